Source: an optimization exercise on an open RTL-to-GDS flow (aim: small area). Production flows keep margins and buffers that such runs may drop.
Where RTL was checked, it was by simulation tests only, not by an equivalence proof against the original.
Order is by start time. A run may have started before the one above it ended, and the first run may already hold edits.
Some runs may be left out. An edit can pass the tests and still lose a function that they never use.
The RTL of run 1 was laid out without a check of its function.
Power is estimated from default activity; no workload was simulated.

$ cat design.v
`default_nettype none
package dbg_pipe_pkg;
	typedef logic [32-1:0]    word_t;
	typedef logic [5-1:0] reg_idx_t;
	typedef word_t [32-1:0] reg_file_t;
	typedef struct packed {
		word_t pc;
		word_t instruction;
	} if_snap_t;
	typedef struct packed {
		word_t    pc_plus4;
		word_t    instruction;
		word_t    write_data;
		reg_idx_t write_addr;
		word_t    alu_result_fwd;
		word_t    reg_data1;
		word_t    reg_data2;
		word_t    sign_ext;
		reg_idx_t rs;
		reg_idx_t rt;
		reg_idx_t rd;
		word_t    pc_jump;
		word_t    pc_branch;
	} id_snap_t;
	typedef struct packed {
		word_t    pc_plus4;
		word_t    reg_data1;
		word_t    reg_data2;
		word_t    sign_ext;
		reg_idx_t rt;
		reg_idx_t rd;
		logic     zero;
		word_t    alu_result;
		word_t    reg_data2_out;
		reg_idx_t dest_reg;
	} ex_snap_t;
	typedef struct packed {
		word_t address;
		word_t write_data;
		word_t read_data;
	} mem_snap_t;
	typedef struct packed {
		word_t mem_data;
		word_t alu_result;
		word_t write_data;
	} wb_snap_t;
	typedef struct packed {
		if_snap_t  if_stage;
		id_snap_t  id_stage;
		ex_snap_t  ex_stage;
		mem_snap_t mem_stage;
		wb_snap_t  wb_stage;
	} pipe_snap_t;
endpackage
`default_nettype wire
`default_nettype none
package dbg_ctrl_pkg;
	typedef enum logic [7:0] {
		cmd_run  = 8'h01,
		cmd_step = 8'h02
	} dbg_cmd_e;
	typedef enum logic [1:0] {
		mode_halt,
		mode_run,
		mode_step,
		mode_finished
	} run_mode_e;
	typedef enum logic [2:0] {
		dump_idle,
		dump_settle,
		dump_capture,
		dump_send,
		dump_wait
	} dump_state_e;
endpackage
`default_nettype wire
`timescale 1ns/100ps
`default_nettype none
module dbg_command_ctrl
(
	input  logic       clk,
	input  logic       reset,
	input  logic       rx_empty,
	input  logic [7:0] r_data,
	input  dbg_pipe_pkg::word_t      pc_plus4,
	output logic       rd_uart,
	output logic       ena_pip
);
	logic      pop_req;
	logic      mode_active;
	logic      program_end;
	dbg_ctrl_pkg::run_mode_e mode;
	assign pop_req = ~rx_empty & ~rd_uart;
	assign mode_active = (mode == dbg_ctrl_pkg::mode_run) || (mode == dbg_ctrl_pkg::mode_step);
	assign program_end = (pc_plus4 == 508);
	function automatic dbg_ctrl_pkg::run_mode_e decode_cmd(input logic [7:0] cmd);
		dbg_ctrl_pkg::run_mode_e next_mode;
		case (cmd)
			dbg_ctrl_pkg::cmd_step: next_mode = dbg_ctrl_pkg::mode_step;
			dbg_ctrl_pkg::cmd_run:  next_mode = dbg_ctrl_pkg::mode_run;
			default:  next_mode = dbg_ctrl_pkg::mode_halt;
		endcase
		decode_cmd = next_mode;
	endfunction
	always_ff @(posedge clk or posedge reset)
	begin
		if (reset)
		begin
			rd_uart <= 1'b0;
			mode    <= dbg_ctrl_pkg::mode_halt;
			ena_pip <= 1'b0;
		end
		else
		begin
			rd_uart <= pop_req;
			if (pop_req)
			begin
				ena_pip <= mode_active;
				if (mode != dbg_ctrl_pkg::mode_finished)
					mode <= decode_cmd(r_data);
			end
			else if (program_end)
			begin
				mode    <= dbg_ctrl_pkg::mode_finished;
				ena_pip <= 1'b0;
			end
			else
			begin
				ena_pip <= mode_active;
				if (mode == dbg_ctrl_pkg::mode_step)
					mode <= dbg_ctrl_pkg::mode_halt;
			end
		end
	end
endmodule
`default_nettype wire
`timescale 1ns/100ps
`default_nettype none
module dbg_snapshot_capture
(
	input  logic       clk,
	input  logic       reset,
	input  logic       capture,
	input  dbg_pipe_pkg::reg_file_t  regs,
	input  dbg_pipe_pkg::pipe_snap_t snap,
	input  logic [7:0] byte_idx,
	output logic [7:0] frame_byte
);
	logic [32-1:0][32-1:0] regs_q;
	dbg_pipe_pkg::pipe_snap_t snap_q;
	logic [0:32-1][32-1:0] reg_seq;
	logic [0:228-1][7:0] frame;
	function automatic logic [7:0] idx_byte(input dbg_pipe_pkg::reg_idx_t idx);
		idx_byte = 8'(idx);
	endfunction
	always_ff @(posedge clk or posedge reset)
	begin
		if (reset)
		begin
			regs_q <= '0;
			snap_q <= '0;
		end
		else if (capture)
		begin
			regs_q <= regs;
			snap_q <= snap;
		end
	end
	always_comb
	begin
		for (int i = 0; i < 32; i++)
			reg_seq[i] = regs_q[i];
	end
	assign frame = {
		reg_seq,
		snap_q.if_stage.pc,
		snap_q.if_stage.instruction,
		snap_q.id_stage.pc_plus4,
		snap_q.id_stage.instruction,
		snap_q.id_stage.write_data,
		idx_byte(snap_q.id_stage.write_addr),
		snap_q.id_stage.alu_result_fwd,
		snap_q.id_stage.reg_data1,
		snap_q.id_stage.reg_data2,
		snap_q.id_stage.sign_ext,
		idx_byte(snap_q.id_stage.rs),
		idx_byte(snap_q.id_stage.rt),
		idx_byte(snap_q.id_stage.rd),
		snap_q.id_stage.pc_jump,
		snap_q.id_stage.pc_branch,
		snap_q.ex_stage.pc_plus4,
		snap_q.ex_stage.reg_data1,
		snap_q.ex_stage.reg_data2,
		snap_q.ex_stage.sign_ext,
		idx_byte(snap_q.ex_stage.rt),
		idx_byte(snap_q.ex_stage.rd),
		{7'b0, snap_q.ex_stage.zero},
		snap_q.ex_stage.alu_result,
		snap_q.ex_stage.reg_data2_out,
		idx_byte(snap_q.ex_stage.dest_reg),
		snap_q.mem_stage.address,
		snap_q.mem_stage.write_data,
		snap_q.mem_stage.read_data,
		snap_q.wb_stage.mem_data,
		snap_q.wb_stage.alu_result,
		snap_q.wb_stage.write_data
	};
	assign frame_byte = frame[byte_idx];
endmodule
`default_nettype wire
`timescale 1ns/100ps
`default_nettype none
module dbg_dump_tx
(
	input  logic       clk,
	input  logic       reset,
	input  logic       dump_req,
	input  logic       tx_done_tick,
	input  logic [7:0] frame_byte,
	output logic       capture,
	output logic [7:0] byte_idx,
	output logic       wr_uart,
	output logic [7:0] w_data
);
	dbg_ctrl_pkg::dump_state_e state;
	logic [7:0]  byte_cnt;
	logic        last_byte;
	assign last_byte = (byte_cnt == 8'(228 - 1));
	assign capture   = (state == dbg_ctrl_pkg::dump_capture);
	assign byte_idx  = byte_cnt;
	always_ff @(posedge clk or posedge reset)
	begin
		if (reset)
		begin
			state    <= dbg_ctrl_pkg::dump_idle;
			byte_cnt <= '0;
			wr_uart  <= 1'b0;
		end
		else
		begin
			wr_uart <= 1'b0;
			case (state)
				dbg_ctrl_pkg::dump_idle:
				begin
					if (dump_req)
						state <= dbg_ctrl_pkg::dump_settle;
				end
				dbg_ctrl_pkg::dump_settle:
					state <= dbg_ctrl_pkg::dump_capture;
				dbg_ctrl_pkg::dump_capture:
				begin
					byte_cnt <= '0;
					state    <= dbg_ctrl_pkg::dump_send;
				end
				dbg_ctrl_pkg::dump_send:
				begin
					wr_uart <= 1'b1;
					state   <= dbg_ctrl_pkg::dump_wait;
				end
				dbg_ctrl_pkg::dump_wait:
				begin
					if (tx_done_tick)
					begin
						if (last_byte)
							state <= dbg_ctrl_pkg::dump_idle;
						else
						begin
							byte_cnt <= byte_cnt + 8'd1;
							state    <= dbg_ctrl_pkg::dump_send;
						end
					end
				end
				default:
					state <= dbg_ctrl_pkg::dump_idle;
			endcase
		end
	end
	always_ff @(posedge clk)
	begin
		if (state == dbg_ctrl_pkg::dump_send)
			w_data <= frame_byte;
	end
endmodule
`default_nettype wire
`timescale 1ns/100ps
`default_nettype none
module debug_unit
(
	input  logic       clk,
	input  logic       reset,
	input  logic       rx_empty,
	input  logic [7:0] r_data,
	output logic       rd_uart,
	input  logic       tx_done_tick,
	output logic       wr_uart,
	output logic [7:0] w_data,
	input  dbg_pipe_pkg::word_t      pc_plus4,
	input  dbg_pipe_pkg::reg_file_t  regs,
	input  dbg_pipe_pkg::pipe_snap_t snap,
	output logic       ena_pip
);
	logic       capture;
	logic [7:0] byte_idx;
	logic [7:0] frame_byte;
	dbg_command_ctrl u_command_ctrl (
		.clk      (clk),
		.reset    (reset),
		.rx_empty (rx_empty),
		.r_data   (r_data),
		.pc_plus4 (pc_plus4),
		.rd_uart  (rd_uart),
		.ena_pip  (ena_pip)
	);
	dbg_dump_tx u_dump_tx (
		.clk          (clk),
		.reset        (reset),
		.dump_req     (rd_uart),
		.tx_done_tick (tx_done_tick),
		.frame_byte   (frame_byte),
		.capture      (capture),
		.byte_idx     (byte_idx),
		.wr_uart      (wr_uart),
		.w_data       (w_data)
	);
	dbg_snapshot_capture u_snapshot_capture (
		.clk        (clk),
		.reset      (reset),
		.capture    (capture),
		.regs       (regs),
		.snap       (snap),
		.byte_idx   (byte_idx),
		.frame_byte (frame_byte)
	);
endmodule
`default_nettype wire
$ cat run.sh
#!/bin/bash
# synth_recipe.tcl (not shown) runs the flow's synth.tcl, then flattens the netlist and writes it again
# the make line also repeats each setting of config.mk as NAME=value (left out here)
make -C /OpenROAD-flow-scripts/flow DESIGN_CONFIG=/design/flow/config.mk WORK_HOME=/design/flow/orfs CLKGATE_MAP_FILE= SYNTH_SCRIPT=/design/flow/synth_recipe.tcl finish
$ cat config.mk
export PLATFORM = sky130hd
export DESIGN_NAME = debug_unit
export DESIGN_NICKNAME = debug_unit
export VERILOG_FILES = /design/flow/design.v
export SDC_FILE = /design/flow/constraint.sdc
export NUM_CORES = 4
export LEC_CHECK = 0
export CAP_MARGIN = 20
export CORE_AREA = 5 5 695 695
export DIE_AREA = 0 0 700 700
export SLEW_MARGIN = 20
$ cat constraint.sdc
create_clock -name core_clock -period 8.0 [get_ports {clk}]
set_input_delay 1.6000 -clock core_clock [delete_from_list [all_inputs] [get_ports {clk}]]
set_output_delay 1.6000 -clock core_clock [all_outputs]
set_load 0.01 [all_outputs]
==> flow_metrics.env, run 1 <==
export IMPL_syn_inst=5126
export IMPL_min_period_over_period_pct=72.2
export IMPL_slew_headroom_pct=24.6
export IMPL_yosysWarnings=3
export IMPL_max_cap_violations=0
export IMPL_cts_root_buf="clkbuf_16"
export IMPL_power_frac_seq_pct=35.7
export IMPL_drcViolationCount=0
export IMPL_drv_slew=0
export IMPL_path_buf_inv=3
export IMPL_slowest_stage="dfrtp_4"
export IMPL_grt_usage_pct=17.3
export IMPL_htree_levels=4
export IMPL_chipWidth_um=700
export IMPL_cts_resized=0
export IMPL_post_place_ws_ns=2.05
export IMPL_clock_skew_ns=0.0701
export IMPL_ant_nets=0
export IMPL_p_sw_share_pct=35.9
export IMPL_synth_seq_cells=1820
export IMPL_num_io_pins=1851
export IMPL_synth_comb_area_leader="multiplexers"
export IMPL_antenna_found_initial=261
export IMPL_clk_path_buf_depth=4
export IMPL_routedWlPerCell_um=32.7
export IMPL_p_per_area_mw_per_mm2=413
export IMPL_layout_nets=8798
export IMPL_drt_iter0_markers=3590
export IMPL_cts_setup_buffers=0
export IMPL_finalCriticalPeriod_ns=5.77
export IMPL_power_switching_uw=17200
export IMPL_worst_slack_ns=2.23
export IMPL_tns_ns=0
export IMPL_crit_chain="inv_8, ha_4, buf_4, nor2_4, buf_4, nand2_1, nor3_2, a21o_1, a32oi_1, a211oi_2, a31o_1"
export IMPL_syn_nets=6971
export IMPL_timing_rr_start="u_dump_tx.byte_cnt[2]$_DFFE_PP0P_"
export IMPL_synth_edf_count=8
export IMPL_first_pass_iters=5
export IMPL_power_share_combinational_pct=41.7
export IMPL_yosys_area_share_simple_pct=1.58
export IMPL_viasPerCell=4.10
export IMPL_crit_path_end_kind="flip-flop"
export IMPL_synth_avg_cell_area_um2=16.0
export IMPL_layout_commonest_cell="clkdlybuf4s50_1"
export IMPL_yosysUniqueCellTypes=70
export IMPL_intPower_uw=30700
export IMPL_syn_area_mm2=0.0820
export IMPL_startpoint="u_dump_tx.byte_cnt[2]$_DFFE_PP0P_"
export IMPL_cp_data_required_time_ns=8.77
export IMPL_cts_tree="built"
export IMPL_synthAdderAreaFrac_pct=0.0763
export IMPL_drive_gt1_share_pct=39.2
export IMPL_crit_arrival_ns=6.54
export IMPL_rsz0062_at_grt="no"
export IMPL_max_slew_worst_pin_slew_ns=1.12
export IMPL_clkSinkCount=1820
export IMPL_start_kind="flip-flop"
export IMPL_crit_top_cell="buf_4"
export IMPL_synth_seq_area_share_pct=55.6
export IMPL_area_delta_synth_final_pct=41.5
export IMPL_async_flop_share_pct=99.6
export IMPL_place_gp_congestion=0.837
export IMPL_hold_path_class="flip-flop to flip-flop"
export IMPL_design_die_area_mm2=0.490
export IMPL_placeableCoreArea_mm2=0.475
export IMPL_final_cell_mix="clkdlybuf4s50_1 (1850), dfrtp_1 (1809), mux2_2 (1808)"
export IMPL_finalWirelength_um=441000
export IMPL_synth_xor_area_share_pct=0.127
export IMPL_synth_area_mux_share_pct=37.8
export IMPL_grt_remaining_overflow=0
export IMPL_post_dp_hpwl_um=353000
export IMPL_clk_pin_slew_ns=0.06
export IMPL_cp_top_family="simple AND/OR/NAND/NOR gates"
export IMPL_max_freq_ghz=0.173
export IMPL_pwr_share_clk_pct=22.5
export IMPL_clk_latency_ns=0.90
export IMPL_portBuffers=1850
export IMPL_vdd_drop_max_mv=0.360
export IMPL_crit_type="flip-flop to flip-flop"
export IMPL_grt_max_degree=173
export IMPL_synth_ff_type="dfrtp_1"
export IMPL_num_vias=55200
export IMPL_hold_violations=0
export IMPL_grt_pass1_vias=59500
export IMPL_hold_buffers=0
export IMPL_crit_path_max_fanout=30
export IMPL_hold_start="u_snapshot_capture.snap_q[584]$_DFFE_PP0P_"
export IMPL_status="timing/DRC/antenna clean"
export IMPL_power_leakage_uw=0.0438
export IMPL_fp_row_count=253
export IMPL_final_setup_viol_count=0
export IMPL_fill_cells=49400
export IMPL_slowest_delay_ns=0.87
export IMPL_start_util_pct=17.3
export IMPL_synth_compound_area_share_pct=2.52
export IMPL_die_y_um=700
export IMPL_cts_made_buffers=224
export IMPL_grt_first_pass_wirelength_um=573000
## worst paths after layout
path,end,slack (ns),cells past startpoint
worst max-delay path,u_dump_tx.w_data[3]$_DFFE_PP_,2.23,11
worst min-delay path,u_snapshot_capture.snap_q[584]$_DFFE_PP0P_,0.50,1
worst max register to register,u_dump_tx.w_data[3]$_DFFE_PP_,2.23,11
worst min register to register,u_snapshot_capture.snap_q[584]$_DFFE_PP0P_,0.50,1
max in group asynchronous,u_snapshot_capture.regs_q[83]$_DFFE_PP0P_,4.72,4
min in group asynchronous,u_snapshot_capture.snap_q[312]$_DFFE_PP0P_,1.80,3
## registers in the layout (all words and copies together), names as in the netlist
register                   flops
u_command_ctrl.ena_pip         1
u_dump_tx.w_data               8
u_command_ctrl.mode            2
u_dump_tx.byte_cnt             8
u_command_ctrl.rd_uart         1
u_dump_tx.state                3
u_dump_tx.wr_uart              1
u_snapshot_capture.snap_q    772
u_snapshot_capture.regs_q   1024
## cells in the mapped netlist (all sizes together) (12+ instances only)
| library cell | number | area [um^2] |
|---|---|---|
| mux2i | 103 | 1030 |
| a221oi | 17 | 149 |
| o22ai | 30 | 188 |
| nor2 | 60 | 225 |
| nand3 | 35 | 175 |
| nor4 | 12 | 75.1 |
| clkbuf | 233 | 876 |
| o21ai | 28 | 140 |
| a31oi | 22 | 138 |
| a21oi | 46 | 230 |
| mux4 | 425 | 9570 |
| mux2 | 1808 | 20400 |
| and2 | 12 | 75.1 |
| dfrtp | 1812 | 45300 |
| a211oi | 14 | 105 |
| nand2 | 112 | 420 |
| buf | 137 | 1010 |
| a22oi | 48 | 360 |
## layer usage
layer / vias up / GRT usage (%) / share of wire [%]
met5: - / 0 / 0.16
met4: 116 / 5.08 / 2.9
met3: 589 / 4.06 / 6.0
met2: 1889 / 30.6 / 51
met1: 29400 / 20.9 / 40
li1: 23200 / - / -
## kinds of logic (layout without fill, tap and decap cells)
kind of cell	count (synthesis)	in the layout
AO/OA/AOI/OAI	292	292
XOR/XNOR	11	11
adder cells (fa/ha/maj)	5	5
buffers and inverters	380	2387
flip-flops	1820	1820
multiplexers	2336	2336
other	0	84
AND/OR/NAND/NOR	282	282
## per-stage QoR
stage | std cells | instance area [um^2] | total power (uW) | utilization (%) | hold slack, ns
finish | 13500 | 116000 | 47900 | 24.5 | 0.500
global route | 13400 | 116000 | 50500 | 24.4 | 0.508
CTS | 13400 | 116000 | 49100 | 24.4 | 0.503
detailed placement | 13000 | 108000 | 38000 | 22.8 | 0.490
global placement | 13000 | 108000 | 37800 | 22.8 | 0.483
floorplan | 5126 | 82000 | 29000 | - | 0.475
## final cells by class
type	instances	area [um^2]	area share, %
antenna	84	210	0.181
clock buffer	312	6480	5.58
clock inverter	94	1280	1.11
inverter	10	52.6	0.0453
multi-input combinational	2926	34800	30.0
sequential	1820	45600	39.3
tap	6247	7820	6.74
timing repair buffer	1971	19800	17.0
## power by group through the flow
stage | Combinational [uW] | Clock, uW | Sequential [uW]
after floorplan | 13000 | 0 | 15900
after global placement | 20600 | 0 | 17200
after detailed placement | 20800 | 0 | 17300
after CTS | 20900 | 11200 | 17100
after global routing | 21400 | 11500 | 17600
final | 20000 | 10800 | 17100
## worst reg2reg max path: stages, from the launching register on
cell	delay (ns)
dfrtp_4	0.87
inv_8	0.39
ha_4	0.52
buf_4	0.38
nor2_4	0.70
buf_4	0.58
nand2_1	0.49
nor3_2	0.62
a21o_1	0.20
a32oi_1	0.12
a211oi_2	0.58
a31o_1	0.18
==> run 2: changes to the inputs <==
--- a/design.v
+++ b/design.v
@@ -140,71 +140,73 @@
 (
 	input  logic       clk,
-	input  logic       reset,
 	input  logic       capture,
+	input  logic       shift,
+	input  logic       hold,
 	input  dbg_pipe_pkg::reg_file_t  regs,
 	input  dbg_pipe_pkg::pipe_snap_t snap,
-	input  logic [7:0] byte_idx,
 	output logic [7:0] frame_byte
 );
-	logic [32-1:0][32-1:0] regs_q;
-	dbg_pipe_pkg::pipe_snap_t snap_q;
+	logic [32-1:0][32-1:0] regs_a;
 	logic [0:32-1][32-1:0] reg_seq;
 	logic [0:228-1][7:0] frame;
+	logic [0:228-1][7:0] sr;
+	logic [0:228-1][7:0] sr_next;
+	logic       phase;
 	function automatic logic [7:0] idx_byte(input dbg_pipe_pkg::reg_idx_t idx);
 		idx_byte = 8'(idx);
 	endfunction
-	always_ff @(posedge clk or posedge reset)
-	begin
-		if (reset)
-		begin
-			regs_q <= '0;
-			snap_q <= '0;
-		end
-		else if (capture)
-		begin
-			regs_q <= regs;
-			snap_q <= snap;
-		end
-	end
+	assign regs_a = regs;
 	always_comb
 	begin
 		for (int i = 0; i < 32; i++)
-			reg_seq[i] = regs_q[i];
+			reg_seq[i] = regs_a[i];
 	end
 	assign frame = {
 		reg_seq,
-		snap_q.if_stage.pc,
-		snap_q.if_stage.instruction,
-		snap_q.id_stage.pc_plus4,
-		snap_q.id_stage.instruction,
-		snap_q.id_stage.write_data,
-		idx_byte(snap_q.id_stage.write_addr),
-		snap_q.id_stage.alu_result_fwd,
-		snap_q.id_stage.reg_data1,
-		snap_q.id_stage.reg_data2,
-		snap_q.id_stage.sign_ext,
-		idx_byte(snap_q.id_stage.rs),
-		idx_byte(snap_q.id_stage.rt),
-		idx_byte(snap_q.id_stage.rd),
-		snap_q.id_stage.pc_jump,
-		snap_q.id_stage.pc_branch,
-		snap_q.ex_stage.pc_plus4,
-		snap_q.ex_stage.reg_data1,
-		snap_q.ex_stage.reg_data2,
-		snap_q.ex_stage.sign_ext,
-		idx_byte(snap_q.ex_stage.rt),
-		idx_byte(snap_q.ex_stage.rd),
-		{7'b0, snap_q.ex_stage.zero},
-		snap_q.ex_stage.alu_result,
-		snap_q.ex_stage.reg_data2_out,
-		idx_byte(snap_q.ex_stage.dest_reg),
-		snap_q.mem_stage.address,
-		snap_q.mem_stage.write_data,
-		snap_q.mem_stage.read_data,
-		snap_q.wb_stage.mem_data,
-		snap_q.wb_stage.alu_result,
-		snap_q.wb_stage.write_data
+		snap.if_stage.pc,
+		snap.if_stage.instruction,
+		snap.id_stage.pc_plus4,
+		snap.id_stage.instruction,
+		snap.id_stage.write_data,
+		idx_byte(snap.id_stage.write_addr),
+		snap.id_stage.alu_result_fwd,
+		snap.id_stage.reg_data1,
+		snap.id_stage.reg_data2,
+		snap.id_stage.sign_ext,
+		idx_byte(snap.id_stage.rs),
+		idx_byte(snap.id_stage.rt),
+		idx_byte(snap.id_stage.rd),
+		snap.id_stage.pc_jump,
+		snap.id_stage.pc_branch,
+		snap.ex_stage.pc_plus4,
+		snap.ex_stage.reg_data1,
+		snap.ex_stage.reg_data2,
+		snap.ex_stage.sign_ext,
+		idx_byte(snap.ex_stage.rt),
+		idx_byte(snap.ex_stage.rd),
+		{7'b0, snap.ex_stage.zero},
+		snap.ex_stage.alu_result,
+		snap.ex_stage.reg_data2_out,
+		idx_byte(snap.ex_stage.dest_reg),
+		snap.mem_stage.address,
+		snap.mem_stage.write_data,
+		snap.mem_stage.read_data,
+		snap.wb_stage.mem_data,
+		snap.wb_stage.alu_result,
+		snap.wb_stage.write_data
 	};
-	assign frame_byte = frame[byte_idx];
+	always_comb
+	begin
+		for (int j = 0; j < 228 - 1; j++)
+			sr_next[j] = ~((frame[j] & {8{capture}}) | (sr[j+1] & {8{shift}}) | (sr[j] & {8{hold}}));
+		sr_next[228-1] = ~((frame[228-1] & {8{capture}}) |
+			(sr[228-1] & {8{hold}}));
+	end
+	always_ff @(posedge clk)
+	begin
+		sr    <= sr_next;
+		phase <= capture | ~phase;
+	end
+	assign frame_byte = sr[0] ^ {8{phase}};
 endmodule
 `default_nettype wire
@@ -219,66 +221,65 @@
 	input  logic [7:0] frame_byte,
 	output logic       capture,
-	output logic [7:0] byte_idx,
+	output logic       shift,
+	output logic       hold,
 	output logic       wr_uart,
 	output logic [7:0] w_data
 );
-	dbg_ctrl_pkg::dump_state_e state;
+	logic        st_idle;
+	logic        st_settle;
+	logic        st_capture;
+	logic        st_send;
+	logic        st_wait;
+	logic        nx_idle;
+	logic        nx_settle;
+	logic        nx_capture;
+	logic        nx_send;
+	logic        nx_wait;
 	logic [7:0]  byte_cnt;
 	logic        last_byte;
-	assign last_byte = (byte_cnt == 8'(228 - 1));
-	assign capture   = (state == dbg_ctrl_pkg::dump_capture);
-	assign byte_idx  = byte_cnt;
+	logic        done;
+	assign last_byte = (byte_cnt == 8'(228));
+	assign done      = st_wait & tx_done_tick;
+	assign nx_idle    = (st_idle & ~dump_req) | (done & last_byte);
+	assign nx_settle  = st_idle & dump_req;
+	assign nx_capture = st_settle;
+	assign nx_send    = st_capture | (done & ~last_byte);
+	assign nx_wait    = st_send | (st_wait & ~tx_done_tick);
 	always_ff @(posedge clk or posedge reset)
 	begin
 		if (reset)
 		begin
-			state    <= dbg_ctrl_pkg::dump_idle;
-			byte_cnt <= '0;
-			wr_uart  <= 1'b0;
+			st_idle    <= 1'b1;
+			st_settle  <= 1'b0;
+			st_capture <= 1'b0;
+			st_send    <= 1'b0;
+			st_wait    <= 1'b0;
+			capture    <= 1'b0;
+			shift      <= 1'b0;
+			hold       <= 1'b1;
+			wr_uart    <= 1'b0;
 		end
 		else
 		begin
-			wr_uart <= 1'b0;
-			case (state)
-				dbg_ctrl_pkg::dump_idle:
-				begin
-					if (dump_req)
-						state <= dbg_ctrl_pkg::dump_settle;
-				end
-				dbg_ctrl_pkg::dump_settle:
-					state <= dbg_ctrl_pkg::dump_capture;
-				dbg_ctrl_pkg::dump_capture:
-				begin
-					byte_cnt <= '0;
-					state    <= dbg_ctrl_pkg::dump_send;
-				end
-				dbg_ctrl_pkg::dump_send:
-				begin
-					wr_uart <= 1'b1;
-					state   <= dbg_ctrl_pkg::dump_wait;
-				end
-				dbg_ctrl_pkg::dump_wait:
-				begin
-					if (tx_done_tick)
-					begin
-						if (last_byte)
-							state <= dbg_ctrl_pkg::dump_idle;
-						else
-						begin
-							byte_cnt <= byte_cnt + 8'd1;
-							state    <= dbg_ctrl_pkg::dump_send;
-						end
-					end
-				end
-				default:
-					state <= dbg_ctrl_pkg::dump_idle;
-			endcase
+			st_idle    <= nx_idle;
+			st_settle  <= nx_settle;
+			st_capture <= nx_capture;
+			st_send    <= nx_send;
+			st_wait    <= nx_wait;
+			capture    <= nx_capture;
+			shift      <= nx_send;
+			hold       <= ~(nx_capture | nx_send);
+			wr_uart    <= st_send;
 		end
 	end
 	always_ff @(posedge clk)
 	begin
-		if (state == dbg_ctrl_pkg::dump_send)
-			w_data <= frame_byte;
+		if (st_capture)
+			byte_cnt <= '0;
+		else if (st_send)
+			byte_cnt <= byte_cnt + 8'd1;
 	end
+	always_ff @(posedge clk)
+		w_data <= frame_byte;
 endmodule
 `default_nettype wire
@@ -301,5 +302,6 @@
 );
 	logic       capture;
-	logic [7:0] byte_idx;
+	logic       shift;
+	logic       hold;
 	logic [7:0] frame_byte;
 	dbg_command_ctrl u_command_ctrl (
@@ -319,5 +321,6 @@
 		.frame_byte   (frame_byte),
 		.capture      (capture),
-		.byte_idx     (byte_idx),
+		.shift        (shift),
+		.hold         (hold),
 		.wr_uart      (wr_uart),
 		.w_data       (w_data)
@@ -325,9 +328,9 @@
 	dbg_snapshot_capture u_snapshot_capture (
 		.clk        (clk),
-		.reset      (reset),
 		.capture    (capture),
+		.shift      (shift),
+		.hold       (hold),
 		.regs       (regs),
 		.snap       (snap),
-		.byte_idx   (byte_idx),
 		.frame_byte (frame_byte)
 	);
==> run 2 against run 1 <==
  * Clock power is about 10% lower
  * Setup slack better by 2.4 ns
  * Area after synthesis is 29% lower
  * Routed wire length is 31% lower
  * Via count is 3.4% lower
  * Clock-buffer cell count is 12 lower
  * Fmax is 69% higher
  * Critical path type is now flip-flop to primary output
  * Highest routed layer unchanged
==> flow_metrics.env, run 2 <==
export IMPL_status="timing/DRC/antenna clean"
export IMPL_min_period_over_period_pct=42.8
export IMPL_start_kind="flip-flop"
export IMPL_drcViolationCount=0
export IMPL_fin_util_pct=19.0
export IMPL_hold_buffers=0
export IMPL_tns_ns=0
export IMPL_synth_top_cells_by_area="dfxtp_1 (63%), a222oi_1 (31%), clkbuf_1 (3.6%)"
export IMPL_largest_reg_flops=1824
export IMPL_syn_nets=6208
export IMPL_cts_resized=0
export IMPL_fp_row_count=253
export IMPL_htree_levels=4
export IMPL_syn_inst=4364
export IMPL_grt_remaining_overflow=0
export IMPL_max_slew_worst_pin_slew_ns=1.31
export IMPL_drv_slew=0
export IMPL_chipWidth_um=700
export IMPL_crit_chain="clkdlybuf4s50_1"
export IMPL_num_io_pins=1851
export IMPL_rsz0062_at_grt="no"
export IMPL_max_freq_ghz=0.292
export IMPL_regMostFlops="u_snapshot_capture.sr"
export IMPL_final_setup_viol_count=0
export IMPL_grt_max_degree=234
export IMPL_synth_seq_area_share_pct=63.9
export IMPL_crit_type="flip-flop to primary output"
export IMPL_async_flop_share_pct=0.594
export IMPL_crit_path_end_kind="primary output"
export IMPL_portBuffers=1850
export IMPL_yosysUniqueCellTypes=38
export IMPL_worst_slack_ns=4.58
export IMPL_cts_tree="built"
export IMPL_vdd_drop_max_mv=0.219
export IMPL_clk_latency_ns=0.90
export IMPL_synth_ff_type="dfxtp_1"
export IMPL_synth_edf_count=0
export IMPL_design_die_area_mm2=0.490
export IMPL_postPlaceCellArea_mm2=0.0829
export IMPL_slowest_delay_ns=0.58
export IMPL_grt_first_pass_wirelength_um=396000
export IMPL_grt_pass1_vias=49600
export IMPL_cp_data_required_time_ns=6.40
export IMPL_fin_area_mm2=0.0901
export IMPL_syn_area_mm2=0.0581
export IMPL_final_cell_mix="clkdlybuf4s50_1 (1850), dfxtp_1 (1841), a222oi_1 (1788)"
export IMPL_finalCriticalPeriod_ns=3.42
export IMPL_clkSinkCount=1852
export IMPL_yosysMostFrequentCell="dfxtp_1"
export IMPL_hold_violations=0
export IMPL_reg_largest_list="u_snapshot_capture.sr x1824, u_dump_tx.byte_cnt x8, u_dump_tx.w_data x8"
export IMPL_synth_seq_cells=1852
export IMPL_die_y_um=700
export IMPL_first_pass_iters=15
export IMPL_synth_common_cells="dfxtp_1 (1841), a222oi_1 (1788), clkbuf_1 (556)"
export IMPL_slowest_stage="clkdlybuf4s50_1"
export IMPL_cts_made_buffers=205
export IMPL_crit_arrival_ns=1.82
export IMPL_slew_headroom_pct=12.9
export IMPL_num_vias=53300
export IMPL_post_place_ws_ns=4.55
export IMPL_start_util_pct=12.3
export IMPL_antenna_found_initial=189
export IMPL_fill_cells=51600
export IMPL_ant_nets=0
export IMPL_drt_iter0_markers=11700
export IMPL_p_per_area_mw_per_mm2=387
export IMPL_finalWirelength_um=304000
export IMPL_post_dp_hpwl_um=230000
export IMPL_path_buf_inv=1
export IMPL_viasPerCell=4.30
export IMPL_power_leakage_uw=0.0301
export IMPL_cts_setup_buffers=0
export IMPL_synth_avg_cell_area_um2=13.3
export IMPL_crit_path_max_fanout=4
export IMPL_max_cap_violations=0
export IMPL_place_gp_congestion=0.840
export IMPL_netlist_area_leader_share_pct=63.4
export IMPL_yosysWarnings=3
export IMPL_clock_skew_ns=0.100
export IMPL_drive_gt1_share_pct=6.76
export IMPL_routedWlPerCell_um=24.5
export IMPL_layout_nets=7722
export IMPL_area_delta_synth_final_pct=55.0
export IMPL_layout_commonest_cell="clkdlybuf4s50_1"
export IMPL_hold_path_class="flip-flop to flip-flop"
export IMPL_clk_path_buf_depth=4
export IMPL_grt_usage_pct=11.3
export IMPL_cts_root_buf="clkbuf_16"
export IMPL_placeableCoreArea_mm2=0.475
export IMPL_clk_pin_slew_ns=0.06
export IMPL_synth_area_leader_cell="dfxtp_1"
export IMPL_reg2reg_setup_slack_ns=4.87
export IMPL_cp_top_family="buffers and inverters"
run 2: changes by cell type after synthesis, moves of 43 or more:
| cell | change |
|---|---|
| buf_2 | -48 |
| nor2_1 | -51 |
| clkbuf_1 | +324 |
| mux2_2 | -1808 |
| a222oi_1 | +1787 |
| nand2_1 | -106 |
| a21oi_1 | -43 |
| mux2i_1 | -102 |
| dfrtp_1 | -1803 |
| mux4_2 | -425 |
| dfxtp_1 | +1841 |
run 2: metrics by stage:
step	hold slack, ns	power (uW)	cells
3_5_place_dp	0.362	25400	11900
3_3_place_gp	0.359	25200	11900
6_report	0.361	34900	12400
2_1_floorplan	0.352	21000	4364
5_1_grt	0.374	36700	12400
4_1_cts	0.347	35400	12300
run 2: logic make-up after synthesis:
logic type / after synthesis / share of synthesized area, %
buffers and inverters: 616 / 4.00
DFF: 1852 / 63.9
muxes: 1 / 0.0172
AOI/OAI and AO/OA: 1837 / 31.4
adders and majority gates: 4 / 0.0861
and+or+nand+nor: 41 / 0.437
xor gates and xnor gates: 13 / 0.196
run 2: worst paths after layout:
kind	startpoint	to	cells after the start
setup / recovery	u_command_ctrl.rd_uart$_DFF_PP0_	rd_uart	1
hold / removal	u_snapshot_capture.sr[1233]$_DFF_P_	u_snapshot_capture.sr[1241]$_DFF_P_	1
setup reg to reg	u_dump_tx.capture$_DFF_PP0_	u_snapshot_capture.sr[1606]$_DFF_P_	3
hold reg to reg	u_snapshot_capture.sr[1233]$_DFF_P_	u_snapshot_capture.sr[1241]$_DFF_P_	1
max in group asynchronous	reset	u_dump_tx.shift$_DFF_PP0_	3
min in group asynchronous	reset	u_command_ctrl.ena_pip$_DFF_PP0_	3
run 2: report_power, final:
group          switching, uW  internal [uW]  leakage [uW]
combinational           1990           4510        0.0111
clock                   4110           5610       0.00340
sequential              4370          14300        0.0157
run 2: layout make-up:
type / count / area (um^2) / area share, %
clock inverter: 76 / 933 / 1.04
inverter: 8 / 30.0 / 0.0333
multi-input combinational: 1896 / 18700 / 20.7
clock buffer: 300 / 6010 / 6.67
timing repair buffer: 1915 / 19200 / 21.3
sequential: 1852 / 37100 / 41.2
tap: 6247 / 7820 / 8.67
antenna: 114 / 285 / 0.317
run 2: layer usage:
layer,up-vias,global-route usage (%),routed length (um)
met2,2662,18.8,147000
met5,-,0,290
met4,42,4.20,10600
li1,23400,-,-
met3,477,3.43,27700
met1,26800,13.6,118000
==> run 3: changes to the inputs <==
==> flow/run.sh (new file) <==
#!/bin/bash
# Standard layout, with plain buf_1 cells as the port buffers.
set -euo pipefail
export BUFFER_PORTS_ARGS="-buffer_cell sky130_fd_sc_hd__buf_1"
bash standard.sh > standard.log 2>&1
==> standard.sh (new file) <==
#!/bin/bash
# synth_recipe.tcl (not shown) runs the flow's synth.tcl, then flattens the netlist and writes it again
# the make line also repeats each setting of config.mk as NAME=value (left out here)
make -C /OpenROAD-flow-scripts/flow DESIGN_CONFIG=/design/flow/config.mk WORK_HOME=/design/flow/orfs CLKGATE_MAP_FILE= SYNTH_SCRIPT=/design/flow/synth_recipe.tcl "${@:-finish}"
removed: run.sh
==> run 3 against run 2 <==
  * Critical endpoint is now w_data[4]
  * Highest routed layer unchanged
  * Largest cell class unchanged
  * Still clean on timing, DRC and antenna
  * Die area unchanged
  * Utilization down 2.5 points
  * Total power shrank 3.2%
  * Critical path type unchanged
  * Fmax down 0.15%
==> flow_metrics.env, run 3 <==
export IMPL_synth_comb_area_leader="compound AO/OA/AOI/OAI gates"
export IMPL_synth_xor_area_share_pct=0.196
export IMPL_drt_iter0_markers=11600
export IMPL_power_total_uw=33800
export IMPL_fp_row_count=253
export IMPL_clk_latency_ns=0.87
export IMPL_grt_remaining_overflow=0
export IMPL_netlist_area_leader_share_pct=63.4
export IMPL_crit_path_end_kind="primary output"
export IMPL_design_die_area_mm2=0.490
export IMPL_start_util_pct=12.3
export IMPL_grt_max_degree=221
export IMPL_cp_top_family="buffers and inverters"
export IMPL_cts_root_buf="clkbuf_16"
export IMPL_slowest_stage="buf_1"
export IMPL_viasPerCell=4.32
export IMPL_start_kind="flip-flop"
export IMPL_slowest_delay_ns=0.64
export IMPL_finalCriticalPeriod_ns=3.43
export IMPL_yosysMostFrequentCell="dfxtp_1"
export IMPL_regMostFlops="u_snapshot_capture.sr"
export IMPL_synth_edf_count=0
export IMPL_synth_ff_type="dfxtp_1"
export IMPL_cts_setup_buffers=0
export IMPL_yosysUniqueCellTypes=38
export IMPL_crit_path_max_fanout=1
export IMPL_clock_skew_ns=0.0712
export IMPL_die_y_um=700
export IMPL_post_dp_hpwl_um=224000
export IMPL_drcViolationCount=0
export IMPL_multiInputGateArea_mm2=0.0187
export IMPL_startpoint="u_dump_tx.w_data[4]$_DFF_P_"
export IMPL_timing_rr_start="u_dump_tx.hold$_DFF_PP1_"
export IMPL_place_gp_congestion=0.890
export IMPL_cp_data_required_time_ns=6.40
export IMPL_min_period_over_period_pct=42.8
export IMPL_hold_violations=0
export IMPL_hold_path_class="flip-flop to flip-flop"
export IMPL_status="timing/DRC/antenna clean"
export IMPL_yosysWarnings=3
export IMPL_p_per_area_mw_per_mm2=432
export IMPL_hold_start="u_snapshot_capture.sr[473]$_DFF_P_"
export IMPL_synth_seq_cells=1852
export IMPL_ant_nets=0
export IMPL_final_seq_area_mm2=0.0371
export IMPL_yosys_area_share_simple_pct=0.437
export IMPL_max_freq_ghz=0.292
export IMPL_drv_slew=0
export IMPL_grt_pass1_vias=49200
export IMPL_path_buf_inv=1
export IMPL_timing_hold_ws_ns=0.380
export IMPL_synth_area_mux_share_pct=0.0172
export IMPL_tns_ns=0
export IMPL_largest_reg_flops=1824
export IMPL_first_pass_iters=14
export IMPL_grt_first_pass_wirelength_um=383000
export IMPL_vdd_drop_max_mv=0.223
export IMPL_dp_cells=11900
export IMPL_rsz0062_at_grt="no"
export IMPL_crit_chain="buf_1"
export IMPL_final_setup_viol_count=0
export IMPL_area_delta_synth_final_pct=34.4
export IMPL_cts_tree="built"
export IMPL_layout_commonest_cell="buf_1"
export IMPL_chipWidth_um=700
export IMPL_crit_arrival_ns=1.83
export IMPL_num_io_pins=1851
export IMPL_placeableCoreArea_mm2=0.475
export IMPL_synth_top_cells_by_area="dfxtp_1 (63%), a222oi_1 (31%), clkbuf_1 (3.6%)"
export IMPL_synth_compound_area_share_pct=31.4
export IMPL_clk_pin_slew_ns=0.06
export IMPL_fin_util_pct=16.5
export IMPL_syn_nets=6208
export IMPL_synth_area_leader_cell="dfxtp_1"
export IMPL_async_flop_share_pct=0.594
export IMPL_slew_headroom_pct=19.6
export IMPL_cts_made_buffers=198
export IMPL_hold_buffers=0
export IMPL_crit_type="flip-flop to primary output"
export IMPL_synth_avg_cell_area_um2=13.3
export IMPL_syn_area_mm2=0.0581
export IMPL_power_leakage_uw=0.0249
export IMPL_drive_gt1_share_pct=6.26
export IMPL_grt_usage_pct=10.9
export IMPL_reg_largest_list="u_snapshot_capture.sr x1824, u_dump_tx.byte_cnt x8, u_dump_tx.w_data x8"
export IMPL_num_vias=53400
export IMPL_antenna_found_initial=146
export IMPL_finalWirelength_um=292000
export IMPL_fill_cells=53000
export IMPL_portBuffers=1850
export IMPL_max_cap_violations=0
export IMPL_routedWlPerCell_um=23.6
export IMPL_synthAdderAreaFrac_pct=0.0861
export IMPL_final_cell_mix="buf_1 (1849), dfxtp_1 (1841), a222oi_1 (1788)"
export IMPL_synth_seq_area_share_pct=63.9
export IMPL_syn_inst=4364
export IMPL_max_slew_worst_pin_slew_ns=1.21
export IMPL_cts_resized=0
export IMPL_synth_common_cells="dfxtp_1 (1841), a222oi_1 (1788), clkbuf_1 (556)"
export IMPL_layout_nets=7713
export IMPL_clk_path_buf_depth=4
export IMPL_htree_levels=4
export IMPL_clkSinkCount=1852
export IMPL_fin_cells=12400
[run 3: cell counts after synthesis]
No cell type changed its count.
[run 3: kinds of logic after synthesis]
group,count (synthesis)
flops,1852
compound gates,1837
buf+inv,616
simple gates,41
xor+xnor,13
fa+ha+maj,4
mux,1
[run 3: layout make-up]
cell class              instances  area share, %
well taps                    6247           10.0
flip-flops and latches       1852           47.5
clock inverters                61          0.966
multi-input cells            1896           23.9
repair buffers               1913           9.82
clock buffers                 291           7.35
inverters                       8         0.0384
diodes                        113          0.362
[run 3: stage by stage]
step / setup slack (ns) / cell area, um^2
floorplan: 5.21 / 58100
global placement: 4.88 / 71300
detailed placement: 4.91 / 71300
CTS: 4.51 / 77800
global route: 4.51 / 78000
finish: 4.57 / 78100
[run 3: power breakdown]
part / internal (uW) / leakage (uW) / switching (uW)
Combinational: 3910 / 0.00604 / 2030
Sequential: 14300 / 0.0157 / 4310
Clock: 5240 / 0.00318 / 3970
Total: 23400 / 0.0249 / 10300
[run 3: worst paths after layout]
path | endpoint | slack, ns | depth (start not counted)
setup / recovery | w_data[4] | 4.57 | 1
hold / removal | u_snapshot_capture.sr[481]$_DFF_P_ | 0.38 | 1
setup reg to reg | u_snapshot_capture.sr[449]$_DFF_P_ | 4.68 | 3
hold reg to reg | u_snapshot_capture.sr[481]$_DFF_P_ | 0.38 | 1
max in group asynchronous | u_dump_tx.shift$_DFF_PP0_ | 6.75 | 2
min in group asynchronous | u_command_ctrl.ena_pip$_DFF_PP0_ | 0.79 | 2
[run 3: routing by layer]
metal / routed length [um] / track usage [%] / vias up
met5: 192 / 0 / -
met1: 115000 / 13.2 / 26700
met3: 27500 / 3.41 / 530
met2: 136000 / 17.4 / 2882
met4: 12800 / 5.05 / 28
li1: - / - / 23300
==> run 4: changes to the inputs <==
--- a/design.v
+++ b/design.v
@@ -141,6 +141,10 @@
 	input  logic       clk,
 	input  logic       capture,
-	input  logic       shift,
-	input  logic       hold,
+	input  logic       shift_a,
+	input  logic       hold_a,
+	input  logic       shift_b,
+	input  logic       hold_b,
+	input  logic       shift_c,
+	input  logic       hold_c,
 	input  dbg_pipe_pkg::reg_file_t  regs,
 	input  dbg_pipe_pkg::pipe_snap_t snap,
@@ -150,6 +154,4 @@
 	logic [0:32-1][32-1:0] reg_seq;
 	logic [0:228-1][7:0] frame;
-	logic [0:228-1][7:0] sr;
-	logic [0:228-1][7:0] sr_next;
 	logic       phase;
 	function automatic logic [7:0] idx_byte(input dbg_pipe_pkg::reg_idx_t idx);
@@ -196,17 +198,352 @@
 		snap.wb_stage.write_data
 	};
-	always_comb
-	begin
-		for (int j = 0; j < 228 - 1; j++)
-			sr_next[j] = ~((frame[j] & {8{capture}}) | (sr[j+1] & {8{shift}}) | (sr[j] & {8{hold}}));
-		sr_next[228-1] = ~((frame[228-1] & {8{capture}}) |
-			(sr[228-1] & {8{hold}}));
-	end
+	logic [219:0] in_7, sr_7;
+	assign in_7 = {
+		frame[227][7], frame[226][7], frame[225][7], frame[224][7], frame[223][7], frame[222][7],
+		frame[221][7], frame[220][7], frame[219][7], frame[218][7], frame[217][7], frame[216][7],
+		frame[215][7], frame[214][7], frame[213][7], frame[212][7], frame[211][7], frame[210][7],
+		frame[209][7], frame[208][7], frame[207][7], frame[206][7], frame[205][7], frame[204][7],
+		frame[202][7], frame[201][7], frame[200][7], frame[199][7], frame[198][7], frame[197][7],
+		frame[196][7], frame[195][7], frame[191][7], frame[190][7], frame[189][7], frame[188][7],
+		frame[187][7], frame[186][7], frame[185][7], frame[184][7], frame[183][7], frame[182][7],
+		frame[181][7], frame[180][7], frame[179][7], frame[178][7], frame[177][7], frame[176][7],
+		frame[175][7], frame[174][7], frame[173][7], frame[172][7], frame[171][7], frame[170][7],
+		frame[169][7], frame[168][7], frame[164][7], frame[163][7], frame[162][7], frame[161][7],
+		frame[160][7], frame[159][7], frame[158][7], frame[157][7], frame[156][7], frame[155][7],
+		frame[154][7], frame[153][7], frame[152][7], frame[151][7], frame[150][7], frame[149][7],
+		frame[147][7], frame[146][7], frame[145][7], frame[144][7], frame[143][7], frame[142][7],
+		frame[141][7], frame[140][7], frame[139][7], frame[138][7], frame[137][7], frame[136][7],
+		frame[135][7], frame[134][7], frame[133][7], frame[132][7], frame[131][7], frame[130][7],
+		frame[129][7], frame[128][7], frame[127][7], frame[126][7], frame[125][7], frame[124][7],
+		frame[123][7], frame[122][7], frame[121][7], frame[120][7], frame[119][7], frame[118][7],
+		frame[117][7], frame[116][7], frame[115][7], frame[114][7], frame[113][7], frame[112][7],
+		frame[111][7], frame[110][7], frame[109][7], frame[108][7], frame[107][7], frame[106][7],
+		frame[105][7], frame[104][7], frame[103][7], frame[102][7], frame[101][7], frame[100][7],
+		frame[99][7], frame[98][7], frame[97][7], frame[96][7], frame[95][7], frame[94][7],
+		frame[93][7], frame[92][7], frame[91][7], frame[90][7], frame[89][7], frame[88][7],
+		frame[87][7], frame[86][7], frame[85][7], frame[84][7], frame[83][7], frame[82][7],
+		frame[81][7], frame[80][7], frame[79][7], frame[78][7], frame[77][7], frame[76][7],
+		frame[75][7], frame[74][7], frame[73][7], frame[72][7], frame[71][7], frame[70][7],
+		frame[69][7], frame[68][7], frame[67][7], frame[66][7], frame[65][7], frame[64][7],
+		frame[63][7], frame[62][7], frame[61][7], frame[60][7], frame[59][7], frame[58][7],
+		frame[57][7], frame[56][7], frame[55][7], frame[54][7], frame[53][7], frame[52][7],
+		frame[51][7], frame[50][7], frame[49][7], frame[48][7], frame[47][7], frame[46][7],
+		frame[45][7], frame[44][7], frame[43][7], frame[42][7], frame[41][7], frame[40][7],
+		frame[39][7], frame[38][7], frame[37][7], frame[36][7], frame[35][7], frame[34][7],
+		frame[33][7], frame[32][7], frame[31][7], frame[30][7], frame[29][7], frame[28][7],
+		frame[27][7], frame[26][7], frame[25][7], frame[24][7], frame[23][7], frame[22][7],
+		frame[21][7], frame[20][7], frame[19][7], frame[18][7], frame[17][7], frame[16][7],
+		frame[15][7], frame[14][7], frame[13][7], frame[12][7], frame[11][7], frame[10][7],
+		frame[9][7], frame[8][7], frame[7][7], frame[6][7], frame[5][7], frame[4][7],
+		frame[3][7], frame[2][7], frame[1][7], frame[0][7]
+	};
+	always_ff @(posedge clk)
+		sr_7 <= ~((in_7 & {220{capture}}) | ({1'b0, sr_7[219:1]} & {220{shift_a}}) | (sr_7 & {220{hold_a}}));
+	logic [219:0] in_6, sr_6;
+	assign in_6 = {
+		frame[227][6], frame[226][6], frame[225][6], frame[224][6], frame[223][6], frame[222][6],
+		frame[221][6], frame[220][6], frame[219][6], frame[218][6], frame[217][6], frame[216][6],
+		frame[215][6], frame[214][6], frame[213][6], frame[212][6], frame[211][6], frame[210][6],
+		frame[209][6], frame[208][6], frame[207][6], frame[206][6], frame[205][6], frame[204][6],
+		frame[202][6], frame[201][6], frame[200][6], frame[199][6], frame[198][6], frame[197][6],
+		frame[196][6], frame[195][6], frame[191][6], frame[190][6], frame[189][6], frame[188][6],
+		frame[187][6], frame[186][6], frame[185][6], frame[184][6], frame[183][6], frame[182][6],
+		frame[181][6], frame[180][6], frame[179][6], frame[178][6], frame[177][6], frame[176][6],
+		frame[175][6], frame[174][6], frame[173][6], frame[172][6], frame[171][6], frame[170][6],
+		frame[169][6], frame[168][6], frame[164][6], frame[163][6], frame[162][6], frame[161][6],
+		frame[160][6], frame[159][6], frame[158][6], frame[157][6], frame[156][6], frame[155][6],
+		frame[154][6], frame[153][6], frame[152][6], frame[151][6], frame[150][6], frame[149][6],
+		frame[147][6], frame[146][6], frame[145][6], frame[144][6], frame[143][6], frame[142][6],
+		frame[141][6], frame[140][6], frame[139][6], frame[138][6], frame[137][6], frame[136][6],
+		frame[135][6], frame[134][6], frame[133][6], frame[132][6], frame[131][6], frame[130][6],
+		frame[129][6], frame[128][6], frame[127][6], frame[126][6], frame[125][6], frame[124][6],
+		frame[123][6], frame[122][6], frame[121][6], frame[120][6], frame[119][6], frame[118][6],
+		frame[117][6], frame[116][6], frame[115][6], frame[114][6], frame[113][6], frame[112][6],
+		frame[111][6], frame[110][6], frame[109][6], frame[108][6], frame[107][6], frame[106][6],
+		frame[105][6], frame[104][6], frame[103][6], frame[102][6], frame[101][6], frame[100][6],
+		frame[99][6], frame[98][6], frame[97][6], frame[96][6], frame[95][6], frame[94][6],
+		frame[93][6], frame[92][6], frame[91][6], frame[90][6], frame[89][6], frame[88][6],
+		frame[87][6], frame[86][6], frame[85][6], frame[84][6], frame[83][6], frame[82][6],
+		frame[81][6], frame[80][6], frame[79][6], frame[78][6], frame[77][6], frame[76][6],
+		frame[75][6], frame[74][6], frame[73][6], frame[72][6], frame[71][6], frame[70][6],
+		frame[69][6], frame[68][6], frame[67][6], frame[66][6], frame[65][6], frame[64][6],
+		frame[63][6], frame[62][6], frame[61][6], frame[60][6], frame[59][6], frame[58][6],
+		frame[57][6], frame[56][6], frame[55][6], frame[54][6], frame[53][6], frame[52][6],
+		frame[51][6], frame[50][6], frame[49][6], frame[48][6], frame[47][6], frame[46][6],
+		frame[45][6], frame[44][6], frame[43][6], frame[42][6], frame[41][6], frame[40][6],
+		frame[39][6], frame[38][6], frame[37][6], frame[36][6], frame[35][6], frame[34][6],
+		frame[33][6], frame[32][6], frame[31][6], frame[30][6], frame[29][6], frame[28][6],
+		frame[27][6], frame[26][6], frame[25][6], frame[24][6], frame[23][6], frame[22][6],
+		frame[21][6], frame[20][6], frame[19][6], frame[18][6], frame[17][6], frame[16][6],
+		frame[15][6], frame[14][6], frame[13][6], frame[12][6], frame[11][6], frame[10][6],
+		frame[9][6], frame[8][6], frame[7][6], frame[6][6], frame[5][6], frame[4][6],
+		frame[3][6], frame[2][6], frame[1][6], frame[0][6]
+	};
+	always_ff @(posedge clk)
+		sr_6 <= ~((in_6 & {220{capture}}) | ({1'b0, sr_6[219:1]} & {220{shift_a}}) | (sr_6 & {220{hold_a}}));
+	logic [219:0] in_5, sr_5;
+	assign in_5 = {
+		frame[227][5], frame[226][5], frame[225][5], frame[224][5], frame[223][5], frame[222][5],
+		frame[221][5], frame[220][5], frame[219][5], frame[218][5], frame[217][5], frame[216][5],
+		frame[215][5], frame[214][5], frame[213][5], frame[212][5], frame[211][5], frame[210][5],
+		frame[209][5], frame[208][5], frame[207][5], frame[206][5], frame[205][5], frame[204][5],
+		frame[202][5], frame[201][5], frame[200][5], frame[199][5], frame[198][5], frame[197][5],
+		frame[196][5], frame[195][5], frame[191][5], frame[190][5], frame[189][5], frame[188][5],
+		frame[187][5], frame[186][5], frame[185][5], frame[184][5], frame[183][5], frame[182][5],
+		frame[181][5], frame[180][5], frame[179][5], frame[178][5], frame[177][5], frame[176][5],
+		frame[175][5], frame[174][5], frame[173][5], frame[172][5], frame[171][5], frame[170][5],
+		frame[169][5], frame[168][5], frame[164][5], frame[163][5], frame[162][5], frame[161][5],
+		frame[160][5], frame[159][5], frame[158][5], frame[157][5], frame[156][5], frame[155][5],
+		frame[154][5], frame[153][5], frame[152][5], frame[151][5], frame[150][5], frame[149][5],
+		frame[147][5], frame[146][5], frame[145][5], frame[144][5], frame[143][5], frame[142][5],
+		frame[141][5], frame[140][5], frame[139][5], frame[138][5], frame[137][5], frame[136][5],
+		frame[135][5], frame[134][5], frame[133][5], frame[132][5], frame[131][5], frame[130][5],
+		frame[129][5], frame[128][5], frame[127][5], frame[126][5], frame[125][5], frame[124][5],
+		frame[123][5], frame[122][5], frame[121][5], frame[120][5], frame[119][5], frame[118][5],
+		frame[117][5], frame[116][5], frame[115][5], frame[114][5], frame[113][5], frame[112][5],
+		frame[111][5], frame[110][5], frame[109][5], frame[108][5], frame[107][5], frame[106][5],
+		frame[105][5], frame[104][5], frame[103][5], frame[102][5], frame[101][5], frame[100][5],
+		frame[99][5], frame[98][5], frame[97][5], frame[96][5], frame[95][5], frame[94][5],
+		frame[93][5], frame[92][5], frame[91][5], frame[90][5], frame[89][5], frame[88][5],
+		frame[87][5], frame[86][5], frame[85][5], frame[84][5], frame[83][5], frame[82][5],
+		frame[81][5], frame[80][5], frame[79][5], frame[78][5], frame[77][5], frame[76][5],
+		frame[75][5], frame[74][5], frame[73][5], frame[72][5], frame[71][5], frame[70][5],
+		frame[69][5], frame[68][5], frame[67][5], frame[66][5], frame[65][5], frame[64][5],
+		frame[63][5], frame[62][5], frame[61][5], frame[60][5], frame[59][5], frame[58][5],
+		frame[57][5], frame[56][5], frame[55][5], frame[54][5], frame[53][5], frame[52][5],
+		frame[51][5], frame[50][5], frame[49][5], frame[48][5], frame[47][5], frame[46][5],
+		frame[45][5], frame[44][5], frame[43][5], frame[42][5], frame[41][5], frame[40][5],
+		frame[39][5], frame[38][5], frame[37][5], frame[36][5], frame[35][5], frame[34][5],
+		frame[33][5], frame[32][5], frame[31][5], frame[30][5], frame[29][5], frame[28][5],
+		frame[27][5], frame[26][5], frame[25][5], frame[24][5], frame[23][5], frame[22][5],
+		frame[21][5], frame[20][5], frame[19][5], frame[18][5], frame[17][5], frame[16][5],
+		frame[15][5], frame[14][5], frame[13][5], frame[12][5], frame[11][5], frame[10][5],
+		frame[9][5], frame[8][5], frame[7][5], frame[6][5], frame[5][5], frame[4][5],
+		frame[3][5], frame[2][5], frame[1][5], frame[0][5]
+	};
+	always_ff @(posedge clk)
+		sr_5 <= ~((in_5 & {220{capture}}) | ({1'b0, sr_5[219:1]} & {220{shift_a}}) | (sr_5 & {220{hold_a}}));
+	logic [226:0] in_4, sr_4;
+	assign in_4 = {
+		frame[227][4], frame[226][4], frame[225][4], frame[224][4], frame[223][4], frame[222][4],
+		frame[221][4], frame[220][4], frame[219][4], frame[218][4], frame[217][4], frame[216][4],
+		frame[215][4], frame[214][4], frame[213][4], frame[212][4], frame[211][4], frame[210][4],
+		frame[209][4], frame[208][4], frame[207][4], frame[206][4], frame[205][4], frame[204][4],
+		frame[203][4], frame[202][4], frame[201][4], frame[200][4], frame[199][4], frame[198][4],
+		frame[197][4], frame[196][4], frame[195][4], frame[193][4], frame[192][4], frame[191][4],
+		frame[190][4], frame[189][4], frame[188][4], frame[187][4], frame[186][4], frame[185][4],
+		frame[184][4], frame[183][4], frame[182][4], frame[181][4], frame[180][4], frame[179][4],
+		frame[178][4], frame[177][4], frame[176][4], frame[175][4], frame[174][4], frame[173][4],
+		frame[172][4], frame[171][4], frame[170][4], frame[169][4], frame[168][4], frame[167][4],
+		frame[166][4], frame[165][4], frame[164][4], frame[163][4], frame[162][4], frame[161][4],
+		frame[160][4], frame[159][4], frame[158][4], frame[157][4], frame[156][4], frame[155][4],
+		frame[154][4], frame[153][4], frame[152][4], frame[151][4], frame[150][4], frame[149][4],
+		frame[148][4], frame[147][4], frame[146][4], frame[145][4], frame[144][4], frame[143][4],
+		frame[142][4], frame[141][4], frame[140][4], frame[139][4], frame[138][4], frame[137][4],
+		frame[136][4], frame[135][4], frame[134][4], frame[133][4], frame[132][4], frame[131][4],
+		frame[130][4], frame[129][4], frame[128][4], frame[127][4], frame[126][4], frame[125][4],
+		frame[124][4], frame[123][4], frame[122][4], frame[121][4], frame[120][4], frame[119][4],
+		frame[118][4], frame[117][4], frame[116][4], frame[115][4], frame[114][4], frame[113][4],
+		frame[112][4], frame[111][4], frame[110][4], frame[109][4], frame[108][4], frame[107][4],
+		frame[106][4], frame[105][4], frame[104][4], frame[103][4], frame[102][4], frame[101][4],
+		frame[100][4], frame[99][4], frame[98][4], frame[97][4], frame[96][4], frame[95][4],
+		frame[94][4], frame[93][4], frame[92][4], frame[91][4], frame[90][4], frame[89][4],
+		frame[88][4], frame[87][4], frame[86][4], frame[85][4], frame[84][4], frame[83][4],
+		frame[82][4], frame[81][4], frame[80][4], frame[79][4], frame[78][4], frame[77][4],
+		frame[76][4], frame[75][4], frame[74][4], frame[73][4], frame[72][4], frame[71][4],
+		frame[70][4], frame[69][4], frame[68][4], frame[67][4], frame[66][4], frame[65][4],
+		frame[64][4], frame[63][4], frame[62][4], frame[61][4], frame[60][4], frame[59][4],
+		frame[58][4], frame[57][4], frame[56][4], frame[55][4], frame[54][4], frame[53][4],
+		frame[52][4], frame[51][4], frame[50][4], frame[49][4], frame[48][4], frame[47][4],
+		frame[46][4], frame[45][4], frame[44][4], frame[43][4], frame[42][4], frame[41][4],
+		frame[40][4], frame[39][4], frame[38][4], frame[37][4], frame[36][4], frame[35][4],
+		frame[34][4], frame[33][4], frame[32][4], frame[31][4], frame[30][4], frame[29][4],
+		frame[28][4], frame[27][4], frame[26][4], frame[25][4], frame[24][4], frame[23][4],
+		frame[22][4], frame[21][4], frame[20][4], frame[19][4], frame[18][4], frame[17][4],
+		frame[16][4], frame[15][4], frame[14][4], frame[13][4], frame[12][4], frame[11][4],
+		frame[10][4], frame[9][4], frame[8][4], frame[7][4], frame[6][4], frame[5][4],
+		frame[4][4], frame[3][4], frame[2][4], frame[1][4], frame[0][4]
+	};
+	always_ff @(posedge clk)
+		sr_4 <= ~((in_4 & {227{capture}}) | ({1'b0, sr_4[226:1]} & {227{shift_b}}) | (sr_4 & {227{hold_b}}));
+	logic [226:0] in_3, sr_3;
+	assign in_3 = {
+		frame[227][3], frame[226][3], frame[225][3], frame[224][3], frame[223][3], frame[222][3],
+		frame[221][3], frame[220][3], frame[219][3], frame[218][3], frame[217][3], frame[216][3],
+		frame[215][3], frame[214][3], frame[213][3], frame[212][3], frame[211][3], frame[210][3],
+		frame[209][3], frame[208][3], frame[207][3], frame[206][3], frame[205][3], frame[204][3],
+		frame[203][3], frame[202][3], frame[201][3], frame[200][3], frame[199][3], frame[198][3],
+		frame[197][3], frame[196][3], frame[195][3], frame[193][3], frame[192][3], frame[191][3],
+		frame[190][3], frame[189][3], frame[188][3], frame[187][3], frame[186][3], frame[185][3],
+		frame[184][3], frame[183][3], frame[182][3], frame[181][3], frame[180][3], frame[179][3],
+		frame[178][3], frame[177][3], frame[176][3], frame[175][3], frame[174][3], frame[173][3],
+		frame[172][3], frame[171][3], frame[170][3], frame[169][3], frame[168][3], frame[167][3],
+		frame[166][3], frame[165][3], frame[164][3], frame[163][3], frame[162][3], frame[161][3],
+		frame[160][3], frame[159][3], frame[158][3], frame[157][3], frame[156][3], frame[155][3],
+		frame[154][3], frame[153][3], frame[152][3], frame[151][3], frame[150][3], frame[149][3],
+		frame[148][3], frame[147][3], frame[146][3], frame[145][3], frame[144][3], frame[143][3],
+		frame[142][3], frame[141][3], frame[140][3], frame[139][3], frame[138][3], frame[137][3],
+		frame[136][3], frame[135][3], frame[134][3], frame[133][3], frame[132][3], frame[131][3],
+		frame[130][3], frame[129][3], frame[128][3], frame[127][3], frame[126][3], frame[125][3],
+		frame[124][3], frame[123][3], frame[122][3], frame[121][3], frame[120][3], frame[119][3],
+		frame[118][3], frame[117][3], frame[116][3], frame[115][3], frame[114][3], frame[113][3],
+		frame[112][3], frame[111][3], frame[110][3], frame[109][3], frame[108][3], frame[107][3],
+		frame[106][3], frame[105][3], frame[104][3], frame[103][3], frame[102][3], frame[101][3],
+		frame[100][3], frame[99][3], frame[98][3], frame[97][3], frame[96][3], frame[95][3],
+		frame[94][3], frame[93][3], frame[92][3], frame[91][3], frame[90][3], frame[89][3],
+		frame[88][3], frame[87][3], frame[86][3], frame[85][3], frame[84][3], frame[83][3],
+		frame[82][3], frame[81][3], frame[80][3], frame[79][3], frame[78][3], frame[77][3],
+		frame[76][3], frame[75][3], frame[74][3], frame[73][3], frame[72][3], frame[71][3],
+		frame[70][3], frame[69][3], frame[68][3], frame[67][3], frame[66][3], frame[65][3],
+		frame[64][3], frame[63][3], frame[62][3], frame[61][3], frame[60][3], frame[59][3],
+		frame[58][3], frame[57][3], frame[56][3], frame[55][3], frame[54][3], frame[53][3],
+		frame[52][3], frame[51][3], frame[50][3], frame[49][3], frame[48][3], frame[47][3],
+		frame[46][3], frame[45][3], frame[44][3], frame[43][3], frame[42][3], frame[41][3],
+		frame[40][3], frame[39][3], frame[38][3], frame[37][3], frame[36][3], frame[35][3],
+		frame[34][3], frame[33][3], frame[32][3], frame[31][3], frame[30][3], frame[29][3],
+		frame[28][3], frame[27][3], frame[26][3], frame[25][3], frame[24][3], frame[23][3],
+		frame[22][3], frame[21][3], frame[20][3], frame[19][3], frame[18][3], frame[17][3],
+		frame[16][3], frame[15][3], frame[14][3], frame[13][3], frame[12][3], frame[11][3],
+		frame[10][3], frame[9][3], frame[8][3], frame[7][3], frame[6][3], frame[5][3],
+		frame[4][3], frame[3][3], frame[2][3], frame[1][3], frame[0][3]
+	};
+	always_ff @(posedge clk)
+		sr_3 <= ~((in_3 & {227{capture}}) | ({1'b0, sr_3[226:1]} & {227{shift_b}}) | (sr_3 & {227{hold_b}}));
+	logic [226:0] in_2, sr_2;
+	assign in_2 = {
+		frame[227][2], frame[226][2], frame[225][2], frame[224][2], frame[223][2], frame[222][2],
+		frame[221][2], frame[220][2], frame[219][2], frame[218][2], frame[217][2], frame[216][2],
+		frame[215][2], frame[214][2], frame[213][2], frame[212][2], frame[211][2], frame[210][2],
+		frame[209][2], frame[208][2], frame[207][2], frame[206][2], frame[205][2], frame[204][2],
+		frame[203][2], frame[202][2], frame[201][2], frame[200][2], frame[199][2], frame[198][2],
+		frame[197][2], frame[196][2], frame[195][2], frame[193][2], frame[192][2], frame[191][2],
+		frame[190][2], frame[189][2], frame[188][2], frame[187][2], frame[186][2], frame[185][2],
+		frame[184][2], frame[183][2], frame[182][2], frame[181][2], frame[180][2], frame[179][2],
+		frame[178][2], frame[177][2], frame[176][2], frame[175][2], frame[174][2], frame[173][2],
+		frame[172][2], frame[171][2], frame[170][2], frame[169][2], frame[168][2], frame[167][2],
+		frame[166][2], frame[165][2], frame[164][2], frame[163][2], frame[162][2], frame[161][2],
+		frame[160][2], frame[159][2], frame[158][2], frame[157][2], frame[156][2], frame[155][2],
+		frame[154][2], frame[153][2], frame[152][2], frame[151][2], frame[150][2], frame[149][2],
+		frame[148][2], frame[147][2], frame[146][2], frame[145][2], frame[144][2], frame[143][2],
+		frame[142][2], frame[141][2], frame[140][2], frame[139][2], frame[138][2], frame[137][2],
+		frame[136][2], frame[135][2], frame[134][2], frame[133][2], frame[132][2], frame[131][2],
+		frame[130][2], frame[129][2], frame[128][2], frame[127][2], frame[126][2], frame[125][2],
+		frame[124][2], frame[123][2], frame[122][2], frame[121][2], frame[120][2], frame[119][2],
+		frame[118][2], frame[117][2], frame[116][2], frame[115][2], frame[114][2], frame[113][2],
+		frame[112][2], frame[111][2], frame[110][2], frame[109][2], frame[108][2], frame[107][2],
+		frame[106][2], frame[105][2], frame[104][2], frame[103][2], frame[102][2], frame[101][2],
+		frame[100][2], frame[99][2], frame[98][2], frame[97][2], frame[96][2], frame[95][2],
+		frame[94][2], frame[93][2], frame[92][2], frame[91][2], frame[90][2], frame[89][2],
+		frame[88][2], frame[87][2], frame[86][2], frame[85][2], frame[84][2], frame[83][2],
+		frame[82][2], frame[81][2], frame[80][2], frame[79][2], frame[78][2], frame[77][2],
+		frame[76][2], frame[75][2], frame[74][2], frame[73][2], frame[72][2], frame[71][2],
+		frame[70][2], frame[69][2], frame[68][2], frame[67][2], frame[66][2], frame[65][2],
+		frame[64][2], frame[63][2], frame[62][2], frame[61][2], frame[60][2], frame[59][2],
+		frame[58][2], frame[57][2], frame[56][2], frame[55][2], frame[54][2], frame[53][2],
+		frame[52][2], frame[51][2], frame[50][2], frame[49][2], frame[48][2], frame[47][2],
+		frame[46][2], frame[45][2], frame[44][2], frame[43][2], frame[42][2], frame[41][2],
+		frame[40][2], frame[39][2], frame[38][2], frame[37][2], frame[36][2], frame[35][2],
+		frame[34][2], frame[33][2], frame[32][2], frame[31][2], frame[30][2], frame[29][2],
+		frame[28][2], frame[27][2], frame[26][2], frame[25][2], frame[24][2], frame[23][2],
+		frame[22][2], frame[21][2], frame[20][2], frame[19][2], frame[18][2], frame[17][2],
+		frame[16][2], frame[15][2], frame[14][2], frame[13][2], frame[12][2], frame[11][2],
+		frame[10][2], frame[9][2], frame[8][2], frame[7][2], frame[6][2], frame[5][2],
+		frame[4][2], frame[3][2], frame[2][2], frame[1][2], frame[0][2]
+	};
+	always_ff @(posedge clk)
+		sr_2 <= ~((in_2 & {227{capture}}) | ({1'b0, sr_2[226:1]} & {227{shift_b}}) | (sr_2 & {227{hold_b}}));
+	logic [226:0] in_1, sr_1;
+	assign in_1 = {
+		frame[227][1], frame[226][1], frame[225][1], frame[224][1], frame[223][1], frame[222][1],
+		frame[221][1], frame[220][1], frame[219][1], frame[218][1], frame[217][1], frame[216][1],
+		frame[215][1], frame[214][1], frame[213][1], frame[212][1], frame[211][1], frame[210][1],
+		frame[209][1], frame[208][1], frame[207][1], frame[206][1], frame[205][1], frame[204][1],
+		frame[203][1], frame[202][1], frame[201][1], frame[200][1], frame[199][1], frame[198][1],
+		frame[197][1], frame[196][1], frame[195][1], frame[193][1], frame[192][1], frame[191][1],
+		frame[190][1], frame[189][1], frame[188][1], frame[187][1], frame[186][1], frame[185][1],
+		frame[184][1], frame[183][1], frame[182][1], frame[181][1], frame[180][1], frame[179][1],
+		frame[178][1], frame[177][1], frame[176][1], frame[175][1], frame[174][1], frame[173][1],
+		frame[172][1], frame[171][1], frame[170][1], frame[169][1], frame[168][1], frame[167][1],
+		frame[166][1], frame[165][1], frame[164][1], frame[163][1], frame[162][1], frame[161][1],
+		frame[160][1], frame[159][1], frame[158][1], frame[157][1], frame[156][1], frame[155][1],
+		frame[154][1], frame[153][1], frame[152][1], frame[151][1], frame[150][1], frame[149][1],
+		frame[148][1], frame[147][1], frame[146][1], frame[145][1], frame[144][1], frame[143][1],
+		frame[142][1], frame[141][1], frame[140][1], frame[139][1], frame[138][1], frame[137][1],
+		frame[136][1], frame[135][1], frame[134][1], frame[133][1], frame[132][1], frame[131][1],
+		frame[130][1], frame[129][1], frame[128][1], frame[127][1], frame[126][1], frame[125][1],
+		frame[124][1], frame[123][1], frame[122][1], frame[121][1], frame[120][1], frame[119][1],
+		frame[118][1], frame[117][1], frame[116][1], frame[115][1], frame[114][1], frame[113][1],
+		frame[112][1], frame[111][1], frame[110][1], frame[109][1], frame[108][1], frame[107][1],
+		frame[106][1], frame[105][1], frame[104][1], frame[103][1], frame[102][1], frame[101][1],
+		frame[100][1], frame[99][1], frame[98][1], frame[97][1], frame[96][1], frame[95][1],
+		frame[94][1], frame[93][1], frame[92][1], frame[91][1], frame[90][1], frame[89][1],
+		frame[88][1], frame[87][1], frame[86][1], frame[85][1], frame[84][1], frame[83][1],
+		frame[82][1], frame[81][1], frame[80][1], frame[79][1], frame[78][1], frame[77][1],
+		frame[76][1], frame[75][1], frame[74][1], frame[73][1], frame[72][1], frame[71][1],
+		frame[70][1], frame[69][1], frame[68][1], frame[67][1], frame[66][1], frame[65][1],
+		frame[64][1], frame[63][1], frame[62][1], frame[61][1], frame[60][1], frame[59][1],
+		frame[58][1], frame[57][1], frame[56][1], frame[55][1], frame[54][1], frame[53][1],
+		frame[52][1], frame[51][1], frame[50][1], frame[49][1], frame[48][1], frame[47][1],
+		frame[46][1], frame[45][1], frame[44][1], frame[43][1], frame[42][1], frame[41][1],
+		frame[40][1], frame[39][1], frame[38][1], frame[37][1], frame[36][1], frame[35][1],
+		frame[34][1], frame[33][1], frame[32][1], frame[31][1], frame[30][1], frame[29][1],
+		frame[28][1], frame[27][1], frame[26][1], frame[25][1], frame[24][1], frame[23][1],
+		frame[22][1], frame[21][1], frame[20][1], frame[19][1], frame[18][1], frame[17][1],
+		frame[16][1], frame[15][1], frame[14][1], frame[13][1], frame[12][1], frame[11][1],
+		frame[10][1], frame[9][1], frame[8][1], frame[7][1], frame[6][1], frame[5][1],
+		frame[4][1], frame[3][1], frame[2][1], frame[1][1], frame[0][1]
+	};
+	always_ff @(posedge clk)
+		sr_1 <= ~((in_1 & {227{capture}}) | ({1'b0, sr_1[226:1]} & {227{shift_b}}) | (sr_1 & {227{hold_b}}));
+	logic [227:0] in_0, sr_0;
+	assign in_0 = {
+		frame[227][0], frame[226][0], frame[225][0], frame[224][0], frame[223][0], frame[222][0],
+		frame[221][0], frame[220][0], frame[219][0], frame[218][0], frame[217][0], frame[216][0],
+		frame[215][0], frame[214][0], frame[213][0], frame[212][0], frame[211][0], frame[210][0],
+		frame[209][0], frame[208][0], frame[207][0], frame[206][0], frame[205][0], frame[204][0],
+		frame[203][0], frame[202][0], frame[201][0], frame[200][0], frame[199][0], frame[198][0],
+		frame[197][0], frame[196][0], frame[195][0], frame[194][0], frame[193][0], frame[192][0],
+		frame[191][0], frame[190][0], frame[189][0], frame[188][0], frame[187][0], frame[186][0],
+		frame[185][0], frame[184][0], frame[183][0], frame[182][0], frame[181][0], frame[180][0],
+		frame[179][0], frame[178][0], frame[177][0], frame[176][0], frame[175][0], frame[174][0],
+		frame[173][0], frame[172][0], frame[171][0], frame[170][0], frame[169][0], frame[168][0],
+		frame[167][0], frame[166][0], frame[165][0], frame[164][0], frame[163][0], frame[162][0],
+		frame[161][0], frame[160][0], frame[159][0], frame[158][0], frame[157][0], frame[156][0],
+		frame[155][0], frame[154][0], frame[153][0], frame[152][0], frame[151][0], frame[150][0],
+		frame[149][0], frame[148][0], frame[147][0], frame[146][0], frame[145][0], frame[144][0],
+		frame[143][0], frame[142][0], frame[141][0], frame[140][0], frame[139][0], frame[138][0],
+		frame[137][0], frame[136][0], frame[135][0], frame[134][0], frame[133][0], frame[132][0],
+		frame[131][0], frame[130][0], frame[129][0], frame[128][0], frame[127][0], frame[126][0],
+		frame[125][0], frame[124][0], frame[123][0], frame[122][0], frame[121][0], frame[120][0],
+		frame[119][0], frame[118][0], frame[117][0], frame[116][0], frame[115][0], frame[114][0],
+		frame[113][0], frame[112][0], frame[111][0], frame[110][0], frame[109][0], frame[108][0],
+		frame[107][0], frame[106][0], frame[105][0], frame[104][0], frame[103][0], frame[102][0],
+		frame[101][0], frame[100][0], frame[99][0], frame[98][0], frame[97][0], frame[96][0],
+		frame[95][0], frame[94][0], frame[93][0], frame[92][0], frame[91][0], frame[90][0],
+		frame[89][0], frame[88][0], frame[87][0], frame[86][0], frame[85][0], frame[84][0],
+		frame[83][0], frame[82][0], frame[81][0], frame[80][0], frame[79][0], frame[78][0],
+		frame[77][0], frame[76][0], frame[75][0], frame[74][0], frame[73][0], frame[72][0],
+		frame[71][0], frame[70][0], frame[69][0], frame[68][0], frame[67][0], frame[66][0],
+		frame[65][0], frame[64][0], frame[63][0], frame[62][0], frame[61][0], frame[60][0],
+		frame[59][0], frame[58][0], frame[57][0], frame[56][0], frame[55][0], frame[54][0],
+		frame[53][0], frame[52][0], frame[51][0], frame[50][0], frame[49][0], frame[48][0],
+		frame[47][0], frame[46][0], frame[45][0], frame[44][0], frame[43][0], frame[42][0],
+		frame[41][0], frame[40][0], frame[39][0], frame[38][0], frame[37][0], frame[36][0],
+		frame[35][0], frame[34][0], frame[33][0], frame[32][0], frame[31][0], frame[30][0],
+		frame[29][0], frame[28][0], frame[27][0], frame[26][0], frame[25][0], frame[24][0],
+		frame[23][0], frame[22][0], frame[21][0], frame[20][0], frame[19][0], frame[18][0],
+		frame[17][0], frame[16][0], frame[15][0], frame[14][0], frame[13][0], frame[12][0],
+		frame[11][0], frame[10][0], frame[9][0], frame[8][0], frame[7][0], frame[6][0],
+		frame[5][0], frame[4][0], frame[3][0], frame[2][0], frame[1][0], frame[0][0]
+	};
+	always_ff @(posedge clk)
+		sr_0 <= ~((in_0 & {228{capture}}) | ({1'b0, sr_0[227:1]} & {228{shift_c}}) | (sr_0 & {228{hold_c}}));
 	always_ff @(posedge clk)
-	begin
-		sr    <= sr_next;
 		phase <= capture | ~phase;
-	end
-	assign frame_byte = sr[0] ^ {8{phase}};
+	assign frame_byte = {
+		{3{shift_a}} & ({sr_7[0], sr_6[0], sr_5[0]} ^ {3{phase}}),
+		{4{shift_b}} & ({sr_4[0], sr_3[0], sr_2[0], sr_1[0]} ^ {4{phase}}),
+		sr_0[0] ^ phase
+	};
 endmodule
 `default_nettype wire
@@ -221,6 +558,10 @@
 	input  logic [7:0] frame_byte,
 	output logic       capture,
-	output logic       shift,
-	output logic       hold,
+	output logic       shift_a,
+	output logic       hold_a,
+	output logic       shift_b,
+	output logic       hold_b,
+	output logic       shift_c,
+	output logic       hold_c,
 	output logic       wr_uart,
 	output logic [7:0] w_data
@@ -239,6 +580,23 @@
 	logic        last_byte;
 	logic        done;
+	logic [7:0]  next_idx;
+	logic        real_a;
+	logic        real_b;
+	logic        nx_shift_a;
+	logic        nx_shift_b;
 	assign last_byte = (byte_cnt == 8'(228));
 	assign done      = st_wait & tx_done_tick;
+	assign next_idx = st_capture ? 8'd0 : byte_cnt;
+	always_comb
+	begin
+		case (next_idx)
+			8'd148, 8'd165, 8'd166, 8'd167, 8'd192, 8'd193, 8'd203: real_a = 1'b0;
+			8'd194:  real_a = 1'b0;
+			default: real_a = 1'b1;
+		endcase
+		real_b = (next_idx != 8'd194);
+	end
+	assign nx_shift_a = nx_send & real_a;
+	assign nx_shift_b = nx_send & real_b;
 	assign nx_idle    = (st_idle & ~dump_req) | (done & last_byte);
 	assign nx_settle  = st_idle & dump_req;
@@ -256,6 +614,10 @@
 			st_wait    <= 1'b0;
 			capture    <= 1'b0;
-			shift      <= 1'b0;
-			hold       <= 1'b1;
+			shift_a    <= 1'b0;
+			hold_a     <= 1'b1;
+			shift_b    <= 1'b0;
+			hold_b     <= 1'b1;
+			shift_c    <= 1'b0;
+			hold_c     <= 1'b1;
 			wr_uart    <= 1'b0;
 		end
@@ -268,6 +630,10 @@
 			st_wait    <= nx_wait;
 			capture    <= nx_capture;
-			shift      <= nx_send;
-			hold       <= ~(nx_capture | nx_send);
+			shift_a    <= nx_shift_a;
+			hold_a     <= ~(nx_capture | nx_shift_a);
+			shift_b    <= nx_shift_b;
+			hold_b     <= ~(nx_capture | nx_shift_b);
+			shift_c    <= nx_send;
+			hold_c     <= ~(nx_capture | nx_send);
 			wr_uart    <= st_send;
 		end
@@ -302,6 +668,7 @@
 );
 	logic       capture;
-	logic       shift;
-	logic       hold;
+	logic       shift_a, hold_a;
+	logic       shift_b, hold_b;
+	logic       shift_c, hold_c;
 	logic [7:0] frame_byte;
 	dbg_command_ctrl u_command_ctrl (
@@ -321,6 +688,10 @@
 		.frame_byte   (frame_byte),
 		.capture      (capture),
-		.shift        (shift),
-		.hold         (hold),
+		.shift_a      (shift_a),
+		.hold_a       (hold_a),
+		.shift_b      (shift_b),
+		.hold_b       (hold_b),
+		.shift_c      (shift_c),
+		.hold_c       (hold_c),
 		.wr_uart      (wr_uart),
 		.w_data       (w_data)
@@ -329,6 +700,10 @@
 		.clk        (clk),
 		.capture    (capture),
-		.shift      (shift),
-		.hold       (hold),
+		.shift_a    (shift_a),
+		.hold_a     (hold_a),
+		.shift_b    (shift_b),
+		.hold_b     (hold_b),
+		.shift_c    (shift_c),
+		.hold_c     (hold_c),
 		.regs       (regs),
 		.snap       (snap),
==> flow/run.sh (replaced) <==
#!/bin/bash
# Standard layout (standard.sh, the standard flow's own synthesis and ORFS steps) with two changes:
# plain buf_1 cells as the port buffers, and a clock tree of clkbuf_8 leaf clusters
# without dummy loads.
set -euo pipefail
export BUFFER_PORTS_ARGS="-buffer_cell sky130_fd_sc_hd__buf_1"
export CTS_ARGS="-sink_clustering_enable -repair_clock_nets -dont_use_dummy_load -buf_list {sky130_fd_sc_hd__clkbuf_8} -sink_clustering_size 15 -sink_clustering_max_diameter 50"
bash standard.sh > standard.log 2>&1
==> run 4 against run 3 <==
  * Combinational power fell by 21%
  * Highest routed layer unchanged
  * Register-to-register slack improved by 0.40 ns
  * Sequential cell count fell by 24
  * Via count fell by 1.9%
  * First-iteration DRC count rose by 8.7%
  * Die area did not move
  * Sequential share of layout area rose by 2.2 points
  * Non-clock buffer count fell by 3
  * Critical path depth did not move
==> flow_metrics.env, run 4 <==
export IMPL_crit_type="flip-flop to primary output"
export IMPL_slowest_delay_ns=0.47
export IMPL_clk_latency_ns=0.99
export IMPL_crit_arrival_ns=1.87
export IMPL_grt_remaining_overflow=0
export IMPL_clk_path_buf_depth=4
export IMPL_antenna_found_initial=119
export IMPL_synth_seq_cells=1828
export IMPL_finalCriticalPeriod_ns=3.47
export IMPL_die_y_um=700
export IMPL_grt_first_pass_wirelength_um=347000
export IMPL_max_cap_violations=0
export IMPL_cts_made_buffers=196
export IMPL_grt_pass1_vias=48500
export IMPL_viasPerCell=4.30
export IMPL_layout_commonest_cell="buf_1"
export IMPL_tns_ns=0
export IMPL_fp_row_count=253
export IMPL_num_io_pins=1851
export IMPL_netlist_area_leader_share_pct=63.0
export IMPL_cts_setup_buffers=0
export IMPL_synth_top_cells_by_area="dfxtp_1 (63%), a222oi_1 (31%), clkbuf_1 (3.5%)"
export IMPL_syn_nets=6175
export IMPL_cts_tree="built"
export IMPL_rsz0062_at_grt="no"
export IMPL_max_freq_ghz=0.288
export IMPL_slowest_stage="dfrtp_1"
export IMPL_crit_path_end_kind="primary output"
export IMPL_p_per_area_mw_per_mm2=375
export IMPL_min_to="u_snapshot_capture.sr_2[200]$_DFF_P_"
export IMPL_num_vias=52400
export IMPL_finalWirelength_um=259000
export IMPL_reg2reg_setup_slack_ns=5.08
export IMPL_crit_chain="buf_1"
export IMPL_start_kind="flip-flop"
export IMPL_layout_nets=7681
export IMPL_area_delta_synth_final_pct=28.1
export IMPL_syn_inst=4331
export IMPL_post_dp_hpwl_um=194000
export IMPL_grt_usage_pct=9.55
export IMPL_synth_area_leader_cell="dfxtp_1"
export IMPL_largest_reg_flops=228
export IMPL_crit_path_max_fanout=1
export IMPL_portBuffers=1850
export IMPL_cts_root_buf="clkbuf_8"
export IMPL_first_pass_iters=14
export IMPL_max_slew_worst_pin_slew_ns=1.26
export IMPL_ant_nets=0
export IMPL_synth_edf_count=0
export IMPL_drt_iter0_markers=12600
export IMPL_clock_skew_ns=0.125
export IMPL_drv_slew=0
export IMPL_cp_data_required_time_ns=6.40
export IMPL_htree_levels=4
export IMPL_clk_pin_slew_ns=0.09
export IMPL_cts_resized=0
export IMPL_drive_gt1_share_pct=4.64
export IMPL_design_die_area_mm2=0.490
export IMPL_hold_start="u_snapshot_capture.sr_2[201]$_DFF_P_"
export IMPL_timing_rr_start="u_dump_tx.hold_a$_DFF_PP1_"
export IMPL_synth_common_cells="dfxtp_1 (1813), a222oi_1 (1789), clkbuf_1 (533)"
export IMPL_r2r_end="u_snapshot_capture.sr_7[196]$_DFF_P_"
export IMPL_regMostFlops="u_snapshot_capture.sr_0"
export IMPL_slew_headroom_pct=15.7
export IMPL_chipWidth_um=700
export IMPL_min_period_over_period_pct=43.4
export IMPL_hold_path_class="flip-flop to flip-flop"
export IMPL_r2r_cells=3
export IMPL_vdd_drop_max_mv=0.195
export IMPL_start_util_pct=12.1
export IMPL_clkSinkCount=1828
export IMPL_yosysWarnings=3
export IMPL_power_total_uw=27700
export IMPL_async_flop_share_pct=0.821
export IMPL_holdPathStages=1
export IMPL_cp_top_family="flip-flops"
export IMPL_final_setup_viol_count=0
export IMPL_path_buf_inv=1
export IMPL_synth_avg_cell_area_um2=13.3
export IMPL_final_cell_mix="buf_1 (1850), dfxtp_1 (1812), a222oi_1 (1789)"
export IMPL_synth_ff_type="dfxtp_1"
export IMPL_power_leakage_uw=0.0237
export IMPL_routedWlPerCell_um=21.3
export IMPL_syn_area_mm2=0.0576
export IMPL_yosysUniqueCellTypes=36
export IMPL_grt_max_degree=206
export IMPL_yosysMostFrequentCell="dfxtp_1"
export IMPL_hold_violations=0
export IMPL_placeableCoreArea_mm2=0.475
export IMPL_synth_seq_area_share_pct=63.7
export IMPL_status="timing/DRC/antenna clean"
export IMPL_drcViolationCount=0
export IMPL_hold_buffers=0
export IMPL_place_gp_congestion=0.842
-- run 4: cell types whose count changed after synthesis, sizes merged, moves of 3 or more --
| cell | previous run | this run |
|---|---|---|
| a21oi | 3 | 6 |
| a22oi | 37 | 8 |
| and2 | 2 | 10 |
| buf | 52 | 69 |
| clkbuf | 556 | 533 |
| dfxtp | 1841 | 1813 |
| nand2 | 6 | 10 |
| nor2 | 9 | 14 |
-- run 4: power breakdown --
part / switching, uW / total, uW / internal [uW]
sequential: 3600 / 17700 / 14100
combinational: 1660 / 4700 / 3050
clock: 3120 / 5280 / 2160
-- run 4: how the worst max path moves through the flow --
| stage | start | to | slack, ns | cells past startpoint |
|---|---|---|---|---|
| 6_report | u_command_ctrl.ena_pip$_DFF_PP0_ | ena_pip | 4.53 | 1 |
| 3_3_place_gp | pc_plus4[18] | u_command_ctrl.ena_pip$_DFF_PP0_ | 4.87 | 5 |
| 4_1_cts | u_command_ctrl.ena_pip$_DFF_PP0_ | ena_pip | 4.10 | 1 |
| 2_1_floorplan | pc_plus4[18] | u_command_ctrl.ena_pip$_DFF_PP0_ | 5.21 | 4 |
| 5_1_grt | u_command_ctrl.ena_pip$_DFF_PP0_ | ena_pip | 4.09 | 1 |
| 3_5_place_dp | pc_plus4[18] | u_command_ctrl.ena_pip$_DFF_PP0_ | 4.89 | 5 |
-- run 4: routing by layer --
metal  vias up  wire length, um  track usage (%)
li1      22900                -                -
met1     26300            99000             11.4
met2      2728           124000             15.8
met3       463            27100             3.08
met4        44             8700             3.79
met5         -              292                0
-- run 4: cells by family after synthesis --
group           Yosys count  synth area share, %
compound gates         1811                 31.3
xor+xnor                 14                0.213
fa+ha+maj                 4               0.0869
buf+inv                 611                 4.06
flops                  1828                 63.7
mux                       1               0.0174
simple gates             62                0.630
-- run 4: stage by stage --
step	setup WS, ns	cell area (um^2)	std cells	utilization, %	hold WS (ns)
floorplan	5.21	57600	4331	-	0.352
global placement	4.87	70800	11900	14.9	0.426
detailed placement	4.89	70800	11900	14.9	0.431
CTS	4.10	73500	12100	15.5	0.388
global route	4.09	73600	12100	15.5	0.422
finish	4.53	73800	12200	15.5	0.386
-- run 4: cell type report --
class                      instances  area (um^2)
tap                             6247         7820
inverter                           9         33.8
clock buffer                     196         2700
antenna                          112          280
fill                           53300       401000
multi-input combinational       1892        18600
sequential                      1828        36700
timing repair buffer            1910         7650
==> run 5: changes to the inputs <==
--- a/config.mk
+++ b/config.mk
@@ -9,3 +9,4 @@
 export CORE_AREA = 5 5 695 695
 export DIE_AREA = 0 0 700 700
+export PLACE_DENSITY = 0.4
 export SLEW_MARGIN = 20
==> run 5 against run 4 <==
  * Clock skew down 0.0082 ns
  * Non-clock buffer count is 1 higher
  * Synthesized cell count is the same
  * Fmax grew 5.6%
  * Utilization up 0.063 points
  * Critical endpoint is now w_data[2]
==> flow_metrics.env, run 5 <==
export IMPL_status="timing/DRC/antenna clean"
export IMPL_crit_type="flip-flop to primary output"
export IMPL_r2r_end="u_snapshot_capture.sr_0[226]$_DFF_P_"
export IMPL_cts_resized=0
export IMPL_max_slew_worst_pin_slew_ns=1.23
export IMPL_cts_setup_buffers=0
export IMPL_htree_levels=4
export IMPL_clk_latency_ns=0.98
export IMPL_grt_remaining_overflow=0
export IMPL_post_place_ws_ns=4.88
export IMPL_cp_top_family="flip-flops"
export IMPL_slowest_stage="dfxtp_1"
export IMPL_yosysUniqueCellTypes=36
export IMPL_clk_path_buf_depth=4
export IMPL_grt_usage_pct=10.1
export IMPL_crit_path_max_fanout=1
export IMPL_grt_first_pass_wirelength_um=373000
export IMPL_hold_start="u_snapshot_capture.sr_7[15]$_DFF_P_"
export IMPL_postPlaceCellArea_mm2=0.0708
export IMPL_fin_util_pct=15.6
export IMPL_synth_area_leader_cell="dfxtp_1"
export IMPL_rsz0062_at_grt="no"
export IMPL_chipWidth_um=700
export IMPL_clk_pin_slew_ns=0.09
export IMPL_fp_row_count=253
export IMPL_start_util_pct=12.1
export IMPL_crit_chain="buf_1"
export IMPL_hold_buffers=0
export IMPL_final_cell_mix="buf_1 (1850), dfxtp_1 (1811), a222oi_1 (1789)"
export IMPL_synth_seq_cells=1828
export IMPL_multiInputGateArea_mm2=0.0186
export IMPL_crit_arrival_ns=1.69
export IMPL_hold_violations=0
export IMPL_drt_iter0_markers=11900
export IMPL_largest_reg_flops=228
export IMPL_min_period_over_period_pct=41.1
export IMPL_timing_rr_start="u_dump_tx.hold_c$_DFF_PP1_"
export IMPL_slowest_delay_ns=0.41
export IMPL_clock_skew_ns=0.116
export IMPL_cts_root_buf="clkbuf_8"
export IMPL_power_leakage_uw=0.0239
export IMPL_regMostFlops="u_snapshot_capture.sr_0"
export IMPL_drive_gt1_share_pct=5.18
export IMPL_max_cap_violations=0
export IMPL_placeableCoreArea_mm2=0.475
export IMPL_fin_cells=12200
export IMPL_drv_slew=0
export IMPL_post_dp_hpwl_um=202000
export IMPL_design_die_area_mm2=0.490
export IMPL_yosysMostFrequentCell="dfxtp_1"
export IMPL_portBuffers=1850
export IMPL_synth_top_cells_by_area="dfxtp_1 (63%), a222oi_1 (31%), clkbuf_1 (3.5%)"
export IMPL_netlist_area_leader_share_pct=63.0
export IMPL_syn_area_mm2=0.0576
export IMPL_crit_end="w_data[2]"
export IMPL_area_delta_synth_final_pct=28.6
export IMPL_start_kind="flip-flop"
export IMPL_cp_depth=1
export IMPL_synth_edf_count=0
export IMPL_num_vias=53300
export IMPL_p_per_area_mw_per_mm2=377
export IMPL_startpoint="u_dump_tx.w_data[2]$_DFF_P_"
export IMPL_grt_pass1_vias=51700
export IMPL_tns_ns=0
export IMPL_crit_path_end_kind="primary output"
export IMPL_cts_tree="built"
export IMPL_fill_cells=53200
export IMPL_yosysWarnings=3
export IMPL_layout_nets=7713
export IMPL_async_flop_share_pct=0.821
export IMPL_final_seq_area_mm2=0.0367
export IMPL_synth_avg_cell_area_um2=13.3
export IMPL_finalWirelength_um=271000
export IMPL_r2r_cells=3
export IMPL_die_y_um=700
export IMPL_cts_made_buffers=227
export IMPL_hold_path_class="flip-flop to flip-flop"
export IMPL_clkSinkCount=1828
export IMPL_cp_data_required_time_ns=6.40
export IMPL_path_buf_inv=1
export IMPL_synth_common_cells="dfxtp_1 (1813), a222oi_1 (1789), clkbuf_1 (533)"
export IMPL_worst_slack_ns=4.71
export IMPL_dp_cells=11900
export IMPL_syn_nets=6175
export IMPL_finalCriticalPeriod_ns=3.29
export IMPL_num_io_pins=1851
export IMPL_final_setup_viol_count=0
export IMPL_antenna_found_initial=125
export IMPL_max_freq_ghz=0.304
export IMPL_reg2reg_setup_slack_ns=4.77
export IMPL_first_pass_iters=15
export IMPL_routedWlPerCell_um=22.3
export IMPL_synth_seq_area_share_pct=63.7
export IMPL_drcViolationCount=0
export IMPL_grt_max_degree=244
export IMPL_syn_inst=4331
export IMPL_synth_ff_type="dfxtp_1"
export IMPL_vdd_drop_max_mv=0.163
export IMPL_viasPerCell=4.37
export IMPL_ant_nets=0
export IMPL_place_gp_congestion=0.865
export IMPL_layout_commonest_cell="buf_1"
export IMPL_slew_headroom_pct=18.2
export IMPL_fin_area_mm2=0.0741
run 5: cell counts after synthesis:
Identical to the previous run, type by type.
run 5: layer usage:
| layer | part of all wire (%) | vias up | GRT usage (%) |
|---|---|---|---|
| li1 | - | 23000 | - |
| met1 | 38 | 27000 | 11.5 |
| met2 | 50 | 2695 | 17.7 |
| met3 | 8.7 | 474 | 2.94 |
| met4 | 3.1 | 66 | 3.82 |
| met5 | 0.16 | - | 0 |
run 5: per-stage QoR:
| stage | power [uW] | hold slack (ns) |
|---|---|---|
| after detailed placement | 22400 | 0.419 |
| after global routing | 29700 | 0.392 |
| after CTS | 28300 | 0.370 |
| after floorplan | 19800 | 0.352 |
| final | 27900 | 0.393 |
| after global placement | 22000 | 0.423 |
run 5: layout make-up:
type	count	share of cell area, %
clock buffer	227	4.22
timing repair buffer	1911	10.3
sequential	1828	49.5
inverter	9	0.0456
multi-input combinational	1892	25.1
antenna	74	0.250
tap	6247	10.6
run 5: how the worst min path moves through the flow:
stage,to,slack (ns),cells after the start
after global placement,u_dump_tx.capture$_DFF_PP0_,0.42,0
after floorplan,u_dump_tx.wr_uart$_DFF_PP0_,0.35,0
after detailed placement,u_dump_tx.capture$_DFF_PP0_,0.42,0
after global routing,u_snapshot_capture.sr_7[14]$_DFF_P_,0.39,1
after CTS,u_snapshot_capture.sr_7[19]$_DFF_P_,0.37,1
final,u_snapshot_capture.sr_7[14]$_DFF_P_,0.39,1
run 5: kinds of logic after synthesis:
| group | after synthesis | synth area share, % |
|---|---|---|
| AO/OA/AOI/OAI | 1811 | 31.3 |
| XOR/XNOR | 14 | 0.213 |
| adder cells (fa/ha/maj) | 4 | 0.0869 |
| buffers and inverters | 611 | 4.06 |
| flip-flops | 1828 | 63.7 |
| multiplexers | 1 | 0.0174 |
| AND/OR/NAND/NOR | 62 | 0.630 |
run 5: power breakdown:
group | switching, uW | leakage, uW | internal (uW)
registers | 3370 | 0.0155 | 14100
clock network | 3240 | 0.00163 | 2490
logic | 1710 | 0.00682 | 3050
total | 8320 | 0.0239 | 19600
==> run 6: changes to the inputs <==
==> flow/run.sh (replaced) <==
#!/bin/bash
# Standard layout (standard.sh, the standard flow's own synthesis and ORFS steps) with two changes:
# plain buf_1 cells as the port buffers, and a clock tree of clkbuf_8 leaf clusters
# without dummy loads.
set -euo pipefail
export BUFFER_PORTS_ARGS="-buffer_cell sky130_fd_sc_hd__buf_1"
export CTS_ARGS="-sink_clustering_enable -repair_clock_nets -dont_use_dummy_load -buf_list {sky130_fd_sc_hd__clkbuf_8} -sink_clustering_size 15 -sink_clustering_max_diameter 70"
bash standard.sh > standard.log 2>&1
--- a/config.mk
+++ b/config.mk
@@ -6,7 +6,6 @@
 export NUM_CORES = 4
 export LEC_CHECK = 0
-export CAP_MARGIN = 20
+export CAP_MARGIN = 10
 export CORE_AREA = 5 5 695 695
 export DIE_AREA = 0 0 700 700
-export PLACE_DENSITY = 0.4
-export SLEW_MARGIN = 20
+export SLEW_MARGIN = 10
==> run 6 against run 5 <==
  * Still clean on timing, DRC and antenna
  * Final cell count fell by 0.52%
  * Area after synthesis did not move
  * Total power fell by 2.7%
  * Non-clock buffer count fell by 1
  * Clock-buffer cell count fell by 66
  * Global-route usage fell by 0.55 points
  * Sequential share of layout area rose by 0.59 points
  * Die area did not move
  * Setup slack got worse by 0.20 ns
  * Sequential cell count did not move
  * Clock power fell by 16%
  * Largest cell class unchanged
==> flow_metrics.env, run 6 <==
export IMPL_status="timing/DRC/antenna clean"
export IMPL_async_flop_share_pct=0.821
export IMPL_clk_latency_ns=0.95
export IMPL_num_io_pins=1851
export IMPL_synth_ff_type="dfxtp_1"
export IMPL_crit_arrival_ns=1.88
export IMPL_slowest_delay_ns=0.48
export IMPL_viasPerCell=4.30
export IMPL_num_vias=52100
export IMPL_synth_seq_cells=1828
export IMPL_fin_util_pct=15.4
export IMPL_drt_iter0_markers=12400
export IMPL_cp_top_family="flip-flops"
export IMPL_clk_path_buf_depth=4
export IMPL_grt_remaining_overflow=0
export IMPL_reg2reg_setup_slack_ns=5.03
export IMPL_p_per_area_mw_per_mm2=371
export IMPL_place_gp_congestion=0.842
export IMPL_portBuffers=1850
export IMPL_tns_ns=0
export IMPL_slew_headroom_pct=18.1
export IMPL_largest_reg_flops=228
export IMPL_post_dp_hpwl_um=194000
export IMPL_slowest_stage="dfrtp_1"
export IMPL_finalWirelength_um=259000
export IMPL_hold_buffers=0
export IMPL_post_place_ws_ns=4.89
export IMPL_ant_nets=0
export IMPL_crit_type="flip-flop to primary output"
export IMPL_hold_path_class="flip-flop to flip-flop"
export IMPL_yosysUniqueCellTypes=36
export IMPL_clk_pin_slew_ns=0.09
export IMPL_syn_area_mm2=0.0576
export IMPL_rsz0062_at_grt="no"
export IMPL_min_period_over_period_pct=43.6
export IMPL_area_delta_synth_final_pct=27.1
export IMPL_grt_first_pass_wirelength_um=347000
export IMPL_drv_slew=0
export IMPL_chipWidth_um=700
export IMPL_routedWlPerCell_um=21.3
export IMPL_yosysMostFrequentCell="dfxtp_1"
export IMPL_final_setup_viol_count=0
export IMPL_layout_commonest_cell="buf_1"
export IMPL_netlist_area_leader_share_pct=63.0
export IMPL_start_util_pct=12.1
export IMPL_antenna_found_initial=120
export IMPL_first_pass_iters=17
export IMPL_regMostFlops="u_snapshot_capture.sr_0"
export IMPL_cp_data_required_time_ns=6.40
export IMPL_synth_area_leader_cell="dfxtp_1"
export IMPL_grt_usage_pct=9.54
export IMPL_yosysWarnings=3
export IMPL_vdd_drop_max_mv=0.186
export IMPL_final_cell_mix="buf_1 (1850), dfxtp_1 (1812), a222oi_1 (1789)"
export IMPL_syn_inst=4331
export IMPL_placeableCoreArea_mm2=0.475
export IMPL_synth_top_cells_by_area="dfxtp_1 (63%), a222oi_1 (31%), clkbuf_1 (3.5%)"
export IMPL_path_buf_inv=1
export IMPL_clock_skew_ns=0.118
export IMPL_synth_avg_cell_area_um2=13.3
export IMPL_finalCriticalPeriod_ns=3.48
export IMPL_worst_slack_ns=4.52
export IMPL_cts_resized=0
export IMPL_synth_edf_count=0
export IMPL_cts_tree="built"
export IMPL_crit_path_end_kind="primary output"
export IMPL_timing_hold_ws_ns=0.405
export IMPL_start_kind="flip-flop"
export IMPL_max_cap_violations=0
export IMPL_max_freq_ghz=0.287
export IMPL_clkSinkCount=1828
export IMPL_layout_nets=7646
export IMPL_max_slew_worst_pin_slew_ns=1.23
export IMPL_hold_violations=0
export IMPL_cts_made_buffers=161
export IMPL_power_leakage_uw=0.0235
export IMPL_cts_root_buf="clkbuf_8"
export IMPL_drcViolationCount=0
export IMPL_design_die_area_mm2=0.490
export IMPL_grt_max_degree=206
export IMPL_fp_row_count=253
export IMPL_syn_nets=6175
export IMPL_cts_setup_buffers=0
export IMPL_drive_gt1_share_pct=4.07
export IMPL_power_total_uw=27200
export IMPL_synth_common_cells="dfxtp_1 (1813), a222oi_1 (1789), clkbuf_1 (533)"
export IMPL_synth_seq_area_share_pct=63.7
export IMPL_die_y_um=700
export IMPL_htree_levels=4
export IMPL_grt_pass1_vias=48300
export IMPL_crit_chain="buf_1"
export IMPL_crit_path_max_fanout=1
run 6: layout make-up:
| type | instances | area, um^2 |
|---|---|---|
| Fill cell | 53400 | 401000 |
| Multi-Input combinational cell | 1892 | 18600 |
| Timing Repair Buffer | 1910 | 7640 |
| Tap cell | 6247 | 7820 |
| Clock buffer | 161 | 2220 |
| Sequential cell | 1828 | 36700 |
| Antenna cell | 78 | 195 |
| Inverter | 9 | 33.8 |
run 6: final timing paths:
check / start / endpoint / cells past startpoint
max in group asynchronous: reset / u_dump_tx.st_wait$_DFF_PP0_ / 3
hold reg to reg: u_snapshot_capture.sr_4[98]$_DFF_P_ / u_snapshot_capture.sr_4[97]$_DFF_P_ / 1
hold / removal: u_snapshot_capture.sr_4[98]$_DFF_P_ / u_snapshot_capture.sr_4[97]$_DFF_P_ / 1
min in group asynchronous: reset / u_dump_tx.capture$_DFF_PP0_ / 3
setup reg to reg: u_dump_tx.capture$_DFF_PP0_ / u_snapshot_capture.sr_3[127]$_DFF_P_ / 3
setup / recovery: u_command_ctrl.ena_pip$_DFF_PP0_ / ena_pip / 1
run 6: metrics by stage:
step,cells,instance area [um^2]
4_1_cts,12000,73000
5_1_grt,12100,73200
3_5_place_dp,11900,70800
6_report,12100,73200
2_1_floorplan,4331,57600
3_3_place_gp,11900,70800
run 6: kinds of logic (layout without fill, tap and decap cells):
kind of cell	Yosys count	after routing	synth area share, %
multiplexers	1	1	0.0174
other	0	78	0
AND/OR/NAND/NOR	62	62	0.630
buffers and inverters	611	2080	4.06
XOR/XNOR	14	14	0.213
flip-flops	1828	1828	63.7
AO/OA/AOI/OAI	1811	1811	31.3
adder cells (fa/ha/maj)	4	4	0.0869
run 6: layer usage:
layer / GRT usage (%) / up-vias / part of all wire, %
met4: 3.70 / 46 / 3.5
li1: - / 22800 / -
met2: 15.8 / 2655 / 48
met1: 11.3 / 26100 / 38
met3: 3.14 / 460 / 10
met5: 0 / - / 0.12
run 6: where the power goes:
part           switching [uW]  leakage [uW]  internal, uW
sequential               3590        0.0155         14100
clock                    3030       0.00116          1800
combinational            1650       0.00683          3050
total                    8270        0.0235         18900
==> run 7: changes to the inputs <==
==> flow/run.sh (replaced) <==
#!/bin/bash
# Standard layout (standard.sh, the standard flow's own synthesis and ORFS steps) with two changes:
# plain buf_1 cells as the port buffers, and a clock tree of clkbuf_8 leaf clusters
# without dummy loads.
set -euo pipefail
export BUFFER_PORTS_ARGS="-buffer_cell sky130_fd_sc_hd__buf_1"
export CTS_ARGS="-sink_clustering_enable -repair_clock_nets -dont_use_dummy_load -buf_list {sky130_fd_sc_hd__clkbuf_8} -sink_clustering_size 16 -sink_clustering_max_diameter 70"
bash standard.sh > standard.log 2>&1
--- a/config.mk
+++ b/config.mk
@@ -6,6 +6,6 @@
 export NUM_CORES = 4
 export LEC_CHECK = 0
-export CAP_MARGIN = 10
+export CAP_MARGIN = 5
 export CORE_AREA = 5 5 695 695
 export DIE_AREA = 0 0 700 700
-export SLEW_MARGIN = 10
+export SLEW_MARGIN = 5
==> run 7 against run 6 <==
  * Still clean on timing, DRC and antenna
  * Combinational power barely moved
  * Worst hold slack improved by 0.0013 ns
  * Utilization barely moved
  * Area after synthesis did not move
  * Design area barely moved
  * First-iteration DRC count fell by 1.9%
  * Highest routed layer unchanged
==> flow_metrics.env, run 7 <==
export IMPL_synth_seq_cells=1828
export IMPL_async_flop_share_pct=0.821
export IMPL_start_kind="flip-flop"
export IMPL_syn_nets=6175
export IMPL_num_vias=52000
export IMPL_crit_arrival_ns=1.90
export IMPL_area_delta_synth_final_pct=27.0
export IMPL_largest_reg_flops=228
export IMPL_power_frac_seq_pct=65.2
export IMPL_final_cell_mix="buf_1 (1850), dfxtp_1 (1812), a222oi_1 (1789)"
export IMPL_clk_pin_slew_ns=0.10
export IMPL_clock_skew_ns=0.108
export IMPL_antenna_found_initial=115
export IMPL_min_period_over_period_pct=43.7
export IMPL_worst_slack_ns=4.50
export IMPL_clk_path_buf_depth=4
export IMPL_postPlaceCellArea_mm2=0.0708
export IMPL_crit_chain="buf_1"
export IMPL_chipWidth_um=700
export IMPL_place_gp_congestion=0.842
export IMPL_synth_seq_area_share_pct=63.7
export IMPL_layout_commonest_cell="buf_1"
export IMPL_cts_made_buffers=154
export IMPL_yosysUniqueCellTypes=36
export IMPL_finalWirelength_um=258000
export IMPL_hold_path_class="flip-flop to flip-flop"
export IMPL_synth_top_cells_by_area="dfxtp_1 (63%), a222oi_1 (31%), clkbuf_1 (3.5%)"
export IMPL_placeableCoreArea_mm2=0.475
export IMPL_grt_first_pass_wirelength_um=346000
export IMPL_hold_buffers=0
export IMPL_final_setup_viol_count=0
export IMPL_yosysWarnings=3
export IMPL_synth_area_leader_cell="dfxtp_1"
export IMPL_grt_pass1_vias=48300
export IMPL_drt_iter0_markers=12200
export IMPL_portBuffers=1850
export IMPL_design_die_area_mm2=0.490
export IMPL_max_freq_ghz=0.286
export IMPL_cts_root_buf="clkbuf_8"
export IMPL_synth_edf_count=0
export IMPL_pwr_share_clk_pct=17.5
export IMPL_drv_slew=0
export IMPL_grt_remaining_overflow=0
export IMPL_p_sw_share_pct=30.4
export IMPL_start_util_pct=12.1
export IMPL_synth_avg_cell_area_um2=13.3
export IMPL_finalCriticalPeriod_ns=3.50
export IMPL_first_pass_iters=17
export IMPL_clk_latency_ns=0.92
export IMPL_synth_common_cells="dfxtp_1 (1813), a222oi_1 (1789), clkbuf_1 (533)"
export IMPL_power_switching_uw=8230
export IMPL_viasPerCell=4.28
export IMPL_cp_top_family="buffers and inverters"
export IMPL_yosysMostFrequentCell="dfxtp_1"
export IMPL_grt_usage_pct=9.53
export IMPL_intPower_uw=18800
export IMPL_post_place_ws_ns=4.89
export IMPL_tns_ns=0
export IMPL_vdd_drop_max_mv=0.215
export IMPL_cts_setup_buffers=0
export IMPL_num_io_pins=1851
export IMPL_timing_hold_ws_ns=0.407
export IMPL_max_cap_violations=0
export IMPL_p_per_area_mw_per_mm2=370
export IMPL_path_buf_inv=1
export IMPL_clkSinkCount=1828
export IMPL_cp_data_required_time_ns=6.40
export IMPL_power_leakage_uw=0.0234
export IMPL_power_share_combinational_pct=17.3
export IMPL_crit_path_max_fanout=1
export IMPL_syn_inst=4331
export IMPL_crit_path_end_kind="primary output"
export IMPL_max_slew_worst_pin_slew_ns=1.23
export IMPL_htree_levels=4
export IMPL_post_dp_hpwl_um=194000
export IMPL_layout_nets=7639
export IMPL_regMostFlops="u_snapshot_capture.sr_0"
export IMPL_fp_row_count=253
export IMPL_syn_area_mm2=0.0576
export IMPL_slowest_delay_ns=0.49
export IMPL_die_y_um=700
export IMPL_cts_resized=0
export IMPL_hold_violations=0
export IMPL_rsz0062_at_grt="no"
export IMPL_grt_max_degree=206
export IMPL_slew_headroom_pct=18.0
export IMPL_drcViolationCount=0
export IMPL_fin_area_mm2=0.0732
export IMPL_routedWlPerCell_um=21.3
export IMPL_drive_gt1_share_pct=3.95
export IMPL_netlist_area_leader_share_pct=63.0
export IMPL_status="timing/DRC/antenna clean"
export IMPL_ant_nets=0
export IMPL_crit_type="flip-flop to primary output"
export IMPL_slowest_stage="buf_1"
export IMPL_synth_ff_type="dfxtp_1"
export IMPL_fin_util_pct=15.4
export IMPL_cts_tree="built"
run 7: final timing paths:
path                                                      startpoint                                   end  slack, ns  cells after the start
worst max register to register           u_dump_tx.capture$_DFF_PP0_  u_snapshot_capture.sr_3[127]$_DFF_P_       5.01                      3
min in group asynchronous                                      reset           u_dump_tx.capture$_DFF_PP0_       0.78                      3
max in group asynchronous                                      reset           u_dump_tx.st_idle$_DFF_PP1_       6.83                      3
worst min register to register  u_snapshot_capture.sr_2[143]$_DFF_P_  u_snapshot_capture.sr_2[142]$_DFF_P_       0.41                      1
worst min-delay path            u_snapshot_capture.sr_2[143]$_DFF_P_  u_snapshot_capture.sr_2[142]$_DFF_P_       0.41                      1
worst max-delay path                u_command_ctrl.ena_pip$_DFF_PP0_                               ena_pip       4.50                      1
run 7: final cells by class:
type,instances,area [um^2]
Fill cell,53300,401000
Inverter,9,33.8
Antenna cell,99,248
Multi-Input combinational cell,1892,18600
Timing Repair Buffer,1910,7640
Clock buffer,154,2120
Sequential cell,1828,36700
Tap cell,6247,7820
run 7: logic make-up (layout without fill, tap and decap cells):
kind of cell,Yosys count,after routing,share of synthesized area (%)
AOI/OAI and AO/OA,1811,1811,31.3
buffers and inverters,611,2073,4.06
and+or+nand+nor,62,62,0.630
adders and majority gates,4,4,0.0869
muxes,1,1,0.0174
other,0,99,0
xor gates and xnor gates,14,14,0.213
DFF,1828,1828,63.7
run 7: power by group through the flow:
stage / logic (uW) / registers (uW) / clock network, uW
final: 4690 / 17600 / 4720
after global routing: 5280 / 18100 / 5290
after CTS: 4730 / 17700 / 5000
after detailed placement: 4740 / 17900 / 0
after global placement: 4510 / 17800 / 0
after floorplan: 3850 / 16000 / 0
run 7: stage by stage:
step                      total power [uW]  instances
after floorplan                      19800       4331
after global placement               22300      11900
after detailed placement             22600      11900
after CTS                            27400      12000
after global routing                 28700      12100
final                                27100      12100
run 7: routing by layer:
metal	GRT usage, %	routed length, um	up-vias
met1	11.5	100000	26100
li1	-	-	22800
met3	2.78	25500	413
met5	0	242	-
met4	3.65	9070	34
met2	15.9	123000	2622

-- static timing again, ports no longer ideal --
No port has a modelled driver above. Below, the same layouts with a new extraction and two added sets of constraints. Step 1, drivers: a clkbuf_16 drives clk and a buf_2 each remaining input, both assumed. Step 2 times the ports against the registers' clock, not the clock port: input delays grow and output delays shrink by t, the midpoint of the rising clock arrivals with the driver on. a / b / c = ideal ports / drivers / drivers and shift; a / b = the first two.
run | shift t [ns] | setup WS [ns] | hold WS [ns] | latest minus earliest clock arrival (ns)
run 1 | 0.981 | 2.227 / 2.227 / 2.227 | 0.500 / 0.500 / 0.500 | 0.100 / 0.100
run 2 | 0.942 | 4.579 / 4.490 / 4.515 | 0.361 / 0.361 / 0.361 | 0.104 / 0.105
run 3 | 0.944 | 4.574 / 4.479 / 4.681 | 0.380 / 0.380 / 0.380 | 0.104 / 0.105
run 4 | 1.015 | 4.531 / 4.438 / 4.864 | 0.386 / 0.386 / 0.386 | 0.139 / 0.138
run 5 | 1.036 | 4.713 / 4.622 / 4.774 | 0.393 / 0.393 / 0.393 | 0.152 / 0.153
run 6 | 0.984 | 4.515 / 4.424 / 4.889 | 0.405 / 0.405 / 0.405 | 0.122 / 0.122
run 7 | 0.977 | 4.500 / 4.408 / 4.940 | 0.407 / 0.407 / 0.407 | 0.151 / 0.151
After both steps every run listed still meets setup and hold. The setup slack of run 2, which loses most, moves by -0.089 ns with the drivers and by -0.064 ns with both steps.
